This is an optimization exercise on Yosys and OpenROAD, whose aim is a short achievable clock period and few clock cycles, not a production implementation.
The RTL was checked by simulation tests, not by an equivalence proof against the original design.
Runs are listed by start time; runs that overlapped did not see each other's results, and the first one shown may already differ from the original design.
The series may have gaps, and a smaller design here may also do less where the tests do not look.
Power is estimated from default activity; no workload was simulated.

**design/flow/design.v**
```verilog
`default_nettype none
package msgsp_pkg;
  localparam int MAX_STAGES     = 16;
  localparam int MAX_NODES      = 16;
  localparam int COST_WIDTH_DEF = 32;
  localparam int NODE_W         = 4;
  localparam int STAGE_W        = 4;
  localparam int CNT_W          = 5;
  localparam int EDGE_W         = 16;
  localparam int TOTAL_W        = 32;
  localparam logic [1:0] REQ_DECL  = 2'd0;
  localparam logic [1:0] REQ_EDGE  = 2'd1;
  localparam logic [1:0] REQ_SOLVE = 2'd2;
  typedef struct packed {
    logic [1:0]               req_type;
    logic [CNT_W-1:0]         node_count;
    logic [NODE_W-1:0]        from_node;
    logic [NODE_W-1:0]        to_node;
    logic signed [EDGE_W-1:0] edge_cost;
  } in_t;
  typedef struct packed {
    logic [STAGE_W-1:0]        stage_index;
    logic [NODE_W-1:0]         path_node;
    logic signed [TOTAL_W-1:0] total_cost;
    logic                      no_path;
    logic                      last;
  } out_t;
  typedef enum logic [2:0] {
    S_IDLE,
    S_DECL,
    S_RELAX,
    S_SCAN,
    S_PICK,
    S_BT_READ,
    S_BT_WAIT,
    S_EMIT
  } state_t;
  typedef struct packed {
    logic load;
    logic decl;
    logic relax;
    logic scan;
    logic pick;
    logic bt_read;
    logic bt_write;
    logic emit;
  } cmd_t;
  typedef struct packed {
    logic scan_last;
    logic found;
    logic single;
    logic bt_last;
    logic emit_last;
    logic out_free;
  } stat_t;
endpackage
`default_nettype wire
`default_nettype none
module msgsp_ctrl (
  input  logic             clk,
  input  logic             rst,
  input  logic             in_valid,
  input  logic [1:0]       in_req,
  output logic             in_ready,
  input  msgsp_pkg::stat_t stat,
  output msgsp_pkg::cmd_t  cmd
);
  msgsp_pkg::state_t state;
  msgsp_pkg::state_t state_next;
  always_ff @(posedge clk) begin
    if (rst) begin
      state <= msgsp_pkg::S_IDLE;
    end else begin
      state <= state_next;
    end
  end
  always_comb begin
    state_next = state;
    unique case (state)
      msgsp_pkg::S_IDLE: begin
        if (in_valid) begin
          unique case (in_req)
            msgsp_pkg::REQ_DECL:  state_next = msgsp_pkg::S_DECL;
            msgsp_pkg::REQ_EDGE:  state_next = msgsp_pkg::S_RELAX;
            msgsp_pkg::REQ_SOLVE: state_next = msgsp_pkg::S_SCAN;
            default:   state_next = msgsp_pkg::S_IDLE;
          endcase
        end
      end
      msgsp_pkg::S_DECL:  state_next = msgsp_pkg::S_IDLE;
      msgsp_pkg::S_RELAX: state_next = msgsp_pkg::S_IDLE;
      msgsp_pkg::S_SCAN: begin
        if (stat.scan_last) state_next = msgsp_pkg::S_PICK;
      end
      msgsp_pkg::S_PICK: begin
        if (!stat.found || stat.single) state_next = msgsp_pkg::S_EMIT;
        else state_next = msgsp_pkg::S_BT_READ;
      end
      msgsp_pkg::S_BT_READ: state_next = msgsp_pkg::S_BT_WAIT;
      msgsp_pkg::S_BT_WAIT: begin
        if (stat.bt_last) state_next = msgsp_pkg::S_EMIT;
        else state_next = msgsp_pkg::S_BT_READ;
      end
      msgsp_pkg::S_EMIT: begin
        if (stat.out_free && stat.emit_last) state_next = msgsp_pkg::S_IDLE;
      end
      default: state_next = msgsp_pkg::S_IDLE;
    endcase
  end
  always_comb begin
    cmd      = '0;
    in_ready = 1'b0;
    unique case (state)
      msgsp_pkg::S_IDLE: begin
        in_ready = 1'b1;
        cmd.load = in_valid;
      end
      msgsp_pkg::S_DECL:    cmd.decl     = 1'b1;
      msgsp_pkg::S_RELAX:   cmd.relax    = 1'b1;
      msgsp_pkg::S_SCAN:    cmd.scan     = 1'b1;
      msgsp_pkg::S_PICK:    cmd.pick     = 1'b1;
      msgsp_pkg::S_BT_READ: cmd.bt_read  = 1'b1;
      msgsp_pkg::S_BT_WAIT: cmd.bt_write = 1'b1;
      msgsp_pkg::S_EMIT:    cmd.emit     = stat.out_free;
      default: begin
        cmd = '0;
      end
    endcase
  end
endmodule
`default_nettype wire
`default_nettype none
module msgsp_datapath #(
  parameter int COST_WIDTH = msgsp_pkg::COST_WIDTH_DEF
) (
  input  logic             clk,
  input  logic             rst,
  input  msgsp_pkg::in_t   in_data,
  input  msgsp_pkg::cmd_t  cmd,
  output msgsp_pkg::stat_t stat,
  output logic             out_valid,
  input  logic             out_ready,
  output msgsp_pkg::out_t  out_data
);
  localparam int CW = COST_WIDTH;
  localparam logic signed [CW-1:0] COST_MAX = {1'b0, {(CW-1){1'b1}}};
  localparam logic signed [CW-1:0] COST_MIN = {1'b1, {(CW-1){1'b0}}};
  msgsp_pkg::in_t item;
  logic [msgsp_pkg::CNT_W-1:0]        stage_total;
  logic [msgsp_pkg::CNT_W-1:0]        prev_size;
  logic [msgsp_pkg::CNT_W-1:0]        cur_size;
  logic [msgsp_pkg::CNT_W-1:0]        sol_n;
  logic signed [CW-1:0]    prev_cost [msgsp_pkg::MAX_NODES];
  logic signed [CW-1:0]    cur_cost  [msgsp_pkg::MAX_NODES];
  logic [msgsp_pkg::MAX_NODES-1:0]    prev_reached;
  logic [msgsp_pkg::MAX_NODES-1:0]    cur_reached;
  logic [msgsp_pkg::NODE_W-1:0]       cur_parent [msgsp_pkg::MAX_NODES];
  logic [msgsp_pkg::NODE_W-1:0]       parent_mem [msgsp_pkg::MAX_STAGES*msgsp_pkg::MAX_NODES];
  logic [msgsp_pkg::NODE_W-1:0]       rd_data;
  logic [msgsp_pkg::NODE_W-1:0]       path_buf [msgsp_pkg::MAX_STAGES];
  logic [msgsp_pkg::NODE_W-1:0]       sj;
  logic                    found;
  logic signed [CW-1:0]    best_cost;
  logic [msgsp_pkg::NODE_W-1:0]       best_node;
  logic [msgsp_pkg::NODE_W-1:0]       cur_node;
  logic [msgsp_pkg::STAGE_W-1:0]      bs;
  logic [msgsp_pkg::STAGE_W-1:0]      ej;
  logic [msgsp_pkg::CNT_W-1:0]        n_sat;
  logic                    decl_ok;
  logic [msgsp_pkg::NODE_W-1:0]       rd_idx;
  logic signed [CW-1:0]    cost_rd;
  logic signed [CW:0]      prev_ext;
  logic signed [CW:0]      ec_ext;
  logic signed [CW:0]      sum;
  logic signed [CW-1:0]    cand;
  logic                    edge_ok;
  logic                    relax_we;
  logic [msgsp_pkg::STAGE_W-1:0]      cur_stage;
  logic                    scan_hit;
  logic                    emit_last;
  logic                    pw_we;
  logic [msgsp_pkg::STAGE_W-1:0]      pw_idx;
  logic [msgsp_pkg::NODE_W-1:0]       pw_data;
  always_comb begin
    n_sat   = (item.node_count > msgsp_pkg::CNT_W'(msgsp_pkg::MAX_NODES)) ? msgsp_pkg::CNT_W'(msgsp_pkg::MAX_NODES) : item.node_count;
    decl_ok = (item.node_count != '0) && (stage_total < msgsp_pkg::CNT_W'(msgsp_pkg::MAX_STAGES));
    rd_idx  = cmd.scan ? sj : item.to_node;
    cost_rd = cur_cost[rd_idx];
    prev_ext = (CW+1)'(prev_cost[item.from_node]);
    ec_ext   = (CW+1)'($signed(item.edge_cost));
    sum      = prev_ext + ec_ext;
    if (sum[CW] != sum[CW-1]) cand = sum[CW] ? COST_MIN : COST_MAX;
    else cand = sum[CW-1:0];
    edge_ok = (stage_total >= msgsp_pkg::CNT_W'(2))
           && ({1'b0, item.from_node} < prev_size)
           && ({1'b0, item.to_node} < cur_size)
           && prev_reached[item.from_node];
    relax_we = cmd.relax && edge_ok
            && (!cur_reached[item.to_node] || (cand < cost_rd)
                || ((cand == cost_rd) && (item.from_node < cur_parent[item.to_node])));
    cur_stage = msgsp_pkg::STAGE_W'(stage_total - msgsp_pkg::CNT_W'(1));
    scan_hit = (stage_total != '0) && cur_reached[sj] && (!found || (cost_rd < best_cost));
    emit_last = !found || ({1'b0, ej} == (sol_n - msgsp_pkg::CNT_W'(1)));
    pw_we   = cmd.pick || cmd.bt_write;
    pw_idx  = cmd.pick ? msgsp_pkg::STAGE_W'(sol_n - msgsp_pkg::CNT_W'(1)) : (bs - 1'b1);
    pw_data = cmd.pick ? best_node : rd_data;
    stat.scan_last = (stage_total == '0) || ({1'b0, sj} == (cur_size - msgsp_pkg::CNT_W'(1)));
    stat.found     = found;
    stat.single    = (sol_n == msgsp_pkg::CNT_W'(1));
    stat.bt_last   = (bs == msgsp_pkg::STAGE_W'(1));
    stat.emit_last = emit_last;
    stat.out_free  = !out_valid || out_ready;
  end
  always_ff @(posedge clk) begin
    if (rst) begin
      stage_total  <= '0;
      prev_reached <= '0;
      cur_reached  <= '0;
      out_valid    <= 1'b0;
    end else begin
      if (cmd.decl && decl_ok) begin
        prev_reached <= cur_reached;
        for (int j = 0; j < msgsp_pkg::MAX_NODES; j++) begin
          cur_reached[j] <= (stage_total == '0) && (msgsp_pkg::CNT_W'(j) < n_sat);
        end
        stage_total <= stage_total + 1'b1;
      end
      if (relax_we) cur_reached[item.to_node] <= 1'b1;
      if (cmd.pick) begin
        stage_total  <= '0;
        prev_reached <= '0;
        cur_reached  <= '0;
      end
      if (cmd.emit) out_valid <= 1'b1;
      else if (out_ready) out_valid <= 1'b0;
    end
  end
  always_ff @(posedge clk) begin
    if (cmd.load) begin
      item  <= in_data;
      sj    <= '0;
      found <= 1'b0;
      ej    <= '0;
      sol_n <= stage_total;
    end
    if (cmd.decl && decl_ok) begin
      for (int j = 0; j < msgsp_pkg::MAX_NODES; j++) begin
        prev_cost[j] <= cur_cost[j];
        cur_cost[j]  <= '0;
      end
      prev_size <= cur_size;
      cur_size  <= n_sat;
    end
    if (relax_we) begin
      cur_cost[item.to_node]   <= cand;
      cur_parent[item.to_node] <= item.from_node;
    end
    if (cmd.scan) begin
      if (scan_hit) begin
        found     <= 1'b1;
        best_cost <= cost_rd;
        best_node <= sj;
      end
      sj <= sj + 1'b1;
    end
    if (cmd.pick) begin
      bs       <= msgsp_pkg::STAGE_W'(sol_n - msgsp_pkg::CNT_W'(1));
      cur_node <= best_node;
    end
    if (cmd.bt_write) begin
      cur_node <= rd_data;
      bs       <= bs - 1'b1;
    end
    if (pw_we) path_buf[pw_idx] <= pw_data;
    if (cmd.emit) begin
      ej                   <= ej + 1'b1;
      out_data.stage_index <= found ? ej : '0;
      out_data.path_node   <= found ? path_buf[ej] : '0;
      out_data.total_cost  <= (found && emit_last) ? msgsp_pkg::TOTAL_W'(best_cost) : '0;
      out_data.no_path     <= !found;
      out_data.last        <= emit_last;
    end
  end
  always_ff @(posedge clk) begin
    if (relax_we) parent_mem[{cur_stage, item.to_node}] <= item.from_node;
    if (cmd.bt_read) rd_data <= parent_mem[{bs, cur_node}];
  end
endmodule
`default_nettype wire
`default_nettype none
module multistage_graph_shortest_path #(
  parameter int COST_WIDTH = msgsp_pkg::COST_WIDTH_DEF
) (
  input  logic            clk,
  input  logic            rst,
  input  logic            in_valid,
  output logic            in_ready,
  input  logic [30:0]     in_data,
  output logic            out_valid,
  input  logic            out_ready,
  output logic [41:0]     out_data
);
  msgsp_pkg::in_t  in_s;
  msgsp_pkg::out_t out_s;
  assign in_s     = msgsp_pkg::in_t'(in_data);
  assign out_data = out_s;
  msgsp_pkg::cmd_t  cmd;
  msgsp_pkg::stat_t stat;
  msgsp_ctrl u_ctrl (
    .clk      (clk),
    .rst      (rst),
    .in_valid (in_valid),
    .in_req   (in_s.req_type),
    .in_ready (in_ready),
    .stat     (stat),
    .cmd      (cmd)
  );
  msgsp_datapath #(
    .COST_WIDTH (COST_WIDTH)
  ) u_datapath (
    .clk       (clk),
    .rst       (rst),
    .in_data   (in_s),
    .cmd       (cmd),
    .stat      (stat),
    .out_valid (out_valid),
    .out_ready (out_ready),
    .out_data  (out_s)
  );
endmodule
`default_nettype wire
```
**design/flow/run.sh**
```bash
#!/bin/bash
# synth_recipe.tcl (not shown) runs the flow's synth.tcl, then flattens the netlist and writes it again
# the make line also repeats each setting of config.mk as NAME=value (left out here)
make -C /OpenROAD-flow-scripts/flow DESIGN_CONFIG=/design/flow/config.mk WORK_HOME=/design/flow/orfs CLKGATE_MAP_FILE= SYNTH_SCRIPT=/design/flow/synth_recipe.tcl finish
```
**design/flow/config.mk**
```make
export PLATFORM = sky130hd
export DESIGN_NAME = multistage_graph_shortest_path
export DESIGN_NICKNAME = multistage_graph_shortest_path
export VERILOG_FILES = /design/flow/design.v
export SDC_FILE = /design/flow/constraint.sdc
export NUM_CORES = 4
export LEC_CHECK = 0
export CAP_MARGIN = 30
export CORE_MARGIN = 2
export CORE_UTILIZATION = 40
export PLACE_DENSITY = 0.6
export SLEW_MARGIN = 40
```
**design/flow/constraint.sdc**
```tcl
create_clock -name core_clock -period 10.0 [get_ports {clk}]
set_input_delay 2.0000 -clock core_clock [delete_from_list [all_inputs] [get_ports {clk}]]
set_output_delay 2.0000 -clock core_clock [all_outputs]
set_load 0.01 [all_outputs]
```
==> results of run 1 <==
## power by group through the flow
stage	Clock, mW	Sequential [mW]	Combinational, mW
finish	8.80	11.9	5.92
global route	9.30	11.9	6.29
CTS	8.92	11.9	5.86
detailed placement	0	12.1	5.84
global placement	0	12.1	5.78
floorplan	0	12.2	3.77
## logic make-up (layout without fill, tap and decap cells)
| logic type | after synthesis | in the layout | share of synthesized area |
|---|---|---|---|
| xor gates and xnor gates | 47 | 47 | 0.00430 |
| other | 0 | 3 | 0 |
| and+or+nand+nor | 1270 | 1270 | 0.0566 |
| adders and majority gates | 132 | 132 | 0.0169 |
| AOI/OAI and AO/OA | 568 | 568 | 0.0424 |
| DFF | 2364 | 2364 | 0.723 |
| muxes | 647 | 647 | 0.133 |
| buffers and inverters | 523 | 844 | 0.0228 |
## synth_stat cells, types with 4 or more instances
library cell and n:
dfxtp_1 46, ha_1 125, a22o_1 23, o211ai_1 5, a21o_1 31, buf_1 29, a221oi_1 28, nor2_1 785
o31ai_1 4, o21bai_1 5, a21oi_4 15, o21ai_0 45, o22ai_1 6, nor4_1 4, inv_1 142, a31oi_1 8
mux4_2 518, clkbuf_1 214, nand2b_1 15, o22a_1 34, nand4_1 74, and4_1 4, edfxtp_1 2318, a22oi_1 179
inv_2 4, or2_2 5, xor2_1 23, mux2i_1 84, nand4b_2 4, o21a_1 7, nor3_1 124, a21oi_1 132
xnor2_1 23, buf_4 24, or3_1 7, and3_1 5, and2_1 11, nand3_1 53, nor2b_1 17, maj3_1 6
a211oi_1 6, buf_2 103, nand2_1 141, buf_6 6, mux2_2 45
## per-layer routing
metal | track usage | vias to the layer above
li1 | - | 22300
met1 | 0.303 | 28100
met2 | 0.357 | 2664
met3 | 0.0419 | 481
met4 | 0.0671 | 0
met5 | 0 | -
## final cells by class
type	instances	area share
sequential	2364	0.634
multi-input combinational	2664	0.229
clock buffer	277	0.0539
tap	3202	0.0360
timing repair buffer	268	0.0267
clock inverter	152	0.0153
inverter	147	0.00512
antenna	3	0.0000675
## critical path, delay by kind of cell, from the launching register on
family,cells,cell delay (ns)
XOR/XNOR,1,0.45
flip-flops,1,0.74
adder cells (fa/ha/maj),2,0.64
buffers and inverters,6,1.66
AO/OA/AOI/OAI,11,3.12
AND/OR/NAND/NOR,9,2.22
## per-stage QoR
step	hold slack [ns]	cells	total power [mW]	setup TNS [ns]	area [sq um]
after floorplan	0.406	5551	16.0	-397.80	98100
after global placement	0.422	8629	17.9	0	103000
after detailed placement	0.427	8642	17.9	0	103000
after CTS	0.409	9071	26.7	0	111000
after global routing	0.429	9077	27.5	0	111000
final	0.412	9077	26.6	0	111000
## how the worst max path moves through the flow
stage,depth (start not counted),slack [ns],from,to
final,29,0.76,u_datapath.item[22]$_DFFE_PP_,u_datapath.cur_cost[9][22]$_SDFFCE_PN0P_
after global routing,28,0.30,u_datapath.item[22]$_DFFE_PP_,u_datapath.parent_mem[254][2]$_DFFE_PP_
after CTS,29,0.86,u_datapath.item[23]$_DFFE_PP_,u_datapath.parent_mem[88][2]$_DFFE_PP_
after detailed placement,29,0.84,u_datapath.item[23]$_DFFE_PP_,u_datapath.parent_mem[88][2]$_DFFE_PP_
after global placement,29,0.76,u_datapath.item[23]$_DFFE_PP_,u_datapath.cur_cost[15][16]$_SDFFCE_PN0P_
after floorplan,31,-0.72,u_datapath.item[22]$_DFFE_PP_,u_datapath.cur_cost[3][0]$_SDFFCE_PN0P_
## registers in the layout (all words and copies together) (netlist names), 5 cells and up, named ones only
signal	count
u_datapath.prev_reached	16
u_datapath.out_data	42
u_datapath.sol_n	5
u_datapath.path_buf	64
u_datapath.parent_mem	1024
u_datapath.cur_cost	512
u_datapath.cur_size	5
u_datapath.prev_cost	512
u_datapath.best_cost	32
u_datapath.cur_parent	64
u_datapath.stage_total	5
u_datapath.item	29
u_datapath.prev_size	5
u_datapath.cur_reached	16
==> results.txt, run 1 <==
syn_nets - 5,712
sequential area share after synthesis - 0.723
status - no timing/DRC/antenna violations
Area growth, synth to finish - 14.1%
slack of the critical path - 0.760 ns
Slowest-stage cell, CP - edfxtp_1
Die ar. - 0.248 sq mm
Sw Share - 0.308
Syn Inst Count - 5,551
crit path DAT - 9.83 ns
Final ANT Viol Nets - 0
cell internal pwr - 18.4 mW
worst setup path class - reg -> reg
drt drc - 0
clk sink count - 2,364
Rel. slew slack - 0.395
cell mode on critical path - buf_4
required time of the critical path - 10.59 ns
final critical-path required period - 9.24 ns
Top Ports - 79
Final Skew - 0.0633 ns
total number of vias - 53,500
Lkg Pwr - 36.6 nW
DRT iter0 DRCs - 6,871
worst r2r src - u_datapath.item[22]$_DFFE_PP_
commonest non-fill, non-tap cells in the layout - edfxtp_1, nor2_1, mux4_2, clkbuf_16, a22oi_1
ys flop type - edfxtp_1
post-CTS sizing - 0
ys async rst share - 0
Post-DP HPWL - 164,000 um
vias in the first global route - 54,000
final hold vios - 0
I/O Buffers - 78
Routed Wire Length - 277,000 um
ranking of synthesized cells by area - edfxtp_1, mux4_2, nor2_1
final core utilization - 0.458
hold_buf cts - 0
post-route met1 wirelength - 112,000 um
htree depth - 4
fmax - 0.108 GHz
metal3 WL - 24,100 um
switching power - 8.20 mW
final max-slew violation count - 0
worst r2r path cells - 29
total grt overflow - 0
R2R Setup Slk - 0.76 ns
share of cells above drive strength 1 - 0.207
Post-synth EDFFs - 2,318
delay of the slowest critical-path stage - 0.74 ns
Nets - 5,836
power density over the cells - 239 mW/mm^2
DR WL/cell - 30.5 um
CP Capture Type - flip-flop
RSZ-0062 raised after global routing - no
final setup fails - 0
Clock transition at path regs - 0.06 ns
CP max FO - 25
Inserted Clock Buffers - 230
gr usage total - 0.221
worst min path class - reg -> reg
clock latency (worst-skew pair) - 0.91 ns
Synth area leader - edfxtp_1
DR WL met2 - 133,000 um
Starting Density - 0.402
commonest non-fill, non-tap cell in the layout - edfxtp_1
DRT Pass-1 Iters - 6
period utilization - 0.924
Clock power frac - 0.331
Synth Area per Inst - 17.6 sq um
initial antenna violation count - 9
Synth cell types - 86
CTS Root Cell - clkbuf_16
Cell Area, Synth - 0.0975 sq mm
worst-margin pin slew - 0.908 ns
pin count of the biggest net entering global routing - 147
maxcap violations - 0
CORE AREA - 0.243 sq mm
Hold EP - u_datapath.prev_cost[10][20]$_DFFE_PP_
multi-input combinational cell area - 0.0254 sq mm
min-delay src - u_datapath.cur_cost[10][20]$_SDFFCE_PN0P_
Rows - 181
TritonCTS clock tree - done
CTS max path bufs - 3
routability cong. - 0.891
Hold Path Stages - 0
combinational share of power - 0.222
DP Worst Slack - 0.843 ns
Flop pwr share - 0.447
Synth top area share - 0.714
Warnings, synthesis - 3
DR top layer - met4
reg2reg end - u_datapath.cur_cost[9][22]$_SDFFCE_PN0P_
first-pass GRT wire length - 395,000 um
post-CTS setup buffers - 0
critical path startpoint category - flip-flop
count of state elements after synthesis - 2,364
Via density - 5.90
Die Y-Extent - 498 um
Storage cell area - 0.0705 sq mm
# fillers - 20,700
Die Span X - 498 um
Max VDD drop - 0.169 mV
Testbench counts, summed over its fixed seeds: cycles 93,728.
==> run 2: changes to the inputs <==
==> design/flow/design.v (replaced) <==
`default_nettype none
package msgsp_pkg;
  localparam int MAX_STAGES = 16;
  localparam int MAX_NODES  = 16;
  localparam int CW         = 32;    
  localparam int NODE_W     = 4;
  localparam int CNT_W      = 5;
  localparam int PATH_W     = 60;    
  localparam int QD         = 4;     
  localparam int PKT_W      = 1 + 4 + CW + NODE_W + PATH_W;
  localparam logic [1:0] REQ_DECL  = 2'd0;
  localparam logic [1:0] REQ_EDGE  = 2'd1;
  localparam logic [1:0] REQ_SOLVE = 2'd2;
endpackage
`default_nettype wire
`default_nettype none
module msgsp_ctrl (
  input  logic                        clk,
  input  logic                        rst,
  input  logic                        pkt_we,
  input  logic [msgsp_pkg::PKT_W-1:0] pkt,
  input  logic [2:0]                  solves_in_flight,
  output logic                        in_ready,
  output logic                        out_valid,
  input  logic                        out_ready,
  output logic [41:0]                 out_data
);
  localparam int QD = msgsp_pkg::QD;
  localparam int PW = msgsp_pkg::PATH_W;
  localparam int CW = msgsp_pkg::CW;
  logic [QD-1:0][msgsp_pkg::PKT_W-1:0] fifo;
  logic [1:0]                          wp;
  logic [1:0]                          rp;
  logic [2:0]                          fcnt;
  logic          e_valid;
  logic          e_found;
  logic [3:0]    e_nm1;
  logic [3:0]    e_j;
  logic [CW-1:0] e_cost;
  logic [3:0]    e_node;
  logic [PW-1:0] e_path;
  logic          skid_valid;
  logic [41:0]   skid;
  logic          e_last;
  logic [41:0]   p_data;
  logic          push;
  logic          load;
  logic          adv;
  always_comb begin
    e_last = !e_found || (e_j == e_nm1);
    if (e_found) begin
      p_data = {e_j, e_last ? e_node : e_path[3:0], e_last ? e_cost : {CW{1'b0}}, 1'b0, e_last};
    end else begin
      p_data = {40'b0, 1'b1, 1'b1};
    end
    push = e_valid && !skid_valid;
    load = (!e_valid || (push && e_last)) && (fcnt != '0);
    adv  = !out_valid || out_ready;
  end
  always_ff @(posedge clk) begin
    if (rst) begin
      wp         <= '0;
      rp         <= '0;
      fcnt       <= '0;
      e_valid    <= 1'b0;
      skid_valid <= 1'b0;
      out_valid  <= 1'b0;
      in_ready   <= 1'b1;
    end else begin
      if (pkt_we) wp <= wp + 2'd1;
      if (load) rp <= rp + 2'd1;
      fcnt <= fcnt + 3'(pkt_we) - 3'(load);
      if (load) e_valid <= 1'b1;
      else if (push && e_last) e_valid <= 1'b0;
      if (adv) begin
        out_valid  <= skid_valid || push;
        skid_valid <= 1'b0;
      end else if (push) begin
        skid_valid <= 1'b1;
      end
      in_ready <= (4'(solves_in_flight) + 4'(fcnt) + 4'd2) <= 4'(QD);
    end
  end
  always_ff @(posedge clk) begin
    if (pkt_we) fifo[wp] <= pkt;
    if (load) begin
      {e_found, e_nm1, e_cost, e_node, e_path} <= fifo[rp];
      e_j <= '0;
    end else if (push) begin
      e_j    <= e_j + 4'd1;
      e_path <= e_path >> 4;
    end
    if (push) skid <= p_data;
    if (adv) out_data <= skid_valid ? skid : p_data;
  end
endmodule
`default_nettype wire
`default_nettype none
module msgsp_datapath (
  input  logic                        clk,
  input  logic                        rst,
  input  logic                        in_valid,
  input  logic                        in_ready,
  input  logic [30:0]                 in_data,
  output logic                        pkt_we,
  output logic [msgsp_pkg::PKT_W-1:0] pkt,
  output logic [2:0]                  solves_in_flight
);
  localparam int CW = msgsp_pkg::CW;
  localparam int PW = msgsp_pkg::PATH_W;
  localparam int N  = msgsp_pkg::MAX_NODES;
  logic [30:0] q0;
  logic        v0;
  always_ff @(posedge clk) begin
    q0 <= in_data;
    v0 <= !rst && in_valid && in_ready;
  end
  logic [1:0]  d_ty;
  logic [4:0]  d_cnt;
  logic [3:0]  d_f;
  logic [3:0]  d_t;
  logic [15:0] d_ec;
  logic [4:0]  d_n;
  logic        d_decl;
  logic        d_edge;
  logic        d_solve;
  logic        d_stage1;
  logic [4:0]  st_cnt;
  logic [4:0]  prev_size;
  logic [4:0]  cur_size;
  logic          a_decl;
  logic          a_edge;
  logic          a_solve;
  logic          a_first;
  logic          a_fwd;
  logic          a_rd_reached;
  logic [3:0]    a_f;
  logic [3:0]    a_t;
  logic [3:0]    a_slot;
  logic [15:0]   a_ec;
  logic [4:0]    a_cnt;
  logic [CW-1:0] a_rd_cost;
  logic          b_decl;
  logic          b_first;
  logic          b_ev;
  logic          b_solve;
  logic [3:0]    b_f;
  logic [3:0]    b_t;
  logic [N-1:0]  b_tsel;
  logic [CW-1:0] b_cand;
  logic [PW-1:0] b_path;
  logic [4:0]    b_cnt;
  logic [CW-1:0] last_cand;
  logic [N-1:0][CW-1:0] prev_cost;
  logic [N-1:0][CW-1:0] cur_cost;
  logic [N-1:0]         prev_reached;
  logic [N-1:0]         cur_reached;
  logic [N-1:0][3:0]    cur_parent;
  logic [N-1:0][PW-1:0] prev_path;
  logic [N-1:0][PW-1:0] cur_path;
  logic                 best_valid;
  logic [CW-1:0]        best_cost;
  logic [3:0]           best_node;
  logic [N-1:0]         hit;
  logic                 hit_any;
  assign d_ty     = q0[30:29];
  assign d_cnt    = q0[28:24];
  assign d_f      = q0[23:20];
  assign d_t      = q0[19:16];
  assign d_ec     = q0[15:0];
  assign d_n      = d_cnt[4] ? 5'd16 : d_cnt;
  assign d_decl   = v0 && (d_ty == msgsp_pkg::REQ_DECL) && (d_cnt != '0) && !st_cnt[4];
  assign d_edge   = v0 && (d_ty == msgsp_pkg::REQ_EDGE) && (st_cnt >= 5'd2)
                 && ({1'b0, d_f} < prev_size) && ({1'b0, d_t} < cur_size);
  assign d_solve  = v0 && (d_ty == msgsp_pkg::REQ_SOLVE);
  assign d_stage1 = (st_cnt == 5'd2);
  always_ff @(posedge clk) begin
    if (rst) begin
      st_cnt <= '0;
    end else if (d_solve) begin
      st_cnt <= '0;
    end else if (d_decl) begin
      st_cnt <= st_cnt + 5'd1;
    end
    if (d_decl) begin
      prev_size <= cur_size;
      cur_size  <= d_n;
    end
  end
  logic          s1_src_cur;
  logic [CW-1:0] s1_cost;
  logic          s1_reached;
  logic          s1_fwd;
  always_comb begin
    s1_src_cur = a_decl || b_decl;
    s1_cost    = s1_src_cur ? cur_cost[d_f] : prev_cost[d_f];
    s1_reached = s1_src_cur ? cur_reached[d_f] : prev_reached[d_f];
    s1_fwd     = 1'b0;
    if (a_decl) begin
      if (b_decl) begin
        s1_reached = 1'b0;
      end else if (b_ev && (b_t == d_f)) begin
        s1_reached = 1'b1;
        s1_fwd     = hit_any;
      end
    end
    if (d_stage1) begin
      s1_reached = 1'b1;
      s1_cost    = '0;
      s1_fwd     = 1'b0;
    end
  end
  always_ff @(posedge clk) begin
    if (rst) begin
      a_decl  <= 1'b0;
      a_edge  <= 1'b0;
      a_solve <= 1'b0;
    end else begin
      a_decl  <= d_decl;
      a_edge  <= d_edge;
      a_solve <= d_solve;
    end
    a_first      <= (st_cnt == '0);
    a_f          <= d_f;
    a_t          <= d_t;
    a_ec         <= d_ec;
    a_slot       <= 4'(st_cnt - 5'd2);
    a_cnt        <= st_cnt;
    a_rd_cost    <= s1_cost;
    a_rd_reached <= s1_reached;
    a_fwd        <= s1_fwd;
  end
  logic [CW-1:0] s2_base;
  logic [CW:0]   s2_sum;
  logic [CW-1:0] s2_cand;
  logic [PW-1:0] s2_src;
  logic [PW-1:0] s2_path;
  always_comb begin
    s2_base = a_fwd ? last_cand : a_rd_cost;
    s2_sum  = {s2_base[CW-1], s2_base} + {{(CW-15){a_ec[15]}}, a_ec};
    if (s2_sum[CW] != s2_sum[CW-1]) s2_cand = s2_sum[CW] ? {1'b1, {(CW-1){1'b0}}} : {1'b0, {(CW-1){1'b1}}};
    else s2_cand = s2_sum[CW-1:0];
    s2_src = b_decl ? cur_path[a_f] : prev_path[a_f];
    for (int k = 0; k < PW / 4; k++) begin
      s2_path[4*k +: 4] = (a_slot == 4'(k)) ? a_f : s2_src[4*k +: 4];
    end
  end
  always_ff @(posedge clk) begin
    if (rst) begin
      b_decl  <= 1'b0;
      b_ev    <= 1'b0;
      b_solve <= 1'b0;
    end else begin
      b_decl  <= a_decl;
      b_ev    <= a_edge && a_rd_reached;
      b_solve <= a_solve;
    end
    b_first   <= a_first;
    b_f       <= a_f;
    b_t       <= a_t;
    b_tsel    <= N'(1) << a_t;
    b_cand    <= s2_cand;
    b_path    <= s2_path;
    b_cnt     <= a_cnt;
    last_cand <= b_cand;
  end
  logic best_lt;
  always_comb begin
    for (int j = 0; j < N; j++) begin
      hit[j] = b_ev && b_tsel[j]
            && (!cur_reached[j]
                || ({~b_cand[CW-1], b_cand[CW-2:0], b_f}
                    < {~cur_cost[j][CW-1], cur_cost[j][CW-2:0], cur_parent[j]}));
    end
    hit_any = |hit;
    best_lt = {~b_cand[CW-1], b_cand[CW-2:0], b_t} < {~best_cost[CW-1], best_cost[CW-2:0], best_node};
  end
  always_ff @(posedge clk) begin
    for (int j = 0; j < N; j++) begin
      if (b_decl) begin
        prev_cost[j]    <= cur_cost[j];
        prev_reached[j] <= cur_reached[j];
        prev_path[j]    <= cur_path[j];
        cur_reached[j]  <= 1'b0;
      end else if (hit[j]) begin
        cur_cost[j]     <= b_cand;
        cur_parent[j]   <= b_f;
        cur_reached[j]  <= 1'b1;
        cur_path[j]     <= b_path;
      end
    end
    if (b_decl) begin
      best_valid <= b_first;
      best_cost  <= '0;
      best_node  <= '0;
    end else if (b_ev && (!best_valid || best_lt)) begin
      best_valid <= 1'b1;
      best_cost  <= b_cand;
      best_node  <= b_t;
    end
  end
  assign pkt_we = b_solve;
  assign pkt    = {(b_cnt != '0) && best_valid, 4'(b_cnt - 5'd1), best_cost, best_node,
                   cur_path[best_node]};
  assign solves_in_flight = 3'(d_solve) + 3'(a_solve) + 3'(b_solve);
endmodule
`default_nettype wire
`default_nettype none
module multistage_graph_shortest_path (
  input  logic            clk,
  input  logic            rst,
  input  logic            in_valid,
  output logic            in_ready,
  input  logic [30:0]     in_data,
  output logic            out_valid,
  input  logic            out_ready,
  output logic [41:0]     out_data
);
  logic                        pkt_we;
  logic [msgsp_pkg::PKT_W-1:0] pkt;
  logic [2:0]                  solves_in_flight;
  msgsp_datapath u_datapath (
    .clk              (clk),
    .rst              (rst),
    .in_valid         (in_valid),
    .in_ready         (in_ready),
    .in_data          (in_data),
    .pkt_we           (pkt_we),
    .pkt              (pkt),
    .solves_in_flight (solves_in_flight)
  );
  msgsp_ctrl u_ctrl (
    .clk              (clk),
    .rst              (rst),
    .pkt_we           (pkt_we),
    .pkt              (pkt),
    .solves_in_flight (solves_in_flight),
    .in_ready         (in_ready),
    .out_valid        (out_valid),
    .out_ready        (out_ready),
    .out_data         (out_data)
  );
endmodule
`default_nettype wire
==> run 2 against run 1 <==
Compared with the run above: largest cell class unchanged; worst hold slack lost 0.090 ns; routed wire length rose by 60%; sequential cell count is 1591 higher; first-iteration DRC count is 59% higher; via count rose by 77%; highest routed layer unchanged; still clean on timing, DRC and antenna; die area increased by 78%; critical path type unchanged; count of clock-buffer cells in the layout increased by 263.
==> results.txt, run 2 <==
Synth top area share - 0.624 (-0.0900)
ys flop type - edfxtp_1
commonest non-fill, non-tap cell in the layout - edfxtp_1
initial antenna violation count - 14 (+5)
CORE AREA - 0.434 sq mm (+79%)
vias in the first global route - 96,300 (+78%)
syn_nets - 10,700 (+88%)
Post-DP HPWL - 268,000 um (+63%)
worst setup path class - reg -> reg
I/O Buffers - 78 (unchanged)
post-CTS sizing - 0 (unchanged)
Area growth, synth to finish - 12.9%
xor/xnor share of the synthesized area - 0.00270 (-0.00159)
Die ar. - 0.441 sq mm (+78%)
pin count of the biggest net entering global routing - 163 (+11%)
DR WL/cell - 27.2 um (-11%)
Rows - 242 (+34%)
maxcap violations - 0 (unchanged)
total grt overflow - 0 (unchanged)
final non-filler cell area - 0.197 sq mm (+77%)
first-pass GRT wire length - 655,000 um (+66%)
Top Ports - 79 (unchanged)
share of cells above drive strength 1 - 0.225 (+0.0173)
fmax - 0.188 GHz (+74%)
count of state elements after synthesis - 3,955 (+67%)
worst min path class - reg -> reg
Rel. slew slack - 0.379 (-0.0157)
count leader, synth - edfxtp_1
period utilization - 0.531 (-0.393)
gr usage total - 0.197 (-0.0232)
grt met2 use - 0.321 (-0.0359)
Flop pwr share - 0.480 (+0.033)
commonest non-fill, non-tap cells in the layout - edfxtp_1, mux4_2, inv_1, ha_1, o21ai_0
Final ANT Viol Nets - 0 (unchanged)
Synth cell types - 77 (-10%)
worst-margin pin slew - 0.932 ns (+0.0236 ns)
Via density - 5.78 (-2.0%)
Most Crowded Layer GR - met2
post-synthesis simple-gate area fraction - 0.0300 (-0.0267)
RSZ-0062 raised after global routing - no
Sw Share - 0.259 (-0.0494)
drt drc - 0 (unchanged)
required time of the critical path - 10.59 ns (about the same)
Clock power frac - 0.373 (+0.042)
combinational share of power - 0.147 (-0.075)
post-placement cell area - 0.183 sq mm (+77%)
routability cong. - 0.847 (-4.9%)
M1 GR Usage - 0.284 (-0.0192)
critical path startpoint category - flip-flop
final setup fails - 0 (unchanged)
top cells by count, synth - edfxtp_1, mux4_2, inv_1, ha_1, o21ai_0
final critical-path required period - 5.31 ns (-3.93 ns)
compound-gate portion of the synthesized area - 0.0400 (-0.00239)
status - no timing/DRC/antenna violations
Warnings, synthesis - 2 (-1)
sequential area share after synthesis - 0.662 (-0.0614)
setup tns final - 0 ns (unchanged)
ranking of synthesized cells by area - edfxtp_1, mux4_2, ha_1
largest family of logic cells by synthesized area - multiplexers
Die Span X - 664 um (+33%)
CP Capture Type - flip-flop
CTS max path bufs - 4 (+1)
htree depth - 5 (+1)
Routed Wire Length - 444,000 um (+60%)
power density over the cells - 206 mW/mm^2 (-14%)
ys async rst share - 0 (unchanged)
Clock transition at path regs - 0.06 ns (about the same)
clk sink count - 3,955 (+67%)
clock latency (worst-skew pair) - 1.01 ns (+0.10 ns)
Synth Area per Inst - 17.4 sq um (-0.89%)
total number of vias - 94,500 (+77%)
Lkg Pwr - 67.2 nW (+84%)
Final Skew - 0.0924 ns (+0.0291 ns)
CTS Root Cell - clkbuf_16
cell internal pwr - 30.1 mW (+64%)
TritonCTS clock tree - done
hold_buf cts - 0 (unchanged)
Overall Power - 40.6 mW (+53%)
crit path DAT - 5.90 ns (-3.93 ns)
post-CTS setup buffers - 0 (unchanged)
fraction of synthesized area in multiplexers - 0.185 (+0.0516)
DRT Pass-1 Iters - 5 (-1)
Post-synth EDFFs - 3,624 (+56%)
final hold vios - 0 (unchanged)
Die Y-Extent - 664 um (+33%)
switching power - 10.5 mW (+28%)
Synth area leader - edfxtp_1
Nets - 11,000 (+88%)
Regs by FF count - u_datapath.cur_path x960, u_datapath.prev_path x960
Inserted Clock Buffers - 407 (+77%)
DRT iter0 DRCs - 10,900 (+59%)
synthesized-area fraction occupied by adder cells - 0.0475 (+0.0307)
final core utilization - 0.453 (-0.00467)
Cell Area, Synth - 0.174 sq mm (+79%)
CP max FO - 35 (+40%)
Starting Density - 0.402 (about the same)
Max VDD drop - 0.154 mV (-9.2%)
met3 global-route usage - 0.0247 (-0.0172)
final max-slew violation count - 0 (unchanged)
Syn Inst Count - 10,000 (+80%)
run 2: cells by family after synthesis:
kind of cell             Yosys count
AO/OA/AOI/OAI                   1194
adder cells (fa/ha/maj)          661
XOR/XNOR                          53
flip-flops                      3955
AND/OR/NAND/NOR                 1113
multiplexers                    1546
buffers and inverters           1497
run 2: final timing paths:
kind / startpoint / end / slack (ns) / cells past startpoint
max: u_datapath.b_cand[1]$_DFF_P_ / u_datapath.cur_path[795]$_DFFE_PP_ / 4.69 / 12
min: u_datapath.q0[5]$_DFF_P_ / u_datapath.a_ec[5]$_DFF_P_ / 0.32 / 0
max reg2reg: u_datapath.b_cand[1]$_DFF_P_ / u_datapath.cur_path[795]$_DFFE_PP_ / 4.69 / 12
min reg2reg: u_datapath.q0[5]$_DFF_P_ / u_datapath.a_ec[5]$_DFF_P_ / 0.32 / 0
run 2: final cells by class:
cell class	instances	area, sq um
repair buffers	306	3360
flip-flops and latches	3955	116000
fillers	36900	237000
clock inverters	220	2070
inverters	1034	3890
multi-input cells	4567	53600
clock buffers	540	11200
diodes	1	2.50
well taps	5734	7170
run 2: metrics by stage:
step           cells  setup WS, ns  hold WS, ns
6_report       16400          4.69        0.322
5_1_grt        16400          4.52        0.325
4_1_cts        16300          4.68        0.322
3_5_place_dp   15600          4.67        0.312
3_3_place_gp   15600          3.79        0.312
2_1_floorplan  10000         -2.23        0.310
run 2: power groups by stage:
stage | sequential (mW) | clock, mW | combinational, mW
6_report | 19.5 | 15.2 | 5.96
2_1_floorplan | 20.1 | 0 | 3.37
3_5_place_dp | 19.9 | 0 | 5.91
3_3_place_gp | 19.8 | 0 | 5.80
4_1_cts | 19.5 | 15.5 | 5.96
5_1_grt | 19.6 | 16.1 | 6.54
run 2: critical path, stage by stage, from the launching register on:
cell	delay, ns
dfxtp_2	0.32
buf_4	0.42
ha_1	0.35
a211oi_1	0.27
nor2_1	0.11
nor3_1	0.19
o21ai_0	0.23
a21oi_1	0.50
o21a_1	0.23
nor2b_4	0.42
buf_4	0.58
buf_6	0.58
buf_4	0.67
run 2: metal layers:
layer,wire length [um],vias to the layer above,part of all wire
met2,213000,3411,0.48
li1,-,40200,-
met3,28100,556,0.063
met1,193000,50400,0.43
met4,10200,0,0.023
met5,0,-,0
Testbench counts for the RTL of run 2, summed over its fixed seeds: cycles 44,062.
==> run 3: changes to the inputs <==
--- a/design/flow/config.mk
+++ b/design/flow/config.mk
@@ -7,2 +7,3 @@
 export LEC_CHECK = 0
+export ABC_CLOCK_PERIOD_IN_PS = 3000
 export CAP_MARGIN = 30
@@ -11,2 +12,3 @@
 export PLACE_DENSITY = 0.6
+export SETUP_SLACK_MARGIN = 5
 export SLEW_MARGIN = 40
==> run 3 against run 2 <==
Compared with the run above: sequential cell count is the same; critical endpoint is now u_datapath.cur_path[503]$_DFFE_PP_; via count rose by 0.10%; still clean on timing, DRC and antenna; total power about the same; largest power group unchanged; clock skew down 0.00062 ns; critical path depth fell by 1; global-route usage barely moved; highest routed layer is now met5.
==> results.txt, run 3 <==
CP cell instances - buf_4 > ha_1 > o21a_1 > a21oi_1 > nor4_1 > o31ai_2 > a31oi_1 > o32a_1 > nor2_4 > buf_12 > buf_4
power density over the cells - 206 mW/mm^2 (about the same)
ranking of synthesized cells by area - edfxtp_1, mux4_2, ha_1
pin count of the biggest net entering global routing - 163 (unchanged)
Cell Area, Synth - 0.174 sq mm (unchanged)
ys flop type - edfxtp_1
Storage cell area - 0.116 sq mm (about the same)
worst setup path class - reg -> reg
clk sink count - 3,955 (unchanged)
required time of the critical path - 10.58 ns (about the same)
CORE AREA - 0.434 sq mm (unchanged)
worst min path class - reg -> reg
final hold slack - 0.322 ns (+0.00000300 ns)
final max-slew violation count - 0 (unchanged)
Die Y-Extent - 664 um (unchanged)
Synth top area share - 0.624 (unchanged)
CP max FO - 68 (+94%)
Clock transition at path regs - 0.06 ns (about the same)
Nets - 11,000 (+0.027%)
Die Span X - 664 um (unchanged)
status - no timing/DRC/antenna violations
Worst setup startpoint - u_datapath.b_cand[2]$_DFF_P_
Syn Inst Count - 10,000 (unchanged)
sequential area share after synthesis - 0.662 (unchanged)
fmax - 0.208 GHz (+11%)
WP depth - 11 (-1)
worst r2r src - u_datapath.b_cand[2]$_DFF_P_
Hold Path Stages - 0 (unchanged)
worst path bufs/invs - 3 (-1)
initial antenna violation count - 16 (+2)
first-pass GRT wire length - 655,000 um (unchanged)
final non-filler cell area - 0.197 sq mm (about the same)
worst r2r path cells - 11 (-1)
syn_nets - 10,700 (unchanged)
post-placement cell area - 0.183 sq mm (unchanged)
Top Ports - 79 (unchanged)
clock latency (worst-skew pair) - 1.00 ns (about the same)
total grt overflow - 0 (unchanged)
DRT Pass-1 Iters - 5 (unchanged)
Die ar. - 0.441 sq mm (unchanged)
multi-input combinational cell area - 0.0537 sq mm (about the same)
hold_buf cts - 0 (unchanged)
routability cong. - 0.847 (unchanged)
htree depth - 5 (unchanged)
Synth area leader - edfxtp_1
# fillers - 36,900 (+0.0027%)
Post-DP HPWL - 268,000 um (unchanged)
worst-margin pin slew - 0.925 ns (-0.00685 ns)
final setup fails - 0 (unchanged)
CTS max path bufs - 4 (unchanged)
Regs by FF count - u_datapath.cur_path x960, u_datapath.prev_path x960
RSZ-0062 raised after global routing - no
final critical-path required period - 4.80 ns (-0.508 ns)
critical path startpoint category - flip-flop
delay of the slowest critical-path stage - 0.80 ns (+0.13 ns)
Warnings, synthesis - 2 (unchanged)
top cells by count, synth - edfxtp_1, mux4_2, inv_1, ha_1, o21ai_0
Starting Density - 0.402 (unchanged)
period utilization - 0.480 (-0.0508)
Worst path top cell family by delay - buffers and inverters
Rows - 242 (unchanged)
Synth cell types - 77 (unchanged)
Final ANT Viol Nets - 0 (unchanged)
Synth Area per Inst - 17.4 sq um (unchanged)
final hold vios - 0 (unchanged)
cell mode on critical path - buf_4
Rel. slew slack - 0.384 (+0.00456)
commonest non-fill, non-tap cells in the layout - edfxtp_1, mux4_2, inv_1, ha_1, o21ai_0
Max VDD drop - 0.154 mV (about the same)
Inserted Clock Buffers - 407 (unchanged)
I/O Buffers - 78 (unchanged)
crit path DAT - 5.38 ns (-0.52 ns)
setup tns final - 0 ns (unchanged)
Routed Wire Length - 445,000 um (+0.16%)
commonest non-fill, non-tap cell in the layout - edfxtp_1
Via density - 5.78 (about the same)
share of cells above drive strength 1 - 0.225 (+0.000595)
maxcap violations - 0 (unchanged)
DR WL/cell - 27.2 um (+0.14%)
TritonCTS clock tree - done
DRT iter0 DRCs - 10,900 (-0.17%)
count leader, synth - edfxtp_1
ys async rst share - 0 (unchanged)
R2R Setup Slk - 5.20 ns (+0.51 ns)
Post-synth EDFFs - 3,624 (unchanged)
Final Skew - 0.0918 ns (-0.000621 ns)
total number of vias - 94,600 (+0.10%)
drt drc - 0 (unchanged)
Lkg Pwr - 67.3 nW (about the same)
Area growth, synth to finish - 13.0% (about the same)
min-delay src - u_datapath.q0[5]$_DFF_P_
Final Non-Filler Cells - 16,400 (+0.024%)
Placed Cells - 15,600 (unchanged)
vias in the first global route - 96,400 (+0.049%)
count of state elements after synthesis - 3,955 (unchanged)
CTS Root Cell - clkbuf_16
Slowest-stage cell, CP - buf_4
gr usage total - 0.197 (about the same)
CP Capture Type - flip-flop
-- run 3: cell counts after synthesis --
No cell type changed its count.
-- run 3: through the flow --
stage	util	worst slack (ns)	total power, mW
finish	0.454	5.20	40.6
global route	0.454	5.01	42.2
CTS	0.453	5.01	40.9
detailed placement	0.422	4.67	25.8
global placement	0.421	3.79	25.6
floorplan	-	-2.23	23.5
-- run 3: final timing paths --
path | to
min reg2reg | u_datapath.a_ec[5]$_DFF_P_
max reg2reg | u_datapath.cur_path[503]$_DFFE_PP_
max | u_datapath.cur_path[503]$_DFFE_PP_
min | u_datapath.a_ec[5]$_DFF_P_
-- run 3: cell type report --
type	count	area share
diodes	2	0.0000254
clock buffers	540	0.0569
clock inverters	220	0.0105
inverters	1034	0.0197
multi-input cells	4568	0.272
flip-flops and latches	3955	0.586
well taps	5734	0.0364
repair buffers	308	0.0174
-- run 3: logic make-up after synthesis --
logic type / after synthesis / synth area share
compound gates: 1194 / 0.0400
xor+xnor: 53 / 0.00270
flops: 3955 / 0.662
mux: 1546 / 0.185
fa+ha+maj: 661 / 0.0475
simple gates: 1113 / 0.0300
buf+inv: 1497 / 0.0326
-- run 3: worst register-to-register path: cells and delay by family (launching register included) --
family	cells	cell delay, ns
flops	1	0.52
buf+inv	3	1.75
compound gates	5	1.53
fa+ha+maj	1	0.35
simple gates	2	0.26
-- run 3: timing repair --
item                       4_1_cts  5_1_grt
gates cloned                     0        1
hold endpoints to repair         0        0
pin swaps                        1        2
setup endpoints to repair      116      214
setup buffers                    1        1
resized for setup                8       11
-- run 3: per-layer routing --
layer,vias to the layer above,share of wire,global-route usage
li1,40200,-,-
met1,50200,0.43,0.284
met2,3634,0.48,0.321
met3,547,0.067,0.0250
met4,2,0.022,0.0463
met5,-,0.000029,0
-- run 3: power breakdown --
part / switching (mW) / leakage (nW) / internal [mW] / total [mW]
Sequential: 0.411 / 35.4 / 19.1 / 19.5
Clock: 6.46 / 6.52 / 8.68 / 15.1
Combinational: 3.64 / 25.3 / 2.33 / 5.98
==> run 4: changes to the inputs <==
--- a/design/flow/design.v
+++ b/design/flow/design.v
@@ -4,3 +4,4 @@
   localparam int MAX_NODES  = 16;
-  localparam int CW         = 32;    
+  localparam int CW         = 20;    
+  localparam int TOTAL_W    = 32;
   localparam int NODE_W     = 4;
@@ -51,3 +52,5 @@
     if (e_found) begin
-      p_data = {e_j, e_last ? e_node : e_path[3:0], e_last ? e_cost : {CW{1'b0}}, 1'b0, e_last};
+      p_data = {e_j, e_last ? e_node : e_path[3:0],
+                e_last ? {{(msgsp_pkg::TOTAL_W-CW){e_cost[CW-1]}}, e_cost} : {msgsp_pkg::TOTAL_W{1'b0}},
+                1'b0, e_last};
     end else begin
@@ -233,3 +236,2 @@
   logic [CW-1:0] s2_base;
-  logic [CW:0]   s2_sum;
   logic [CW-1:0] s2_cand;
@@ -239,5 +241,3 @@
     s2_base = a_fwd ? last_cand : a_rd_cost;
-    s2_sum  = {s2_base[CW-1], s2_base} + {{(CW-15){a_ec[15]}}, a_ec};
-    if (s2_sum[CW] != s2_sum[CW-1]) s2_cand = s2_sum[CW] ? {1'b1, {(CW-1){1'b0}}} : {1'b0, {(CW-1){1'b1}}};
-    else s2_cand = s2_sum[CW-1:0];
+    s2_cand = s2_base + {{(CW-16){a_ec[15]}}, a_ec};
     s2_src = b_decl ? cur_path[a_f] : prev_path[a_f];
==> design/flow/flow/run.sh (new file) <==
#!/bin/bash
# The standard layout, with timing repair aimed at a 3.5 ns period (6.5 ns of
# setup margin on the 10 ns clock) so that the achieved period shrinks.
set -euo pipefail
bash standard.sh SETUP_SLACK_MARGIN=6.5 finish > standard_flow.log 2>&1
==> design/flow/standard.sh (new file) <==
#!/bin/bash
# synth_recipe.tcl (not shown) runs the flow's synth.tcl, then flattens the netlist and writes it again
# the make line also repeats each setting of config.mk as NAME=value (left out here)
make -C /OpenROAD-flow-scripts/flow DESIGN_CONFIG=/design/flow/config.mk WORK_HOME=/design/flow/orfs CLKGATE_MAP_FILE= SYNTH_SCRIPT=/design/flow/synth_recipe.tcl "${@:-finish}"
--- a/design/flow/config.mk
+++ b/design/flow/config.mk
@@ -12,3 +12,2 @@
 export PLACE_DENSITY = 0.6
-export SETUP_SLACK_MARGIN = 5
 export SLEW_MARGIN = 40
removed: design/flow/run.sh
==> run 4 against run 3 <==
Compared with the run above: the layout now fails its checks (antenna violations); fmax grew 29%; first-iteration DRC count is 13% lower; final area fell by 13%; non-clock buffer count increased by 63.
==> results.txt, run 4 <==
ys async rst share - 0 (unchanged)
required time of the critical path - 8.00 ns (-2.58 ns)
ranking of synthesized cells by area - edfxtp_1, mux4_2, dfxtp_1
final max-slew violation count - 0 (unchanged)
Area growth, synth to finish - 14.9%
Final Skew - 0.0656 ns (-0.0262 ns)
CP Capture Type - primary output
Via density - 5.84 (+1.0%)
fmax - 0.270 GHz (+29%)
syn_nets - 8,830 (-18%)
Cell Area, Synth - 0.150 sq mm (-14%)
CP max FO - 6 (-91%)
top cells by count, synth - edfxtp_1, mux4_2, inv_1, nand2_1, ha_1
Final ANT Viol Nets - 1 (+1)
Die Span X - 615 um (-7.4%)
worst r2r src - u_datapath.b_cand[11]$_DFF_P_
final hold vios - 0 (unchanged)
final critical-path required period - 3.71 ns (-1.09 ns)
Routed Wire Length - 404,000 um (-9.3%)
clk sink count - 3,439 (-13%)
DP Worst Slack - 5.21 ns (+0.542 ns)
power density over the cells - 221 mW/mm^2 (+7.2%)
Top Ports - 79 (unchanged)
total grt overflow - 0 (unchanged)
clock latency (worst-skew pair) - 0.97 ns (-0.03 ns)
Die ar. - 0.379 sq mm (-14%)
share of cells above drive strength 1 - 0.256 (+0.0306)
layout check failures - antenna violations
pin count of the biggest net entering global routing - 167 (+2.5%)
vias in the first global route - 82,400 (-15%)
sequential area share after synthesis - 0.672 (+0.00958)
hold_buf cts - 0 (unchanged)
first-pass GRT wire length - 578,000 um (-12%)
min-delay src - u_datapath.q0[9]$_DFF_P_
Lkg Pwr - 58.6 nW (-13%)
maxcap violations - 0 (unchanged)
worst r2r path cells - 9 (-2)
Synth cell types - 71 (-7.8%)
Nets - 9,139 (-17%)
Synth area leader - edfxtp_1
final setup fails - 0 (unchanged)
count leader, synth - edfxtp_1
DRT iter0 DRCs - 9,500 (-13%)
Warnings, synthesis - 2 (unchanged)
slack of the critical path - 6.29 ns (+1.09 ns)
total number of vias - 81,600 (-14%)
CTS Root Cell - clkbuf_16
Rows - 224 (-7.4%)
Rel. slew slack - 0.373 (-0.0109)
DR WL/cell - 28.9 um (+6.3%)
Synth Area per Inst - 17.9 sq um (+2.8%)
reg2reg end - u_datapath.cur_path[945]$_DFFE_PP_
DRT Pass-1 Iters - 6 (+1)
count of state elements after synthesis - 3,439 (-13%)
I/O Buffers - 78 (unchanged)
initial antenna violation count - 16 (unchanged)
RSZ-0062 raised after global routing - yes
commonest non-fill, non-tap cell in the layout - edfxtp_1
ys flop type - edfxtp_1
R2R Setup Slk - 6.44 ns (+1.24 ns)
gr usage total - 0.207 (+0.00957)
Synth top area share - 0.634 (+0.00969)
crit path DAT - 1.71 ns (-3.67 ns)
htree depth - 5 (unchanged)
CTS max path bufs - 4 (unchanged)
Syn Inst Count - 8,355 (-17%)
Inserted Clock Buffers - 366 (-10%)
routability cong. - 0.838 (-1.1%)
Die Y-Extent - 615 um (-7.4%)
Clock transition at path regs - 0.06 ns (about the same)
commonest non-fill, non-tap cells in the layout - edfxtp_1, mux4_2, inv_1, nand2_1, ha_1
Hold EP - u_datapath.a_ec[9]$_DFF_P_
Starting Density - 0.402 (about the same)
worst min path class - reg -> reg
Hold Path Stages - 0 (unchanged)
Post-DP HPWL - 224,000 um (-16%)
Regs by FF count - u_datapath.cur_path x960, u_datapath.prev_path x960, u_ctrl.fifo x356
critical path startpoint category - flip-flop
final core utilization - 0.462 (+0.00797)
worst-margin pin slew - 0.934 ns (+0.00923 ns)
status - complete, but fails checks
worst setup path class - reg -> out
Max VDD drop - 0.149 mV (-3.2%)
drt drc - 0 (unchanged)
CORE AREA - 0.372 sq mm (-14%)
period utilization - 0.371 (-0.109)
Post-synth EDFFs - 3,156 (-13%)
TritonCTS clock tree - done
==> run 4: changes by cell type in the layout (fill, tap and decap cells not counted), sizes merged, moves of 47 or more <==
cell    before   now
o21ai      489   430
ha         653   436
inv       1053   801
o22ai      161   111
nand2b     105    40
mux2i       91    44
buf        227   306
a21oi      279   161
mux4      1331  1199
dfxtp      331   283
nor2       207   152
edfxtp    3624  3156
==> run 4: cell families (layout without fill, tap and decap cells) <==
kind of cell	after synthesis	after routing	share of synthesized area
compound gates	938	938	0.0366
other cells	0	8	0
fa+ha+maj	440	440	0.0370
flops	3439	3439	0.672
buf+inv	1221	1838	0.0328
simple gates	938	945	0.0289
mux	1342	1342	0.191
xor+xnor	37	37	0.00217
==> run 4: cell type report <==
type                       count  area, sq um
tap                         4972         6220
fill                       31500       200000
inverter                     784         2960
multi-input combinational   3702        44700
clock buffer                 483        10000
antenna                        8         20.0
clock inverter               200         2140
sequential                  3439       101000
timing repair buffer         371         5230
==> run 4: worst max-delay path by stage <==
stage / start / to / slack, ns / depth (start not counted)
after floorplan: u_datapath.b_decl$_SDFF_PP0_ / u_datapath.b_path[37]$_DFF_P_ / -1.58 / 7
after global placement: u_datapath.b_cand[9]$_DFF_P_ / u_datapath.cur_path[416]$_DFFE_PP_ / 5.05 / 9
after detailed placement: u_datapath.b_decl$_SDFF_PP0_ / u_datapath.b_path[58]$_DFF_P_ / 5.21 / 8
after CTS: u_ctrl.out_data[33]$_DFFE_PP_ / out_data[31] / 6.18 / 2
after global routing: u_ctrl.out_data[33]$_DFFE_PP_ / out_data[21] / 6.22 / 2
final: u_ctrl.out_data[33]$_DFFE_PP_ / out_data[27] / 6.29 / 2
==> run 4: timing repair <==
action	in CTS	in global routing
gates cloned	29	12
pin swaps	16	10
setup buffers	57	12
resized for setup	345	48
setup endpoints to repair	1686	865
==> run 4: power by group <==
group          switching [mW]  internal [mW]
Sequential              0.465           16.6
Combinational            4.18           3.04
Clock                    5.79           7.94
==> run 4: worst max-delay path, stage by stage, from the launching register on <==
cell       delay, ns
edfxtp_1        0.45
clkbuf_16       0.20
buf_6           0.12
==> run 4: metrics by stage <==
stage	power (mW)	cell area (sq um)	hold slack, ns	cells	TNS [ns]
3_5_place_dp	24.4	157000	0.312	13200	0
5_1_grt	39.4	172000	0.333	14000	0
2_1_floorplan	21.8	150000	0.310	8355	-2221.48
4_1_cts	38.2	171000	0.326	13900	0
6_report	38.0	172000	0.326	14000	0
3_3_place_gp	24.2	156000	0.315	13100	0
==> run 4: metal layers <==
layer,vias to the layer above,GRT usage,part of all wire
li1,34100,-,-
met1,43200,0.292,0.41
met2,3676,0.333,0.47
met3,638,0.0292,0.078
met4,2,0.0664,0.036
met5,-,0,0.000032
Testbench counts for the RTL of run 4, summed over its fixed seeds: cycles 44,062.
==> run 5: changes to the inputs <==
--- a/design/flow/design.v
+++ b/design/flow/design.v
@@ -96,3 +96,6 @@
     if (push) skid <= p_data;
-    if (adv) out_data <= skid_valid ? skid : p_data;
+  end
+  always_ff @(posedge clk) begin
+    if (rst) out_data <= '0;
+    else if (adv) out_data <= skid_valid ? skid : p_data;
   end
==> design/flow/flow/run.sh (replaced) <==
#!/bin/bash
# The standard layout, with timing repair aimed at a 3 ns period (7 ns of
# setup margin on the 10 ns clock) so that the achieved period shrinks.
set -euo pipefail
bash standard.sh SETUP_SLACK_MARGIN=7 finish > standard_flow.log 2>&1
==> run 5 against run 4 <==
Compared with the run above: now clean on timing, DRC and antenna; via count grew 6.8%; synthesized area shrank 0.23%; register-to-register slack lost 0.05 ns; critical endpoint is now u_datapath.cur_path[605]$_DFFE_PP_.
==> results.txt, run 5 <==
share of cells above drive strength 1 - 0.320 (+0.0642)
ys flop type - edfxtp_1
Top Ports - 79 (unchanged)
initial antenna violation count - 13 (-3)
Inserted Clock Buffers - 362 (-1.1%)
Lkg Pwr - 63.0 nW (+7.4%)
worst r2r path cells - 17 (+8)
Final Non-Filler Cells - 14,600 (+4.5%)
Starting Density - 0.401 (-0.000626)
Worst path top cell family by delay - compound AO/OA/AOI/OAI gates
period utilization - 0.361 (-0.00996)
routability cong. - 0.850 (+1.5%)
Final ANT Viol Nets - 0 (-1)
RSZ-0062 raised after global routing - yes
clock latency (worst-skew pair) - 0.97 ns (about the same)
critical path startpoint category - flip-flop
Syn Inst Count - 8,409 (+0.65%)
WP depth - 17 (+15)
final core utilization - 0.495 (+0.0334)
Warnings, synthesis - 2 (unchanged)
Nets - 9,776 (+7.0%)
Max VDD drop - 0.292 mV (+97%)
required time of the critical path - 10.64 ns (+2.64 ns)
CP max FO - 7 (+1)
Die Y-Extent - 615 um (-0.11%)
final setup fails - 0 (unchanged)
Post-synth EDFFs - 3,126 (-0.95%)
Rows - 224 (unchanged)
Placed Cells - 13,200 (+0.49%)
cell mode on critical path - buf_12
Synth top area share - 0.629 (-0.00457)
CP cell instances - buf_12 > buf_16 > buf_4 > buf_6 > buf_8 > ha_4 > a21o_1 > a21o_1 > a21oi_4 > o21ai_2 > a2111o_1 > a21oi_2 > nor2b_4 > buf_12 > buf_12 > buf_16 > buf_12
maxcap violations - 0 (unchanged)
Post-DP HPWL - 227,000 um (+1.2%)
worst-margin pin slew - 0.972 ns (+0.0377 ns)
power density over the cells - 195 mW/mm^2 (-12%)
vias in the first global route - 85,300 (+3.6%)
TritonCTS clock tree - done
Sw Share - 0.254 (-0.0209)
worst setup path class - reg -> reg
ys async rst share - 0 (unchanged)
Via density - 5.97 (+2.2%)
Cell Area, Synth - 0.149 sq mm (-0.23%)
Regs by FF count - u_datapath.cur_path x960, u_datapath.prev_path x960, u_ctrl.fifo x356
combinational share of power - 0.153 (-0.037)
ranking of synthesized cells by area - edfxtp_1, mux4_2, dfxtp_1
final hold vios - 0 (unchanged)
CP Capture Type - flip-flop
Area growth, synth to finish - 23.4%
Rel. slew slack - 0.352 (-0.0204)
CTS max path bufs - 4 (unchanged)
sequential area share after synthesis - 0.671 (about the same)
Clock transition at path regs - 0.06 ns (about the same)
cell internal pwr - 26.8 mW (-2.8%)
worst r2r src - u_datapath.b_cand[9]$_DFF_P_
final max-slew violation count - 0 (unchanged)
total grt overflow - 0 (unchanged)
Synth Area per Inst - 17.7 sq um (-0.87%)
Die Span X - 615 um (-0.11%)
worst min path class - reg -> reg
Synth cell types - 78 (+9.9%)
Worst setup startpoint - u_datapath.b_cand[9]$_DFF_P_
CORE AREA - 0.372 sq mm (about the same)
final hold slack - 0.300 ns (-0.0265 ns)
gr usage total - 0.238 (+0.0314)
commonest non-fill, non-tap cell in the layout - edfxtp_1
count of state elements after synthesis - 3,439 (unchanged)
count leader, synth - edfxtp_1
reg2reg end - u_datapath.cur_path[605]$_DFFE_PP_
fmax - 0.277 GHz (+2.8%)
drt drc - 0 (unchanged)
pin count of the biggest net entering global routing - 158 (-5.4%)
switching power - 9.10 mW (-13%)
# fillers - 29,800 (-5.3%)
syn_nets - 8,884 (+0.61%)
DRT iter0 DRCs - 11,700 (+24%)
commonest non-fill, non-tap cells in the layout - edfxtp_1, mux4_2, inv_1, nand2_1, o21ai_0
end of the critical path - u_datapath.cur_path[605]$_DFFE_PP_
DR WL/cell - 32.2 um (+11%)
Overall Power - 35.9 mW (-5.5%)
Synth area leader - edfxtp_1
Final Skew - 0.105 ns (+0.0398 ns)
Clock power frac - 0.378 (+0.017)
CTS Root Cell - clkbuf_16
delay of the slowest critical-path stage - 0.42 ns (-0.03 ns)
R2R Setup Slk - 6.39 ns (-0.05 ns)
Routed Wire Length - 470,000 um (+16%)
worst path bufs/invs - 9 (+7)
Slowest-stage cell, CP - a2111o_1
first-pass GRT wire length - 649,000 um (+12%)
htree depth - 5 (unchanged)
DRT Pass-1 Iters - 6 (unchanged)
Die ar. - 0.378 sq mm (-0.23%)
status - no timing/DRC/antenna violations
Flop pwr share - 0.469 (+0.020)
clk sink count - 3,439 (unchanged)
total number of vias - 87,100 (+6.8%)
I/O Buffers - 78 (unchanged)
crit path DAT - 4.24 ns (+2.53 ns)
final critical-path required period - 3.61 ns (-0.0996 ns)
top cells by count, synth - edfxtp_1, mux4_2, inv_1, nand2_1, o21ai_0
## run 5: cell types whose count changed after synthesis, moves of 30 or more
| cell | change |
|---|---|
| dfxtp_1 | +30 |
| edfxtp_1 | -30 |
| clkbuf_1 | -32 |
| nand2b_1 | +36 |
| nand2_1 | +51 |
| a31oi_1 | -30 |
| o2111ai_1 | -32 |
| o21ai_0 | +65 |
## run 5: area by class of cell
class	instances	area (sq um)	share of cell area
Clock buffer	507	10200	0.0552
Timing Repair Buffer	949	16200	0.0882
Tap cell	4972	6220	0.0338
Antenna cell	5	12.5	0.0000680
Inverter	805	3040	0.0165
Clock inverter	166	1670	0.00907
Multi-Input combinational cell	3744	46500	0.252
Sequential cell	3439	100000	0.545
## run 5: power by group through the flow
stage | clock [mW] | combinational (mW) | sequential [mW]
floorplan | 0 | 2.31 | 17.1
global placement | 0 | 3.70 | 17.1
detailed placement | 0 | 3.79 | 17.1
CTS | 13.7 | 5.20 | 16.8
global route | 14.3 | 5.80 | 16.9
finish | 13.6 | 5.50 | 16.8
## run 5: what timing repair did
action | CTS | global route
endpoints found under the hold margin | 0 | 0
hold buffers | 0 | 0
gates cloned | 167 | 38
resized for setup | 1046 | 216
endpoints found under the setup margin | 2325 | 1574
setup buffers | 378 | 106
pin swaps | 97 | 102
## run 5: how the worst min path moves through the flow
stage | cells past startpoint | slack, ns | to | start
final | 0 | 0.30 | u_datapath.a_ec[4]$_DFF_P_ | u_datapath.q0[4]$_DFF_P_
after floorplan | 0 | 0.31 | u_datapath.a_ec[0]$_DFF_P_ | u_datapath.q0[0]$_DFF_P_
after global placement | 0 | 0.31 | u_datapath.a_ec[15]$_DFF_P_ | u_datapath.q0[15]$_DFF_P_
after global routing | 0 | 0.30 | u_datapath.a_ec[4]$_DFF_P_ | u_datapath.q0[4]$_DFF_P_
after detailed placement | 0 | 0.31 | u_datapath.b_cnt[1]$_DFF_P_ | u_datapath.a_cnt[1]$_DFF_P_
after CTS | 0 | 0.29 | u_datapath.a_ec[4]$_DFF_P_ | u_datapath.q0[4]$_DFF_P_
## run 5: through the flow
stage / area (sq um) / setup slack, ns / setup TNS [ns]
global route: 184000 / 6.34 / 0
floorplan: 149000 / -1.58 / -2152.76
finish: 184000 / 6.39 / 0
CTS: 181000 / 6.38 / 0
detailed placement: 157000 / 4.75 / 0
global placement: 156000 / 4.54 / 0
## run 5: per-layer routing
metal | up-vias | routed length [um] | track usage
li1 | 35300 | - | -
met1 | 46100 | 182000 | 0.325
met2 | 4902 | 221000 | 0.378
met3 | 844 | 43600 | 0.0431
met4 | 6 | 23200 | 0.101
met5 | - | 37 | 0
## run 5: kinds of logic (layout without fill, tap and decap cells)
family                     Yosys count  count (layout)  share of synthesized area
muxes                             1346            1346                      0.191
adders and majority gates          440             440                     0.0371
other                                0               5                          0
AOI/OAI and AO/OA                  936             936                     0.0359
and+or+nand+nor                    984             986                     0.0296
xor gates and xnor gates            36              36                    0.00211
DFF                               3439            3439                      0.671
buffers and inverters             1228            2427                     0.0326
Testbench counts for the RTL of run 5, summed over its fixed seeds: cycles 44,062.
==> run 6: changes to the inputs <==
--- a/design/flow/config.mk
+++ b/design/flow/config.mk
@@ -10,4 +10,4 @@
 export CORE_MARGIN = 2
-export CORE_UTILIZATION = 40
-export PLACE_DENSITY = 0.6
+export CORE_UTILIZATION = 60
+export PLACE_DENSITY = 0.72
 export SLEW_MARGIN = 40
==> run 6 against run 5 <==
Compared with the run above: sequential power barely moved; highest routed layer unchanged; sequential share of layout area increased by 1.3 points; register-to-register slack better by 0.099 ns; die area down 33%; utilization up 23 points; critical path depth shrank 15.
==> results.txt, run 6 <==
Rel. slew slack - 0.369 (+0.0163)
count leader, synth - edfxtp_1
critical path startpoint category - flip-flop
commonest non-fill, non-tap cell in the layout - edfxtp_1
syn_nets - 8,884 (unchanged)
TritonCTS clock tree - done
Area growth, synth to finish - 20.6%
metal3 WL - 65,100 um (+49%)
final hold vios - 0 (unchanged)
period utilization - 0.359 (-0.00177)
cell mode on critical path - buf_6
Top Ports - 79 (unchanged)
status - no timing/DRC/antenna violations
CP cell instances - buf_6 > buf_6
DRT Pass-1 Iters - 10 (+4)
Starting Density - 0.602 (+0.201)
delay of the slowest critical-path stage - 0.36 ns (-0.06 ns)
RSZ-0062 raised after global routing - yes
Lkg Pwr - 62.0 nW (-1.6%)
ranking of synthesized cells by area - edfxtp_1, mux4_2, dfxtp_1
clock latency (worst-skew pair) - 1.01 ns (+0.04 ns)
DRT iter0 DRCs - 14,800 (+26%)
Die ar. - 0.253 sq mm (-33%)
required time of the critical path - 8.00 ns (-2.64 ns)
final setup fails - 0 (unchanged)
total grt overflow - 0 (unchanged)
maxcap violations - 0 (unchanged)
hold_buf cts - 0 (unchanged)
Synth top area share - 0.629 (unchanged)
Storage cell area - 0.100 sq mm (about the same)
fmax - 0.278 GHz (+0.49%)
post-route met1 wirelength - 160,000 um (-12%)
ys flop type - edfxtp_1
worst path bufs/invs - 2 (-7)
multi-input combinational cell area - 0.0464 sq mm (-0.11%)
Via density - 6.99 (+17%)
Die Y-Extent - 503 um (-18%)
DR top layer - met5
CP max FO - 7 (unchanged)
drt drc - 0 (unchanged)
worst setup path class - reg -> out
CTS Root Cell - clkbuf_16
count of state elements after synthesis - 3,439 (unchanged)
Inserted Clock Buffers - 364 (+0.55%)
Regs by FF count - u_datapath.cur_path x960, u_datapath.prev_path x960, u_ctrl.fifo x356
Warnings, synthesis - 2 (unchanged)
total number of vias - 89,700 (+3.0%)
final critical-path required period - 3.59 ns (-0.0177 ns)
worst min path class - reg -> reg
first-pass GRT wire length - 620,000 um (-4.6%)
CP Capture Type - primary output
setup tns final - 0 ns (unchanged)
# fillers - 13,900 (-53%)
worst-margin pin slew - 0.947 ns (-0.0245 ns)
DR WL/cell - 35.8 um (+11%)
CTS max path bufs - 4 (unchanged)
final core utilization - 0.726 (+0.231)
DR WL met2 - 209,000 um (-5.3%)
Synth Area per Inst - 17.7 sq um (unchanged)
Synth cell types - 78 (unchanged)
clk sink count - 3,439 (unchanged)
Cell Area, Synth - 0.149 sq mm (unchanged)
pin count of the biggest net entering global routing - 110 (-30%)
Post-DP HPWL - 209,000 um (-7.6%)
Final ANT Viol Nets - 0 (unchanged)
Post-synth EDFFs - 3,126 (unchanged)
Max VDD drop - 0.183 mV (-37%)
Nets - 9,677 (-1.0%)
Synth area leader - edfxtp_1
CORE AREA - 0.248 sq mm (-33%)
Clock transition at path regs - 0.06 ns (about the same)
top cells by count, synth - edfxtp_1, mux4_2, inv_1, nand2_1, o21ai_0
power density over the cells - 195 mW/mm^2 (+0.10%)
Slowest-stage cell, CP - dfxtp_4
I/O Buffers - 78 (unchanged)
Worst path top cell family by delay - flip-flops
routability cong. - 0.880 (+3.5%)
vias in the first global route - 86,300 (+1.1%)
Die Span X - 503 um (-18%)
ys async rst share - 0 (unchanged)
htree depth - 5 (unchanged)
Routed Wire Length - 460,000 um (-2.1%)
crit path DAT - 1.59 ns (-2.65 ns)
gr usage total - 0.345 (+0.106)
final max-slew violation count - 0 (unchanged)
commonest non-fill, non-tap cells in the layout - edfxtp_1, mux4_2, inv_1, nand2_1, o21ai_0
initial antenna violation count - 23 (+10)
Final Skew - 0.0671 ns (-0.0384 ns)
share of cells above drive strength 1 - 0.310 (-0.0102)
Syn Inst Count - 8,409 (unchanged)
Rows - 183 (-18%)
sequential area share after synthesis - 0.671 (unchanged)
run 6: worst paths after layout:
check,cells past startpoint,start,slack [ns],end
worst max-delay path,2,u_ctrl.out_data[33]$_SDFFE_PP0P_,6.41,out_data[30]
worst min-delay path,0,u_datapath.q0[14]$_DFF_P_,0.32,u_datapath.a_ec[14]$_DFF_P_
worst max register to register,15,u_datapath.b_cand[12]$_DFF_P_,6.49,u_datapath.cur_path[351]$_DFFE_PP_
worst min register to register,0,u_datapath.q0[14]$_DFF_P_,0.32,u_datapath.a_ec[14]$_DFF_P_
run 6: logic make-up (layout without fill, tap and decap cells):
family / after synthesis / count (layout) / share of synthesized area
adder cells (fa/ha/maj): 440 / 440 / 0.0371
AND/OR/NAND/NOR: 984 / 984 / 0.0296
other: 0 / 11 / 0
AO/OA/AOI/OAI: 936 / 936 / 0.0359
flip-flops: 3439 / 3439 / 0.671
XOR/XNOR: 36 / 36 / 0.00211
multiplexers: 1346 / 1346 / 0.191
buffers and inverters: 1228 / 2312 / 0.0326
run 6: area by class of cell:
type	count	share of cell area
sequential	3439	0.558
antenna	11	0.000153
inverter	805	0.0170
tap	3330	0.0232
timing repair buffer	849	0.0815
timing repair inverter	1	0.0000487
multi-input combinational	3742	0.258
clock buffer	501	0.0560
clock inverter	156	0.00676
run 6: power by group:
part           internal [mW]  total [mW]  switching [mW]  leakage, nW
logic                   2.41        5.20            2.79         25.7
registers               16.4        16.8           0.431         30.7
clock network           7.47        13.1            5.61         5.54
total                   26.3        35.1            8.82         62.0
run 6: what timing repair did:
item | 4_1_cts | 5_1_grt
cloned | 137 | 73
setup buffers | 291 | 102
pin swaps | 107 | 78
endpoints found under the setup margin | 2398 | 1581
endpoints found under the hold margin | 0 | 0
resized for setup | 971 | 272
run 6: metal layers:
metal,vias up,track usage
li1,35000,-
met1,46200,0.479
met2,7261,0.515
met3,1238,0.0942
met4,16,0.159
met5,-,0
run 6: metrics by stage:
stage	hold slack (ns)	cells	cell area [sq um]	power (mW)	setup slack [ns]
2_1_floorplan	0.310	8409	149000	19.4	-1.58
3_3_place_gp	0.311	11500	154000	20.6	4.34
3_5_place_dp	0.313	11600	155000	20.7	4.46
4_1_cts	0.317	12600	176000	34.6	6.36
5_1_grt	0.319	12800	180000	36.0	6.38
6_report	0.319	12800	180000	35.1	6.41
==> run 7: changes to the inputs <==
--- a/design/flow/design.v
+++ b/design/flow/design.v
@@ -4,3 +4,3 @@
   localparam int MAX_NODES  = 16;
-  localparam int CW         = 20;    
+  localparam int CW         = 32;    
   localparam int TOTAL_W    = 32;
@@ -52,5 +52,3 @@
     if (e_found) begin
-      p_data = {e_j, e_last ? e_node : e_path[3:0],
-                e_last ? {{(msgsp_pkg::TOTAL_W-CW){e_cost[CW-1]}}, e_cost} : {msgsp_pkg::TOTAL_W{1'b0}},
-                1'b0, e_last};
+      p_data = {e_j, e_last ? e_node : e_path[3:0], e_last ? e_cost : {CW{1'b0}}, 1'b0, e_last};
     end else begin
@@ -123,15 +121,5 @@
   end
-  logic [1:0]  d_ty;
-  logic [4:0]  d_cnt;
-  logic [3:0]  d_f;
-  logic [3:0]  d_t;
-  logic [15:0] d_ec;
-  logic [4:0]  d_n;
-  logic        d_decl;
-  logic        d_edge;
-  logic        d_solve;
-  logic        d_stage1;
-  logic [4:0]  st_cnt;
-  logic [4:0]  prev_size;
-  logic [4:0]  cur_size;
+  logic [4:0]    st_cnt;
+  logic [4:0]    prev_size;
+  logic [4:0]    cur_size;
   logic          a_decl;
@@ -141,2 +129,3 @@
   logic          a_fwd;
+  logic          a_alt;
   logic          a_rd_reached;
@@ -149,5 +138,6 @@
   logic          b_decl;
-  logic          b_first;
   logic          b_ev;
   logic          b_solve;
+  logic          b_first;
+  logic          b_use_alt;
   logic [3:0]    b_f;
@@ -155,5 +145,22 @@
   logic [N-1:0]  b_tsel;
-  logic [CW-1:0] b_cand;
+  logic [CW-1:0] b_cand_n;
+  logic [CW-1:0] b_cand_a;
   logic [PW-1:0] b_path;
   logic [4:0]    b_cnt;
+  logic          c_decl;
+  logic          c_ev;
+  logic          c_solve;
+  logic          c_first;
+  logic          c_ltcur;
+  logic          c_ltc;
+  logic          c_prevhit;
+  logic          c_bltcur;
+  logic          c_bltc;
+  logic          c_prevbest;
+  logic [3:0]    c_f;
+  logic [3:0]    c_t;
+  logic [N-1:0]  c_tsel;
+  logic [CW-1:0] c_cand;
+  logic [PW-1:0] c_path;
+  logic [4:0]    c_cnt;
   logic [CW-1:0] last_cand;
@@ -171,2 +178,13 @@
   logic                 hit_any;
+  logic                 best_upd;
+  logic [1:0]  d_ty;
+  logic [4:0]  d_cnt;
+  logic [3:0]  d_f;
+  logic [3:0]  d_t;
+  logic [15:0] d_ec;
+  logic [4:0]  d_n;
+  logic        d_decl;
+  logic        d_edge;
+  logic        d_solve;
+  logic        d_stage1;
   assign d_ty     = q0[30:29];
@@ -196,2 +214,3 @@
   logic          s1_src_cur;
+  logic          s1_r0;
   logic [CW-1:0] s1_cost;
@@ -199,7 +218,14 @@
   logic          s1_fwd;
+  logic          s1_alt;
+  logic          s1_fc;
+  logic          s1_fb;
   always_comb begin
-    s1_src_cur = a_decl || b_decl;
+    s1_src_cur = a_decl || b_decl || c_decl;
     s1_cost    = s1_src_cur ? cur_cost[d_f] : prev_cost[d_f];
-    s1_reached = s1_src_cur ? cur_reached[d_f] : prev_reached[d_f];
+    s1_r0      = s1_src_cur ? cur_reached[d_f] : prev_reached[d_f];
+    s1_fc      = c_ev && (c_t == d_f);
+    s1_fb      = b_ev && (b_t == d_f);
+    s1_reached = s1_r0;
     s1_fwd     = 1'b0;
+    s1_alt     = 1'b0;
     if (a_decl) begin
@@ -207,5 +233,13 @@
         s1_reached = 1'b0;
-      end else if (b_ev && (b_t == d_f)) begin
-        s1_reached = 1'b1;
-        s1_fwd     = hit_any;
+      end else begin
+        s1_reached = (c_decl ? 1'b0 : (s1_r0 || s1_fc)) || s1_fb;
+        s1_fwd     = !c_decl && s1_fc && hit_any;
+        s1_alt     = s1_fb;
+      end
+    end else if (b_decl) begin
+      if (c_decl) begin
+        s1_reached = 1'b0;
+      end else begin
+        s1_reached = s1_r0 || s1_fc;
+        s1_fwd     = s1_fc && hit_any;
       end
@@ -216,2 +250,3 @@
       s1_fwd     = 1'b0;
+      s1_alt     = 1'b0;
     end
@@ -237,5 +272,6 @@
     a_fwd        <= s1_fwd;
+    a_alt        <= s1_alt;
   end
   logic [CW-1:0] s2_base;
-  logic [CW-1:0] s2_cand;
+  logic [CW-1:0] s2_ec;
   logic [PW-1:0] s2_src;
@@ -244,4 +280,8 @@
     s2_base = a_fwd ? last_cand : a_rd_cost;
-    s2_cand = s2_base + {{(CW-16){a_ec[15]}}, a_ec};
-    s2_src = b_decl ? cur_path[a_f] : prev_path[a_f];
+    s2_ec   = {{(CW-16){a_ec[15]}}, a_ec};
+    if (b_decl || c_decl) begin
+      s2_src = (b_decl && c_ev && (c_t == a_f) && hit_any) ? c_path : cur_path[a_f];
+    end else begin
+      s2_src = prev_path[a_f];
+    end
     for (int k = 0; k < PW / 4; k++) begin
@@ -264,21 +304,55 @@
     b_tsel    <= N'(1) << a_t;
-    b_cand    <= s2_cand;
+    b_cand_n  <= s2_base + s2_ec;
+    b_cand_a  <= c_cand + s2_ec;
+    b_use_alt <= a_alt && hit_any;
     b_path    <= s2_path;
     b_cnt     <= a_cnt;
-    last_cand <= b_cand;
   end
-  logic best_lt;
+  logic [CW-1:0] s3_cand;
+  logic          s3_samet;
+  always_comb begin
+    s3_cand  = b_use_alt ? b_cand_a : b_cand_n;
+    s3_samet = c_ev && (c_t == b_t);
+  end
+  always_ff @(posedge clk) begin
+    if (rst) begin
+      c_decl  <= 1'b0;
+      c_ev    <= 1'b0;
+      c_solve <= 1'b0;
+    end else begin
+      c_decl  <= b_decl;
+      c_ev    <= b_ev;
+      c_solve <= b_solve;
+    end
+    c_first <= b_first;
+    c_f     <= b_f;
+    c_t     <= b_t;
+    c_tsel  <= b_tsel;
+    c_cand  <= s3_cand;
+    c_path  <= b_path;
+    c_cnt   <= b_cnt;
+    c_ltcur <= {~s3_cand[CW-1], s3_cand[CW-2:0], b_f}
+             < {~cur_cost[b_t][CW-1], cur_cost[b_t][CW-2:0], cur_parent[b_t]};
+    c_ltc   <= {~s3_cand[CW-1], s3_cand[CW-2:0], b_f}
+             < {~c_cand[CW-1], c_cand[CW-2:0], c_f};
+    c_prevhit <= s3_samet && hit_any;
+    c_bltcur <= {~s3_cand[CW-1], s3_cand[CW-2:0], b_t}
+              < {~best_cost[CW-1], best_cost[CW-2:0], best_node};
+    c_bltc   <= {~s3_cand[CW-1], s3_cand[CW-2:0], b_t}
+              < {~c_cand[CW-1], c_cand[CW-2:0], c_t};
+    c_prevbest <= best_upd;
+  end
+  logic lt_eff;
   always_comb begin
+    lt_eff = c_prevhit ? c_ltc : c_ltcur;
     for (int j = 0; j < N; j++) begin
-      hit[j] = b_ev && b_tsel[j]
-            && (!cur_reached[j]
-                || ({~b_cand[CW-1], b_cand[CW-2:0], b_f}
-                    < {~cur_cost[j][CW-1], cur_cost[j][CW-2:0], cur_parent[j]}));
+      hit[j] = c_ev && c_tsel[j] && (!cur_reached[j] || lt_eff);
     end
-    hit_any = |hit;
-    best_lt = {~b_cand[CW-1], b_cand[CW-2:0], b_t} < {~best_cost[CW-1], best_cost[CW-2:0], best_node};
+    hit_any  = |hit;
+    best_upd = c_ev && (!best_valid || (c_prevbest ? c_bltc : c_bltcur));
   end
   always_ff @(posedge clk) begin
+    last_cand <= c_cand;
     for (int j = 0; j < N; j++) begin
-      if (b_decl) begin
+      if (c_decl) begin
         prev_cost[j]    <= cur_cost[j];
@@ -288,22 +362,22 @@
       end else if (hit[j]) begin
-        cur_cost[j]     <= b_cand;
-        cur_parent[j]   <= b_f;
+        cur_cost[j]     <= c_cand;
+        cur_parent[j]   <= c_f;
         cur_reached[j]  <= 1'b1;
-        cur_path[j]     <= b_path;
+        cur_path[j]     <= c_path;
       end
     end
-    if (b_decl) begin
-      best_valid <= b_first;
+    if (c_decl) begin
+      best_valid <= c_first;
       best_cost  <= '0;
       best_node  <= '0;
-    end else if (b_ev && (!best_valid || best_lt)) begin
+    end else if (best_upd) begin
       best_valid <= 1'b1;
-      best_cost  <= b_cand;
-      best_node  <= b_t;
+      best_cost  <= c_cand;
+      best_node  <= c_t;
     end
   end
-  assign pkt_we = b_solve;
-  assign pkt    = {(b_cnt != '0) && best_valid, 4'(b_cnt - 5'd1), best_cost, best_node,
+  assign pkt_we = c_solve;
+  assign pkt    = {(c_cnt != '0) && best_valid, 4'(c_cnt - 5'd1), best_cost, best_node,
                    cur_path[best_node]};
-  assign solves_in_flight = 3'(d_solve) + 3'(a_solve) + 3'(b_solve);
+  assign solves_in_flight = 3'(d_solve) + 3'(a_solve) + 3'(b_solve) + 3'(c_solve);
 endmodule
--- a/design/flow/config.mk
+++ b/design/flow/config.mk
@@ -10,4 +10,4 @@
 export CORE_MARGIN = 2
-export CORE_UTILIZATION = 60
-export PLACE_DENSITY = 0.72
+export CORE_UTILIZATION = 40
+export PLACE_DENSITY = 0.6
 export SLEW_MARGIN = 40
==> run 7 against run 6 <==
Compared with the run above: largest cell class unchanged; critical path type is now reg -> reg; count of clock-buffer cells in the layout up 79; global-route usage is 13 points lower; non-clock buffer count decreased by 393.
==> results.txt, run 7 <==
Die Y-Extent - 660 um (+31%)
Via density - 5.89 (-16%)
power density over the cells - 207 mW/mm^2 (+5.9%)
maxcap violations - 0 (unchanged)
required time of the critical path - 10.88 ns (+2.88 ns)
ys async rst share - 0 (unchanged)
drt drc - 0 (unchanged)
first-pass GRT wire length - 675,000 um (+8.9%)
ys flop type - edfxtp_1
multi-input combinational cell area - 0.0507 sq mm (+9.3%)
vias in the first global route - 94,000 (+9.0%)
worst setup path class - reg -> reg
Clock transition at path regs - 0.06 ns (about the same)
final hold slack - 0.319 ns (+0.0000530 ns)
DR WL/cell - 30.2 um (-16%)
CTS Root Cell - clkbuf_16
CORE AREA - 0.428 sq mm (+73%)
total grt overflow - 0 (unchanged)
critical path startpoint category - flip-flop
Final Non-Filler Cells - 15,600 (+22%)
Synth Area per Inst - 18.8 sq um (+5.7%)
share of cells above drive strength 1 - 0.302 (-0.00777)
total number of vias - 91,900 (+2.5%)
sequential area share after synthesis - 0.687 (+0.0162)
Slowest-stage cell, CP - mux4_2
setup tns final - 0 ns (unchanged)
Post-synth EDFFs - 3,582 (+15%)
htree depth - 5 (unchanged)
CP cell instances - buf_12 > buf_16 > buf_4 > mux4_2 > mux4_2 > inv_1 > ha_1 > a21oi_2 > o21ai_1 > a21o_1 > a221o_1 > a21oi_4 > o31ai_1 > a211oi_1
Die ar. - 0.436 sq mm (+72%)
cell mode on critical path - mux4_2
DRT iter0 DRCs - 11,200 (-24%)
final hold vios - 0 (unchanged)
Starting Density - 0.402 (-0.199)
routability cong. - 0.830 (-5.8%)
DRT Pass-1 Iters - 7 (-3)
clock latency (worst-skew pair) - 0.98 ns (-0.03 ns)
CTS max path bufs - 4 (unchanged)
count of state elements after synthesis - 4,120 (+20%)
Hold Path Stages - 0 (unchanged)
delay of the slowest critical-path stage - 0.53 ns (+0.17 ns)
gr usage total - 0.212 (-0.133)
# fillers - 35,200 (+150%)
Warnings, synthesis - 2 (unchanged)
slack of the critical path - 6.31 ns (-0.0956 ns)
initial antenna violation count - 10 (-57%)
crit path DAT - 4.56 ns (+2.97 ns)
DP Worst Slack - 5.04 ns (+0.580 ns)
I/O Buffers - 78 (unchanged)
Top Ports - 79 (unchanged)
TritonCTS clock tree - done
Lkg Pwr - 66.3 nW (+7.1%)
pin count of the biggest net entering global routing - 114 (+3.6%)
Rel. slew slack - 0.394 (+0.0255)
CP max FO - 7 (unchanged)
worst min path class - reg -> reg
commonest non-fill, non-tap cells in the layout - edfxtp_1, mux4_2, inv_1, nand2_1, clkbuf_16
Max VDD drop - 0.140 mV (-24%)
Regs by FF count - u_datapath.cur_path x960, u_datapath.prev_path x960
count leader, synth - edfxtp_1
Routed Wire Length - 471,000 um (+2.5%)
commonest non-fill, non-tap cell in the layout - edfxtp_1
Synth top area share - 0.625 (-0.00439)
status - no timing/DRC/antenna violations
Syn Inst Count - 9,177 (+9.1%)
worst-margin pin slew - 0.909 ns (-0.0382 ns)
ranking of synthesized cells by area - edfxtp_1, mux4_2, dfxtp_1
final max-slew violation count - 0 (unchanged)
syn_nets - 9,413 (+6.0%)
final setup fails - 0 (unchanged)
RSZ-0062 raised after global routing - yes
Cell Area, Synth - 0.172 sq mm (+15%)
Area growth, synth to finish - 16.3%
Rows - 240 (+31%)
Synth area leader - edfxtp_1
Final Skew - 0.0404 ns (-0.0266 ns)
Nets - 9,767 (+0.93%)
fmax - 0.271 GHz (-2.6%)
Inserted Clock Buffers - 424 (+16%)
Die Span X - 660 um (+31%)
CP Capture Type - flip-flop
Post-DP HPWL - 250,000 um (+19%)
Storage cell area - 0.119 sq mm (+18%)
Final ANT Viol Nets - 0 (unchanged)
final core utilization - 0.468 (-0.258)
final critical-path required period - 3.69 ns (+0.0956 ns)
top cells by count, synth - edfxtp_1, mux4_2, inv_1, dfxtp_1, nand2_1
Placed Cells - 14,600 (+26%)
period utilization - 0.369 (+0.00956)
Synth cell types - 75 (-3.8%)
worst r2r path cells - 14 (-1)
clk sink count - 4,120 (+20%)
==> run 7: changes by cell type after synthesis, sizes merged, moves of 50 or more <==
cell    before   now
a21oi      185   250
clkbuf     225   334
dfxtp      313   538
edfxtp    3126  3582
ha         436   196
inv        804   575
mux2i       73   123
mux4      1199  1504
o21ai      491   352
o22ai       82   157
==> run 7: final cells by class <==
class	count	share of cell area
Clock buffer	580	0.0606
Inverter	575	0.0108
Antenna cell	3	0.0000375
Multi-Input combinational cell	3954	0.253
Sequential cell	4120	0.592
Timing Repair Buffer	456	0.0333
Tap cell	5687	0.0355
Clock inverter	221	0.0141
==> run 7: timing repair <==
item,CTS,global route
endpoints found under the hold margin,0,0
resized for setup,595,102
hold buffers,0,0
pin swaps,51,55
setup buffers,89,37
endpoints found under the setup margin,1920,608
gates cloned,40,11
==> run 7: worst paths after layout <==
path | startpoint | endpoint | slack [ns]
max | u_datapath.b_t[0]$_DFF_P_ | u_datapath.c_ltcur$_DFF_P_ | 6.31
min | u_datapath.b_path[37]$_DFF_P_ | u_datapath.c_path[37]$_DFF_P_ | 0.32
max reg2reg | u_datapath.b_t[0]$_DFF_P_ | u_datapath.c_ltcur$_DFF_P_ | 6.31
min reg2reg | u_datapath.b_path[37]$_DFF_P_ | u_datapath.c_path[37]$_DFF_P_ | 0.32
==> run 7: logic make-up (layout without fill, tap and decap cells) <==
group | Yosys count | after routing | synth area share
AOI/OAI and AO/OA | 960 | 960 | 0.0324
xor gates and xnor gates | 80 | 80 | 0.00407
adders and majority gates | 201 | 201 | 0.0148
buffers and inverters | 1103 | 1832 | 0.0253
DFF | 4120 | 4120 | 0.687
muxes | 1745 | 1745 | 0.212
other | 0 | 3 | 0
and+or+nand+nor | 968 | 968 | 0.0244
==> run 7: power breakdown <==
part,leakage (nW),internal (mW),switching [mW],total [mW]
registers,36.9,19.7,0.745,20.5
clock network,7.31,10.0,6.78,16.8
logic,22.2,1.94,2.19,4.12
==> run 7: metrics by stage <==
step                area (sq um)  power, mW
floorplan                 172000       23.1
global placement          180000       24.4
detailed placement        181000       24.5
CTS                       199000       41.5
global route              200000       42.7
finish                    200000       41.4
==> run 7: layer usage <==
metal,vias up,part of all wire,routed length [um],global-route usage
met5,-,0.000045,21,0
met4,4,0.027,12800,0.0543
met3,694,0.073,34500,0.0330
met2,4043,0.49,233000,0.354
met1,49300,0.41,191000,0.290
li1,37900,-,-,-
==> run 7: worst max-delay path, delay by kind of cell, from the launching register on <==
| family | cells | cell delay, ns |
|---|---|---|
| AOI/OAI and AO/OA | 7 | 1.28 |
| adders and majority gates | 1 | 0.25 |
| buffers and inverters | 4 | 0.53 |
| DFF | 1 | 0.48 |
| muxes | 2 | 1.05 |
Testbench counts for the RTL of run 7, summed over its fixed seeds: cycles 44,071.
==> run 8: changes to the inputs <==
--- a/design/flow/design.v
+++ b/design/flow/design.v
@@ -115,8 +115,27 @@
   localparam int N  = msgsp_pkg::MAX_NODES;
-  logic [30:0] q0;
-  logic        v0;
+  logic [30:0]  q0;
+  logic         v0;
+  logic [N-1:0] q0_fsel;
+  logic [N-1:0] q0_tsel;
   always_ff @(posedge clk) begin
-    q0 <= in_data;
-    v0 <= !rst && in_valid && in_ready;
+    q0      <= in_data;
+    v0      <= !rst && in_valid && in_ready;
+    q0_fsel <= N'(1) << in_data[23:20];
+    q0_tsel <= N'(1) << in_data[19:16];
   end
+  function automatic logic [CW-1:0] pick_cost(input logic [N-1:0] sel,
+                                              input logic [N-1:0][CW-1:0] tab);
+    pick_cost = '0;
+    for (int j = 0; j < N; j++) pick_cost = pick_cost | (tab[j] & {CW{sel[j]}});
+  endfunction
+  function automatic logic [msgsp_pkg::PATH_W-1:0] pick_path(
+      input logic [N-1:0] sel, input logic [N-1:0][msgsp_pkg::PATH_W-1:0] tab);
+    pick_path = '0;
+    for (int j = 0; j < N; j++) pick_path = pick_path | (tab[j] & {msgsp_pkg::PATH_W{sel[j]}});
+  endfunction
+  function automatic logic [3:0] pick_node(input logic [N-1:0] sel,
+                                           input logic [N-1:0][3:0] tab);
+    pick_node = '0;
+    for (int j = 0; j < N; j++) pick_node = pick_node | (tab[j] & {4{sel[j]}});
+  endfunction
   logic [4:0]    st_cnt;
@@ -133,2 +152,4 @@
   logic [3:0]    a_t;
+  logic [N-1:0]  a_fsel;
+  logic [N-1:0]  a_tsel;
   logic [3:0]    a_slot;
@@ -176,2 +197,3 @@
   logic [3:0]           best_node;
+  logic [N-1:0]         best_sel;
   logic [N-1:0]         hit;
@@ -223,6 +245,6 @@
     s1_src_cur = a_decl || b_decl || c_decl;
-    s1_cost    = s1_src_cur ? cur_cost[d_f] : prev_cost[d_f];
-    s1_r0      = s1_src_cur ? cur_reached[d_f] : prev_reached[d_f];
-    s1_fc      = c_ev && (c_t == d_f);
-    s1_fb      = b_ev && (b_t == d_f);
+    s1_cost    = s1_src_cur ? pick_cost(q0_fsel, cur_cost) : pick_cost(q0_fsel, prev_cost);
+    s1_r0      = s1_src_cur ? |(q0_fsel & cur_reached) : |(q0_fsel & prev_reached);
+    s1_fc      = c_ev && |(c_tsel & q0_fsel);
+    s1_fb      = b_ev && |(b_tsel & q0_fsel);
     s1_reached = s1_r0;
@@ -266,2 +288,4 @@
     a_t          <= d_t;
+    a_fsel       <= q0_fsel;
+    a_tsel       <= q0_tsel;
     a_ec         <= d_ec;
@@ -282,5 +306,5 @@
     if (b_decl || c_decl) begin
-      s2_src = (b_decl && c_ev && (c_t == a_f) && hit_any) ? c_path : cur_path[a_f];
+      s2_src = (b_decl && c_ev && |(c_tsel & a_fsel) && hit_any) ? c_path : pick_path(a_fsel, cur_path);
     end else begin
-      s2_src = prev_path[a_f];
+      s2_src = pick_path(a_fsel, prev_path);
     end
@@ -303,3 +327,3 @@
     b_t       <= a_t;
-    b_tsel    <= N'(1) << a_t;
+    b_tsel    <= a_tsel;
     b_cand_n  <= s2_base + s2_ec;
@@ -312,5 +336,9 @@
   logic          s3_samet;
+  logic [CW-1:0] s3_cost;
+  logic [3:0]    s3_parent;
   always_comb begin
-    s3_cand  = b_use_alt ? b_cand_a : b_cand_n;
-    s3_samet = c_ev && (c_t == b_t);
+    s3_cand   = b_use_alt ? b_cand_a : b_cand_n;
+    s3_samet  = c_ev && |(c_tsel & b_tsel);
+    s3_cost   = pick_cost(b_tsel, cur_cost);
+    s3_parent = pick_node(b_tsel, cur_parent);
   end
@@ -334,3 +362,3 @@
     c_ltcur <= {~s3_cand[CW-1], s3_cand[CW-2:0], b_f}
-             < {~cur_cost[b_t][CW-1], cur_cost[b_t][CW-2:0], cur_parent[b_t]};
+             < {~s3_cost[CW-1], s3_cost[CW-2:0], s3_parent};
     c_ltc   <= {~s3_cand[CW-1], s3_cand[CW-2:0], b_f}
@@ -372,2 +400,3 @@
       best_node  <= '0;
+      best_sel   <= N'(1);
     end else if (best_upd) begin
@@ -376,2 +405,3 @@
       best_node  <= c_t;
+      best_sel   <= c_tsel;
     end
@@ -380,3 +410,3 @@
   assign pkt    = {(c_cnt != '0) && best_valid, 4'(c_cnt - 5'd1), best_cost, best_node,
-                   cur_path[best_node]};
+                   pick_path(best_sel, cur_path)};
   assign solves_in_flight = 3'(d_solve) + 3'(a_solve) + 3'(b_solve) + 3'(c_solve);
==> design/flow/flow/run.sh (replaced) <==
#!/bin/bash
# The standard layout (standard.sh, standard synthesis) with timing
# repair aimed at a 3 ns period: 7 ns of setup margin on the 10 ns clock, so
# that the achieved period shrinks. The clock, constraints and every other
# setting stay the design's.
# If antenna violations survive the detailed router's own repair loop, the
# routing (global and detailed) is made again with less met1 capacity in
# the global router, which moves long runs off met1; at most twice.
# Each make run's full output goes to a log file of its own here; ORFS keeps
# its per-step logs under orfs/logs.
set -euo pipefail
MARGIN="SETUP_SLACK_MARGIN=7"
REP=orfs/reports/${FLOW_PLATFORM}/multistage_graph_shortest_path/base
LOGS=orfs/logs/${FLOW_PLATFORM}/multistage_graph_shortest_path/base

bash standard.sh "$MARGIN" route > make_route.log 2>&1

antenna_bad() {
  [[ ! -f $REP/drt_antennas.log ]] || grep -q VIOLATED $REP/drt_antennas.log
}

try=1
for adj in 0.5 0.7; do
  antenna_bad || break
  mkdir -p route_try$try
  cp -r $LOGS/5_* $REP/drt_antennas.log route_try$try/ 2>/dev/null || true
  sed "s/@MET1@/$adj/" flow/fastroute.tcl.in > fastroute_try$try.tcl
  bash standard.sh "$MARGIN" clean_route > make_clean_try$try.log 2>&1
  bash standard.sh "$MARGIN" FASTROUTE_TCL=$PWD/fastroute_try$try.tcl route > make_route_try$try.log 2>&1
  try=$((try + 1))
done

if [[ $try -gt 1 ]]; then
  FR="FASTROUTE_TCL=$PWD/fastroute_try$((try - 1)).tcl"
else
  FR="$MARGIN"
fi
bash standard.sh "$MARGIN" "$FR" finish > make_finish.log 2>&1
==> design/flow/flow/fastroute.tcl.in (new file) <==
# The platform's global routing setup, with less capacity on met1.
set_global_routing_layer_adjustment $::env(MIN_ROUTING_LAYER)-$::env(MAX_ROUTING_LAYER) 0.2
set_global_routing_layer_adjustment met1 @MET1@

set_routing_layers -clock $::env(MIN_CLK_ROUTING_LAYER)-$::env(MAX_ROUTING_LAYER)
set_routing_layers -signal $::env(MIN_ROUTING_LAYER)-$::env(MAX_ROUTING_LAYER)
==> run 8 against run 7 <==
Compared with the run above: total power rose by 1.4%; still clean; register-to-register slack improved by 0.42 ns; highest routed layer unchanged; final cell count rose by 7.1%; count of clock-buffer cells in the layout fell by 11; critical path type is now reg -> out; synthesized area fell by 5.0%; sequential share of layout area rose by 4.0 points.
==> results.txt, run 8 <==
worst-margin pin slew - 0.996 ns (+0.0871 ns)
Synth Area per Inst - 15.4 sq um (-18%)
ys async rst share - 0 (unchanged)
total number of vias - 111,000 (+20%)
Starting Density - 0.402 (about the same)
final max-slew violation count - 0 (unchanged)
total grt overflow - 0 (unchanged)
Final ANT Viol Nets - 0 (unchanged)
crit path DAT - 1.47 ns (-3.09 ns)
sequential area share after synthesis - 0.733 (+0.0459)
Final Non-Filler Cells - 16,700 (+7.1%)
largest family of logic cells by synthesized area - compound AO/OA/AOI/OAI gates
synthesized-area fraction occupied by adder cells - 0.0155 (+0.000703)
Max VDD drop - 0.264 mV (+89%)
Area growth, synth to finish - 16.3% (about the same)
count of state elements after synthesis - 4,200 (+1.9%)
CP cell instances - buf_6
post-synthesis simple-gate area fraction - 0.0438 (+0.0194)
Inserted Clock Buffers - 421 (-0.71%)
# fillers - 34,200 (-2.7%)
DR WL/cell - 34.7 um (+15%)
pin count of the biggest net entering global routing - 91 (-20%)
compound-gate portion of the synthesized area - 0.150 (+0.117)
Die ar. - 0.414 sq mm (-5.0%)
final non-filler cell area - 0.190 sq mm (-5.0%)
drt drc - 0 (unchanged)
Worst path top cell family by delay - flip-flops
count leader, synth - edfxtp_1
CORE AREA - 0.407 sq mm (-5.0%)
DRT Pass-1 Iters - 10 (+3)
CTS max path bufs - 4 (unchanged)
critical path startpoint category - flip-flop
CP max FO - 2 (-5)
Slowest-stage cell, CP - dfxtp_4
Synth cell types - 72 (-4.0%)
Via density - 6.63 (+13%)
fraction of synthesized area in multiplexers - 0.0251 (-0.187)
Cell Area, Synth - 0.164 sq mm (-5.0%)
share of cells above drive strength 1 - 0.156 (-0.146)
Lkg Pwr - 62.9 nW (-5.2%)
Storage cell area - 0.120 sq mm (+1.5%)
clk sink count - 4,200 (+1.9%)
DR WL met2 - 251,000 um (+7.6%)
maxcap violations - 0 (unchanged)
worst setup path class - reg -> out
I/O Buffers - 78 (unchanged)
Rows - 234 (-2.5%)
RSZ-0062 raised after global routing - yes
TritonCTS clock tree - done
DR top layer - met5
Syn Inst Count - 10,700 (+16%)
ys flop type - edfxtp_1
final critical-path required period - 3.47 ns (-0.217 ns)
multi-input combinational cell area - 0.0407 sq mm (-20%)
gr usage total - 0.267 (+0.0559)
Warnings, synthesis - 2 (unchanged)
Die Span X - 643 um (-2.5%)
Placed Cells - 15,700 (+7.4%)
final hold slack - 0.301 ns (-0.0183 ns)
period utilization - 0.347 (-0.0217)
htree depth - 5 (unchanged)
routability cong. - 0.908 (+9.5%)
commonest non-fill, non-tap cell in the layout - edfxtp_1
Synth area leader - edfxtp_1
Synth top area share - 0.658 (+0.0328)
metal3 WL - 76,900 um (+120%)
Rel. slew slack - 0.336 (-0.0581)
first-pass GRT wire length - 803,000 um (+19%)
worst min path class - reg -> reg
top cells by count, synth - edfxtp_1, a22oi_1, dfxtp_1, clkbuf_1, inv_1
Post-synth EDFFs - 3,582 (unchanged)
power density over the cells - 221 mW/mm^2 (+6.7%)
Nets - 11,100 (+14%)
Final Skew - 0.0715 ns (+0.0310 ns)
CP Capture Type - primary output
Post-DP HPWL - 303,000 um (+21%)
required time of the critical path - 8.00 ns (-2.88 ns)
clock latency (worst-skew pair) - 1.02 ns (+0.04 ns)
ranking of synthesized cells by area - edfxtp_1, dfxtp_1, a22oi_1
final hold vios - 0 (unchanged)
post-placement cell area - 0.172 sq mm (-5.0%)
vias in the first global route - 107,000 (+14%)
worst path bufs/invs - 1 (-3)
Die Y-Extent - 643 um (-2.5%)
commonest non-fill, non-tap cells in the layout - edfxtp_1, a22oi_1, inv_1, dfxtp_1, nand3_1
Routed Wire Length - 579,000 um (+23%)
status - no timing/DRC/antenna violations
Regs by FF count - u_datapath.cur_path x960, u_datapath.prev_path x960
syn_nets - 10,900 (+16%)
CTS Root Cell - clkbuf_16
Clock transition at path regs - 0.07 ns (about the same)
DRT iter0 DRCs - 21,700 (+93%)
final setup fails - 0 (unchanged)
post-route met1 wirelength - 208,000 um (+9.1%)
Top Ports - 79 (unchanged)
delay of the slowest critical-path stage - 0.36 ns (-0.17 ns)
fmax - 0.288 GHz (+6.3%)
xor/xnor share of the synthesized area - 0.00348 (-0.000589)
initial antenna violation count - 29 (+19)
run 8: cell count changes after synthesis, moves of 293 or more:
cell      before   now
nand3_1       21   450
a22o_1         1   332
nand2_1      512   219
o21ai_0      341    47
a22oi_1        6  1383
mux4_2      1504   101
a221oi_1       1   335
run 8: final timing paths:
check	startpoint	to	slack, ns	cells after the start
worst min register to register	u_datapath.a_t[0]$_DFF_P_	u_datapath.b_t[0]$_DFF_P_	0.30	0
worst max register to register	u_datapath.a_fwd$_SDFF_PP0_	u_datapath.b_cand_n[31]$_DFF_P_	6.73	14
worst min-delay path	u_datapath.a_t[0]$_DFF_P_	u_datapath.b_t[0]$_DFF_P_	0.30	0
worst max-delay path	u_ctrl.out_data[41]$_SDFFE_PP0P_	out_data[41]	6.53	1
run 8: metrics by stage:
| step | setup WS, ns | setup TNS (ns) | power [mW] | util |
|---|---|---|---|---|
| global placement | 4.98 | 0 | 25.4 | 0.420 |
| floorplan | -1.68 | -4175.69 | 23.7 | - |
| finish | 6.53 | 0 | 42.0 | 0.468 |
| CTS | 6.47 | 0 | 41.8 | 0.465 |
| detailed placement | 5.33 | 0 | 25.5 | 0.422 |
| global route | 6.50 | 0 | 43.1 | 0.468 |
run 8: cell families (layout without fill, tap and decap cells):
group,Yosys count,count (layout)
compound gates,3204,3204
flops,4200,4200
simple gates,1465,1468
other cells,0,8
buf+inv,1253,1862
mux,268,268
fa+ha+maj,200,200
xor+xnor,65,65
run 8: final cells by class:
type / instances / area share
clock buffer: 569 / 0.0611
sequential: 4200 / 0.633
multi-input combinational: 5205 / 0.214
tap: 5428 / 0.0357
clock inverter: 224 / 0.0127
timing repair buffer: 541 / 0.0337
antenna: 8 / 0.000105
inverter: 528 / 0.0104
run 8: routing by layer:
layer / up-vias / GRT usage
met3: 2129 / 0.0652
met5: - / 0
li1: 44100 / -
met1: 54800 / 0.350
met4: 12 / 0.161
met2: 9655 / 0.404
run 8: what timing repair did:
action	in CTS	in global routing
resized for setup	647	152
hold buffers	0	0
setup endpoints to repair	1913	461
cloned	22	4
endpoints found under the hold margin	0	0
pin swaps	113	66
setup buffers	135	35
run 8: report_power, final:
part | switching, mW | internal, mW | total, mW | leakage [nW]
Clock | 6.87 | 9.15 | 16.0 | 6.82
Combinational | 2.74 | 2.05 | 4.79 | 18.5
Sequential | 0.943 | 20.2 | 21.1 | 37.6
Total | 10.6 | 31.4 | 42.0 | 62.9
run 8: worst register-to-register path: stages, from the launching register on:
cell and delay (ns):
dfxtp_4 0.43, buf_6 0.16, mux2i_4 0.25, inv_1 0.09, ha_4 0.22, a211oi_2 0.28
o21ai_2 0.12, a221oi_4 0.30, buf_12 0.16, a221oi_4 0.07, a211oi_4 0.33, o41ai_4 0.13
a221o_1 0.35, a21oi_2 0.13, xnor2_1 0.12
Testbench counts for the RTL of run 8, summed over its fixed seeds: cycles 44,071.
==> run 9: changes to the inputs <==
--- a/design/flow/flow/run.sh
+++ b/design/flow/flow/run.sh
@@ -4,3 +4,3 @@
 # that the achieved period shrinks. The clock, constraints and every other
-# setting stay the design's.
+# setting stay the design's, apart from the clock tree settings below.
 # If antenna violations survive the detailed router's own repair loop, the
@@ -12,2 +12,3 @@
 MARGIN="SETUP_SLACK_MARGIN=7"
+CTSD="CTS_BUF_DISTANCE=200"
 REP=orfs/reports/${FLOW_PLATFORM}/multistage_graph_shortest_path/base
@@ -15,3 +16,3 @@
 
-bash standard.sh "$MARGIN" route > make_route.log 2>&1
+bash standard.sh "$MARGIN" "$CTSD" route > make_route.log 2>&1
 
@@ -27,4 +28,4 @@
   sed "s/@MET1@/$adj/" flow/fastroute.tcl.in > fastroute_try$try.tcl
-  bash standard.sh "$MARGIN" clean_route > make_clean_try$try.log 2>&1
-  bash standard.sh "$MARGIN" FASTROUTE_TCL=$PWD/fastroute_try$try.tcl route > make_route_try$try.log 2>&1
+  bash standard.sh "$MARGIN" "$CTSD" clean_route > make_clean_try$try.log 2>&1
+  bash standard.sh "$MARGIN" "$CTSD" FASTROUTE_TCL=$PWD/fastroute_try$try.tcl route > make_route_try$try.log 2>&1
   try=$((try + 1))
@@ -37,2 +38,2 @@
 fi
-bash standard.sh "$MARGIN" "$FR" finish > make_finish.log 2>&1
+bash standard.sh "$MARGIN" "$CTSD" "$FR" finish > make_finish.log 2>&1
--- a/design/flow/config.mk
+++ b/design/flow/config.mk
@@ -11,2 +11,4 @@
 export CORE_UTILIZATION = 40
+export CTS_CLUSTER_DIAMETER = 80
+export CTS_CLUSTER_SIZE = 20
 export PLACE_DENSITY = 0.6
==> run 9 against run 8 <==
Compared with the run above: still clean on timing, DRC and antenna; total power is 14% lower; global-route usage shrank 0.20 points; sequential cell count unchanged; setup slack gained 0.052 ns; utilization fell by 1.7 points; sequential power is essentially flat; die area unchanged; via count fell by 1.6%; combinational power about the same; clock power decreased by 36%; routed wire length down 1.1%; critical path type unchanged.
==> results.txt, run 9 <==
Worst path top cell family by delay - flip-flops
Area growth, synth to finish - 12.0%
Inserted Clock Buffers - 235 (-44%)
Lkg Pwr - 59.4 nW (-5.5%)
min-delay src - u_datapath.b_path[58]$_DFF_P_
Synth Area per Inst - 15.4 sq um (unchanged)
final critical-path required period - 3.42 ns (-0.0521 ns)
required time of the critical path - 8.00 ns (about the same)
Regs by FF count - u_datapath.cur_path x960, u_datapath.prev_path x960
clock latency (worst-skew pair) - 0.96 ns (-0.06 ns)
count leader, synth - edfxtp_1
critical path startpoint category - flip-flop
worst min path class - reg -> reg
Synth area leader - edfxtp_1
Clock transition at path regs - 0.09 ns (+0.02 ns)
total number of vias - 109,000 (-1.6%)
delay of the slowest critical-path stage - 0.37 ns (about the same)
ranking of synthesized cells by area - edfxtp_1, dfxtp_1, a22oi_1
crit path DAT - 1.42 ns (-0.05 ns)
Final Skew - 0.112 ns (+0.0410 ns)
htree depth - 4 (-1)
vias in the first global route - 105,000 (-1.9%)
clk sink count - 4,200 (unchanged)
Final ANT Viol Nets - 0 (unchanged)
Warnings, synthesis - 2 (unchanged)
final max-slew violation count - 0 (unchanged)
period utilization - 0.342 (-0.00521)
DRT Pass-1 Iters - 10 (unchanged)
power density over the cells - 197 mW/mm^2 (-11%)
count of state elements after synthesis - 4,200 (unchanged)
hold_buf cts - 0 (unchanged)
CP cell instances - buf_6
worst setup path class - reg -> out
Post-DP HPWL - 303,000 um (unchanged)
Top Ports - 79 (unchanged)
Synth cell types - 72 (unchanged)
Final Non-Filler Cells - 16,400 (-2.0%)
sequential area share after synthesis - 0.733 (unchanged)
Synth top area share - 0.658 (unchanged)
drt drc - 0 (unchanged)
CP Capture Type - primary output
final hold vios - 0 (unchanged)
routability cong. - 0.908 (unchanged)
CP max FO - 2 (unchanged)
DRT iter0 DRCs - 21,800 (+0.77%)
Overall Power - 36.1 mW (-14%)
Via density - 6.66 (+0.42%)
Rel. slew slack - 0.340 (+0.00416)
Starting Density - 0.402 (unchanged)
syn_nets - 10,900 (unchanged)
Syn Inst Count - 10,700 (unchanged)
worst path bufs/invs - 1 (unchanged)
Post-synth EDFFs - 3,582 (unchanged)
DR WL/cell - 35.0 um (+0.85%)
top cells by count, synth - edfxtp_1, a22oi_1, dfxtp_1, clkbuf_1, inv_1
commonest non-fill, non-tap cell in the layout - edfxtp_1
status - no timing/DRC/antenna violations
Placed Cells - 15,700 (unchanged)
Max VDD drop - 0.270 mV (+2.6%)
total grt overflow - 0 (unchanged)
final setup fails - 0 (unchanged)
RSZ-0062 raised after global routing - yes
Nets - 11,000 (-1.5%)
Rows - 234 (unchanged)
fmax - 0.293 GHz (+1.5%)
CORE AREA - 0.407 sq mm (unchanged)
commonest non-fill, non-tap cells in the layout - edfxtp_1, a22oi_1, inv_1, dfxtp_1, nand3_1
I/O Buffers - 78 (unchanged)
gr usage total - 0.266 (-0.00198)
Worst setup startpoint - u_ctrl.out_data[41]$_SDFFE_PP0P_
CTS Root Cell - clkbuf_16
Routed Wire Length - 573,000 um (-1.1%)
ys flop type - edfxtp_1
Slowest-stage cell, CP - dfxtp_4
pin count of the biggest net entering global routing - 91 (unchanged)
worst r2r src - u_datapath.b_use_alt$_DFF_P_
Die Span X - 643 um (unchanged)
Die Y-Extent - 643 um (unchanged)
ys async rst share - 0 (unchanged)
share of cells above drive strength 1 - 0.127 (-0.0294)
worst-margin pin slew - 0.990 ns (-0.00624 ns)
Cell Area, Synth - 0.164 sq mm (unchanged)
CTS max path bufs - 4 (unchanged)
TritonCTS clock tree - done
maxcap violations - 0 (unchanged)
first-pass GRT wire length - 797,000 um (-0.79%)
Die ar. - 0.414 sq mm (unchanged)
initial antenna violation count - 28 (-3.4%)
-- run 9: logic make-up (layout without fill, tap and decap cells) --
| family | after synthesis | count (layout) | synth area share |
|---|---|---|---|
| XOR/XNOR | 65 | 65 | 0.00348 |
| buffers and inverters | 1253 | 1525 | 0.0291 |
| other | 0 | 16 | 0 |
| multiplexers | 268 | 268 | 0.0251 |
| adder cells (fa/ha/maj) | 200 | 200 | 0.0155 |
| AND/OR/NAND/NOR | 1465 | 1468 | 0.0438 |
| AO/OA/AOI/OAI | 3204 | 3204 | 0.150 |
| flip-flops | 4200 | 4200 | 0.733 |
-- run 9: power by group --
| part | internal, mW | total, mW | switching [mW] |
|---|---|---|---|
| Clock | 4.55 | 10.2 | 5.65 |
| Combinational | 2.05 | 4.78 | 2.73 |
| Sequential | 20.2 | 21.1 | 0.936 |
-- run 9: worst paths after layout --
path	end	slack, ns	cells after the start
worst max-delay path	out_data[41]	6.58	1
worst min-delay path	u_datapath.c_path[58]$_DFF_P_	0.27	0
worst max register to register	u_datapath.c_ltc$_DFF_P_	6.74	13
worst min register to register	u_datapath.c_path[58]$_DFF_P_	0.27	0
-- run 9: final cells by class --
| cell class | instances | area (sq um) |
|---|---|---|
| timing repair buffer | 558 | 6650 |
| tap | 5428 | 6790 |
| clock inverter | 18 | 248 |
| antenna | 16 | 40.0 |
| inverter | 528 | 1980 |
| fill | 34800 | 223000 |
| multi-input combinational | 5205 | 40500 |
| sequential | 4200 | 120000 |
| clock buffer | 421 | 6660 |
-- run 9: what timing repair did --
item / 4_1_cts / 5_1_grt
pin swaps: 112 / 86
endpoints found under the setup margin: 1913 / 401
cloned: 23 / 3
resized for setup: 645 / 143
setup buffers: 145 / 43
-- run 9: routing by layer --
layer / wire length (um) / track usage / vias up / part of all wire
met1: 207000 / 0.351 / 54100 / 0.36
met3: 75900 / 0.0634 / 1934 / 0.13
met5: 82 / 0 / - / 0.00014
li1: - / - / 43500 / -
met4: 41100 / 0.147 / 8 / 0.072
met2: 249000 / 0.403 / 9419 / 0.43
-- run 9: metrics by stage --
step / cell area, sq um / hold WS (ns) / setup WS, ns / utilization / TNS, ns
3_3_place_gp: 171000 / 0.310 / 4.98 / 0.420 / 0
5_1_grt: 183000 / 0.262 / 6.54 / 0.451 / 0
6_report: 183000 / 0.266 / 6.58 / 0.451 / 0
2_1_floorplan: 164000 / 0.310 / -1.68 / - / -4175.69
3_5_place_dp: 172000 / 0.312 / 5.33 / 0.422 / 0
4_1_cts: 182000 / 0.230 / 6.54 / 0.448 / 0

-- separate check: timing with driven ports --
How much do the figures lean on ideal ports? The routed layouts below were timed once more, with nothing changed but the port constraints. Step 1: set_driving_cell puts a clkbuf_16 on clk and a buf_2 on each other input, an assumption about the parent block. Step 2 times the ports against the registers' clock, not the clock port: input delays grow and output delays shrink by t, the midpoint of the rising clock arrivals with the driver on. a / b / c = no drivers / after step 1 / after step 2; a / b = the first two.
run	t (ns)	slack for setup (ns)	worst hold slack (ns)	worst setup path at the end	pins driven straight from the clock port
run 1	0.969	0.760 / 0.760 / 0.760	0.412 / 0.412 / 0.412	register to register	1
run 2	1.082	4.694 / 4.694 / 4.694	0.322 / 0.322 / 0.322	register to register	1
run 3	1.077	5.202 / 5.202 / 5.202	0.322 / 0.322 / 0.322	register to register	1
run 4	1.045	6.292 / 6.191 / 6.444	0.326 / 0.326 / 0.326	register to register	1
run 5	1.034	6.392 / 6.303 / 6.354	0.300 / 0.300 / 0.300	input to register	1
run 6	1.066	6.409 / 6.316 / 6.224	0.319 / 0.319 / 0.319	input to register	1
run 7	1.067	6.314 / 6.314 / 6.175	0.319 / 0.319 / 0.319	input to register	1
run 8	1.095	6.531 / 6.411 / 6.390	0.301 / 0.301 / 0.301	input to register	1
run 9	1.014	6.583 / 6.475 / 6.248	0.266 / 0.266 / 0.266	input to register	1
The setup slack of run 9, which loses most, moves by -0.108 ns with the drivers and by -0.335 ns with both steps.
